Background: an optimization exercise with open tools, aiming at small area, a short achievable clock period and few clock cycles. Do not read the settings as production practice. Only simulation tests tie the RTL to the original design; equivalence was not proved. The runs stand in the order in which they began. Some may have run side by side, so a run need not build on the results above it, and the first need not be the original design. Some runs may be left out. An edit can pass the tests and still lose a function that they never use. Power and IR drop assume default switching activity.

File: design/flow/config.mk
export PLATFORM = sky130hd
export DESIGN_NAME = multicycle_datapath
export DESIGN_NICKNAME = multicycle_datapath
export VERILOG_FILES = /design/flow/design.v
export SDC_FILE = /design/flow/constraint.sdc
export NUM_CORES = 4
export LEC_CHECK = 0
export CAP_MARGIN = 20
export CORE_MARGIN = 2
export CORE_UTILIZATION = 40
export SLEW_MARGIN = 20
File: design/flow/constraint.sdc
create_clock -name core_clock -period 8.0 [get_ports {clk}]
set_input_delay 1.6000 -clock core_clock [delete_from_list [all_inputs] [get_ports {clk}]]
set_output_delay 1.6000 -clock core_clock [all_outputs]
set_load 0.01 [all_outputs]
File: design/flow/design.v
module multicycle_datapath #(
  parameter int              XLEN     = 32,
  parameter logic [XLEN-1:0] RESET_PC = '0,
  parameter int              NREGS    = 32
) (
  input  logic            clk,
  input  logic            reset,
  output logic            mem_req,
  output logic            mem_we,
  output logic [XLEN-1:0] mem_addr,
  output logic [XLEN-1:0] mem_wdata,
  input  logic            mem_ready,
  input  logic [XLEN-1:0] mem_rdata,
  output logic [XLEN-1:0] pc,
  output logic            retire,
  output logic            halt
);
  localparam int SHW = $clog2(XLEN);
  localparam int RW  = $clog2(NREGS);
  typedef enum logic [2:0] {FETCH, DECODE, EXECUTE, MEM, WB, TRAP} state_t;
  typedef enum logic [2:0] {ALU_ADD, ALU_SUB, ALU_AND, ALU_OR, ALU_SLT, ALU_SLL, ALU_SRL} alu_t;
  state_t state, state_n;
  logic [31:0]     ir;
  logic [XLEN-1:0] a, b, aluout, aluout_n, mdr, tgt, pc_n;
  logic [XLEN-1:0] rf [NREGS];
  logic [6:0] opcode, f7;
  logic [4:0] rd, rs1, rs2;
  logic [2:0] f3;
  assign opcode = ir[6:0];
  assign rd     = ir[11:7];
  assign f3     = ir[14:12];
  assign rs1    = ir[19:15];
  assign rs2    = ir[24:20];
  assign f7     = ir[31:25];
  logic [XLEN-1:0] imm_i, imm_s, imm_b, imm_j;
  assign imm_i = {{(XLEN-12){ir[31]}}, ir[31:20]};
  assign imm_s = {{(XLEN-12){ir[31]}}, ir[31:25], ir[11:7]};
  assign imm_b = {{(XLEN-13){ir[31]}}, ir[31], ir[7], ir[30:25], ir[11:8], 1'b0};
  assign imm_j = {{(XLEN-21){ir[31]}}, ir[31], ir[19:12], ir[20], ir[30:21], 1'b0};
  function automatic logic idx_ok(input logic [4:0] idx);
    idx_ok = ({27'b0, idx} < NREGS);
  endfunction
  function automatic logic [XLEN-1:0] rf_rd(input logic [4:0] idx);
    rf_rd = (idx == 5'd0) ? '0 : rf[idx[RW-1:0]];
  endfunction
  logic is_r, is_lw, is_sw, is_beq, is_jal, legal, use_rs1, use_rs2, use_rd, legal_ok;
  alu_t alu_op;
  always_comb begin
    is_r = 1'b0; is_lw = 1'b0; is_sw = 1'b0; is_beq = 1'b0; is_jal = 1'b0;
    legal = 1'b0; use_rs1 = 1'b0; use_rs2 = 1'b0; use_rd = 1'b0;
    alu_op = ALU_ADD;
    case (opcode)
      7'b0110011: begin
        is_r = 1'b1; use_rs1 = 1'b1; use_rs2 = 1'b1; use_rd = 1'b1;
        case (f3)
          3'b000: begin legal = (f7 == 7'h00) || (f7 == 7'h20); alu_op = f7[5] ? ALU_SUB : ALU_ADD; end
          3'b001: begin legal = (f7 == 7'h00); alu_op = ALU_SLL; end
          3'b010: begin legal = (f7 == 7'h00); alu_op = ALU_SLT; end
          3'b101: begin legal = (f7 == 7'h00); alu_op = ALU_SRL; end
          3'b110: begin legal = (f7 == 7'h00); alu_op = ALU_OR;  end
          3'b111: begin legal = (f7 == 7'h00); alu_op = ALU_AND; end
          default: legal = 1'b0;
        endcase
      end
      7'b0010011: begin
        use_rs1 = 1'b1; use_rd = 1'b1;
        case (f3)
          3'b000: begin legal = 1'b1; alu_op = ALU_ADD; end
          3'b010: begin legal = 1'b1; alu_op = ALU_SLT; end
          3'b110: begin legal = 1'b1; alu_op = ALU_OR;  end
          3'b111: begin legal = 1'b1; alu_op = ALU_AND; end
          default: legal = 1'b0;
        endcase
      end
      7'b0000011: begin is_lw = 1'b1; use_rs1 = 1'b1; use_rd = 1'b1; legal = (f3 == 3'b010); end
      7'b0100011: begin is_sw = 1'b1; use_rs1 = 1'b1; use_rs2 = 1'b1; legal = (f3 == 3'b010); end
      7'b1100011: begin is_beq = 1'b1; use_rs1 = 1'b1; use_rs2 = 1'b1; legal = (f3 == 3'b000); end
      7'b1101111: begin is_jal = 1'b1; use_rd = 1'b1; legal = 1'b1; end
      default: legal = 1'b0;
    endcase
    legal_ok = legal && !(use_rs1 && !idx_ok(rs1)) && !(use_rs2 && !idx_ok(rs2))
                     && !(use_rd && !idx_ok(rd));
  end
  logic [XLEN-1:0] op2, alu_res;
  always_comb begin
    op2     = is_r ? b : imm_i;
    alu_res = '0;
    case (alu_op)
      ALU_ADD: alu_res = a + op2;
      ALU_SUB: alu_res = a - op2;
      ALU_AND: alu_res = a & op2;
      ALU_OR:  alu_res = a | op2;
      ALU_SLT: alu_res[0] = $signed(a) < $signed(op2);
      ALU_SLL: alu_res = a << op2[SHW-1:0];
      ALU_SRL: alu_res = a >> op2[SHW-1:0];
      default: alu_res = '0;
    endcase
  end
  logic acc, done, rf_we;
  logic [XLEN-1:0] rf_wd;
  assign acc = mem_req && mem_ready;
  always_comb begin
    state_n  = state;
    pc_n     = pc;
    aluout_n = aluout;
    done     = 1'b0;
    rf_we    = 1'b0;
    rf_wd    = '0;
    case (state)
      FETCH:   if (acc) state_n = DECODE;
      DECODE:  state_n = legal_ok ? EXECUTE : TRAP;
      EXECUTE: begin
        if (is_lw || is_sw) begin
          aluout_n = a + (is_sw ? imm_s : imm_i);
          state_n  = (aluout_n[1:0] != 2'b00) ? TRAP : MEM;
        end else if (is_beq) begin
          if (a != b) begin
            pc_n = pc + XLEN'(4); done = 1'b1; state_n = FETCH;
          end else if (tgt[1:0] != 2'b00) begin
            state_n = TRAP;
          end else begin
            pc_n = tgt; done = 1'b1; state_n = FETCH;
          end
        end else if (is_jal) begin
          if (tgt[1:0] != 2'b00) state_n = TRAP;
          else begin
            rf_we = 1'b1; rf_wd = pc + XLEN'(4);
            pc_n = tgt; done = 1'b1; state_n = FETCH;
          end
        end else begin
          aluout_n = alu_res;
          state_n  = WB;
        end
      end
      MEM: if (acc) begin
        if (is_sw) begin pc_n = pc + XLEN'(4); done = 1'b1; state_n = FETCH; end
        else state_n = WB;
      end
      WB: begin
        rf_we = 1'b1; rf_wd = is_lw ? mdr : aluout;
        pc_n = pc + XLEN'(4); done = 1'b1; state_n = FETCH;
      end
      default: state_n = TRAP;
    endcase
  end
  always_ff @(posedge clk) begin
    if (!reset) begin
      state <= FETCH; pc <= RESET_PC;
      ir <= '0; a <= '0; b <= '0; aluout <= '0; mdr <= '0; tgt <= '0;
      mem_req <= 1'b0; mem_we <= 1'b0; mem_addr <= '0; mem_wdata <= '0;
      retire <= 1'b0; halt <= 1'b0;
    end else begin
      state  <= state_n;
      pc     <= pc_n;
      aluout <= aluout_n;
      if (state == FETCH && acc) ir <= mem_rdata[31:0];
      if (state == DECODE) begin
        a   <= rf_rd(rs1);
        b   <= rf_rd(rs2);
        tgt <= pc + (is_jal ? imm_j : imm_b);
      end
      if (state == MEM && acc && is_lw) mdr <= mem_rdata;
      mem_req   <= (state_n == FETCH) || (state_n == MEM);
      mem_we    <= (state_n == MEM) && is_sw;
      mem_addr  <= (state_n == FETCH) ? pc_n : ((state_n == MEM) ? aluout_n : '0);
      mem_wdata <= (state_n == MEM) ? b : '0;
      retire    <= done;
      halt      <= (state_n == TRAP);
    end
  end
  always_ff @(posedge clk) begin
    if (reset && rf_we && rd != 5'd0 && idx_ok(rd)) rf[rd[RW-1:0]] <= rf_wd;
  end
endmodule
File: design/flow/run.sh
#!/bin/bash
# synth_recipe.tcl (not shown) runs the flow's synth.tcl, then flattens the netlist and writes it again
# the make line also repeats each setting of config.mk as NAME=value (left out here)
make -C /OpenROAD-flow-scripts/flow DESIGN_CONFIG=/design/flow/config.mk WORK_HOME=/design/flow/orfs CLKGATE_MAP_FILE= SYNTH_SCRIPT=/design/flow/synth_recipe.tcl finish
==> metrics.yaml, run 1 <==
timing:
  hold-worst-slack_ns: 0.453
  hold_viol_final: 0
  fmax_mhz: 161
  setup_viol: 0
  setup_tns_ns: 0
  grt_setup_unrepaired: "false"
  slew_headroom: 0.216
  fin_crit_sh: 0.775
  worst_slew_pin_slew_ns: 1.18
  report.final.slew_viol_count: 0
  finalCriticalPeriod_ns: 6.20
  fin_skew_ns: 0.0459
routing:
  detail_route.first_pass.iterations: 9
  wl_per_cell_um: 34.0
  antenna_left: 0
  routed_wl_um: 269000
  num_vias: 50900
  post_drt_via_cell_ratio: 6.43
  drc: 0
  drt_iter0_drc: 6495
clock_network:
  holdBufCountCts: 0
  cts_tree: "done"
  clkLatencyLatePin_ns: 0.82
  cts_root_buf: "clkbuf_16"
  post_cts_buffers: 0
  cts_buffers: 145
  cts-resized-gates: 0
  htreeDepth: 4
  cts.clk_slew.worst_paths_ns: 0.06
  cts_sinks: 1329
  cts_buffer_depth: 3
die:
  die_y_um: 426
  dieWidth_um: 426
  top_level_ports: 135
  core_mm2: 0.178
  die_area_mm2: 0.182
  start_util: 0.401
  rows: 155
pwr:
  ir_worst_vdd_mv: 0.189
  p_leak_uw: 0.0275
  power_density_mw_per_mm2: 193
logic_synthesis:
  synthMostInstantiatedCell: "edfxtp_1"
  ys_seq_area_frac: 0.516
  synth_warnings: 1
  yosys_most_used_dff: "edfxtp_1"
  synth_area_leader_cell: "edfxtp_1"
  syn_avg_cell_area_um2: 13.3
  synthTopCellsByCount: "1024 x edfxtp_1, 644 x mux4_2, 462 x nand2_1"
  ys_seq_elements: 1329
  async_reset_ff_frac: 0
  synth-edff-count: 1024
  yosys.cell_types.count: 101
  yosysTopAreaCellShare: 0.431
  netlist_area_mm2: 0.0714
  synthTopCellsByArea: "edfxtp_1 43%, mux4_2 20%, dfxtp_1 8.6%"
  postSynthCellCount: 5350
flow_run:
  cap_violations: 0
setup_path:
  critPathMaxStageDelay_ns: 0.86
  critPathKind: "flip-flop to flip-flop"
  cp.arrival_ns: 6.88
  path_cells: "nor4b_4, nand2_2, and2_1, a21o_1, inv_1, ha_1, inv_1, nor4_1, a21o_1, o21ai_0, o21a_1, a31oi_1, a31oi_1, xnor2_1, a211oi_1, a21oi_1, o21ai_1, a21oi_1"
  r2r_end: "aluout[27]"
  critPathMaxFanout: 21
  required_ns: 8.68
  cpLargestDelayFamily: "compound AO/OA/AOI/OAI gates"
  critPathLaunchType: "flip-flop"
  crit_slowest_cell: "nor4b_4"
  reg2reg_depth: 18
  setup.worst_path.start: "ir[4]"
  worstReg2RegStart: "ir[4]"
  crit_end: "aluout[27]"
  crit_buf_inv: 2
  end_kind: "flip-flop"
  crit_cells: 18
  reg2reg_slack_ns: 1.80
run_status:
  status: "complete, no violations"
placed_design:
  place_congestion: 1.04
  dp_hpwl_um: 186000
  port_buffers: 134
cells_and_area:
  nets: 5647
  final_core_utilization: 0.456
  multi_input_area_mm2: 0.0332
  fillCellCount: 15700
  regArea_mm2: 0.0369
  final_layout_size_suffix_gt1_frac: 0.213
  area_growth_pct: 13.8
global_routing:
  met3_usage: 0.0535
  top_usage_layer: "met2"
  grt_max_degree: 92
  first_global_vias: 49400
  use_met2: 0.464
  grt_pass1_wl_um: 376000
  grt_use_total: 0.294
  overflow: 0
  antenna_found_initial: 4
  grt_use_met1: 0.379
hold_path:
  hold_path_class: "flip-flop to flip-flop"
worst min-delay path by stage:
stage | cells after the start | from | slack (ns) | endpoint
2_1_floorplan | 2 | aluout[22] | 0.43 | mem_addr[22]
3_3_place_gp | 2 | tgt[16] | 0.44 | tgt[16]
3_5_place_dp | 2 | tgt[16] | 0.45 | tgt[16]
4_1_cts | 2 | tgt[12] | 0.45 | tgt[12]
5_1_grt | 2 | mdr[6] | 0.47 | mdr[6]
6_report | 2 | tgt[12] | 0.45 | tgt[12]
metal layers:
metal / up-vias / wire (µm)
li1: 21300 / -
met1: 26200 / 103000
met2: 2797 / 125000
met3: 633 / 22600
met4: 4 / 18500
met5: - / 28
state kept, by name, summed over array words and instances, names as in the netlist, named ones only:
signal and cells:
mem_req 1, aluout 32, b 32, mdr 32, rf 1024, state 3, ir 32, mem_wdata 32
pc 32, a 32, mem_we 1, mem_addr 32, halt 1, retire 1, tgt 32
worst reg2reg max path, cell delays in order (launching register included):
cell	delay [ns]
dfxtp_1	0.45
nor4b_4	0.86
nand2_2	0.40
and2_1	0.61
a21o_1	0.32
inv_1	0.08
ha_1	0.35
inv_1	0.21
nor4_1	0.49
a21o_1	0.17
o21ai_0	0.08
o21a_1	0.19
a31oi_1	0.31
a31oi_1	0.22
xnor2_1	0.19
a211oi_1	0.68
a21oi_1	0.19
o21ai_1	0.18
a21oi_1	0.08
cell usage in the layout, fill, tap and decap left out, types with 29 or more instances in the layout:
master,count
nor3_1,50
xor2_1,63
a31oi_1,30
conb_1,32
inv_1,121
and3_1,29
dfxtp_1,295
o211ai_1,44
ha_1,159
edfxtp_1,1024
and2_1,62
nand4_1,29
a21oi_1,383
nand2_1,461
buf_4,151
nand3_1,89
o21ai_0,190
mux4_2,644
clkdlybuf4s50_1,134
a21o_1,88
nor2_4,34
clkbuf_1,31
xnor2_1,84
nor2_1,369
clkbuf_16,149
mux2i_1,167
a211oi_1,48
power breakdown:
group	internal (µW)	leakage [µW]	switching, µW
combinational	489	0.0120	860
sequential	7360	0.0131	94.1
clock	4010	0.00240	2890
total	11900	0.0275	3840
final cells by class:
type | count | area share
Antenna cell | 4 | 0.000123
Timing Repair Buffer | 297 | 0.0337
Sequential cell | 1329 | 0.454
Clock buffer | 191 | 0.0491
Inverter | 127 | 0.00600
Clock inverter | 74 | 0.0113
Multi-Input combinational cell | 3550 | 0.409
Tap cell | 2355 | 0.0363
metrics by stage:
step	instance area (µm²)	setup WS (ns)	total power [µW]	std cells
floorplan	71500	3.09	8440	5381
global placement	76100	2.11	8930	7654
detailed placement	76100	2.01	8920	7654
CTS	81000	1.98	15800	7919
global route	81200	1.48	16100	7923
finish	81200	1.80	15700	7927
kinds of logic (layout without fill, tap and decap cells):
logic type / count (synthesis) / in the layout / share of synthesized area
XOR/XNOR: 147 / 147 / 0.0180
adder cells (fa/ha/maj): 162 / 162 / 0.0287
buffers and inverters: 502 / 689 / 0.0279
other: 1 / 36 / 0.0000525
multiplexers: 833 / 833 / 0.230
AND/OR/NAND/NOR: 1248 / 1248 / 0.0777
flip-flops: 1329 / 1329 / 0.516
AO/OA/AOI/OAI: 1128 / 1128 / 0.101
Testbench counts, summed over its fixed seeds: cycles 53,892.
==> run 2, diff against run 1 <==
==> design/flow/design.v (replaced) <==
module multicycle_datapath #(
  parameter int              XLEN     = 32,
  parameter logic [XLEN-1:0] RESET_PC = '0,
  parameter int              NREGS    = 32
) (
  input  logic            clk,
  input  logic            reset,
  output logic            mem_req,
  output logic            mem_we,
  output logic [XLEN-1:0] mem_addr,
  output logic [XLEN-1:0] mem_wdata,
  input  logic            mem_ready,
  input  logic [XLEN-1:0] mem_rdata,
  output logic [XLEN-1:0] pc,
  output logic            retire,
  output logic            halt
);
  logic [31:0] rf [1:31];
  logic        req_fetch;           
  logic        f_stale;             
  logic [31:2] fa;                  
  logic [31:2] maddr;
  logic        d_valid, d_jdone;
  logic [31:0] d_ir;
  logic [31:2] d_pc;
  logic        e_valid, e_trap, e_wr, e_lw, e_sw, e_beq, e_jal;
  logic        e_add, e_sub, e_and, e_or, e_slt, e_sll, e_srl;
  logic        e_use1, e_use2;
  logic [4:0]  e_rd, e_rs1, e_rs2;
  logic [31:0] e_a, e_b;
  logic [11:0] e_imm;
  logic        m_valid, m_lw;
  logic [4:0]  m_rd;
  assign mem_addr = {maddr, 2'b00};
  logic [6:0] opcode, f7;
  logic [2:0] f3;
  logic [4:0] rd, rs1, rs2;
  assign opcode = d_ir[6:0];
  assign rd     = d_ir[11:7];
  assign f3     = d_ir[14:12];
  assign rs1    = d_ir[19:15];
  assign rs2    = d_ir[24:20];
  assign f7     = d_ir[31:25];
  logic [31:0] imm_i, imm_j;
  assign imm_i = {{20{d_ir[31]}}, d_ir[31:20]};
  assign imm_j = {{11{d_ir[31]}}, d_ir[31], d_ir[19:12], d_ir[20], d_ir[30:21], 1'b0};
  logic is_r, is_i, is_lw, is_sw, is_beq, is_jal, legal;
  logic a_add, a_sub, a_and, a_or, a_slt, a_sll, a_srl;
  always_comb begin
    is_r   = opcode == 7'b0110011;
    is_i   = opcode == 7'b0010011;
    is_lw  = opcode == 7'b0000011;
    is_sw  = opcode == 7'b0100011;
    is_beq = opcode == 7'b1100011;
    is_jal = opcode == 7'b1101111;
    legal  = 1'b0;
    if (is_r)
      case (f3)
        3'b000:                         legal = (f7 == 7'h00) || (f7 == 7'h20);
        3'b001, 3'b010, 3'b101, 3'b110,
        3'b111:                         legal = (f7 == 7'h00);
        default:                        legal = 1'b0;
      endcase
    else if (is_i)
      legal = (f3 == 3'b000) || (f3 == 3'b010) || (f3 == 3'b110) || (f3 == 3'b111);
    else if (is_lw || is_sw)
      legal = (f3 == 3'b010);
    else if (is_beq)
      legal = (f3 == 3'b000);
    else if (is_jal)
      legal = 1'b1;
    a_add = (is_r || is_i) && f3 == 3'b000 && !(is_r && f7[5]);
    a_sub = is_r && f3 == 3'b000 && f7[5];
    a_sll = f3 == 3'b001;
    a_slt = f3 == 3'b010;
    a_srl = f3 == 3'b101;
    a_or  = f3 == 3'b110;
    a_and = f3 == 3'b111;
  end
  logic d_use1, d_use2;
  assign d_use1 = (is_r || is_i || is_lw || is_sw || is_beq) && rs1 != 5'd0;
  assign d_use2 = (is_r || is_sw || is_beq) && rs2 != 5'd0;
  logic [31:0] pc4, sum, diff, e_res, e_addr, e_tgt;
  logic        slt_r, e_eq;
  assign pc4   = pc + 32'd4;
  assign sum   = e_a + e_b;
  assign diff  = e_a - e_b;
  assign slt_r = (e_a[31] != e_b[31]) ? e_a[31] : diff[31];
  always_comb begin
    e_res = ({32{e_add}} & sum) | ({32{e_sub}} & diff) | ({32{e_and}} & (e_a & e_b))
          | ({32{e_or}} & (e_a | e_b)) | ({32{e_sll}} & (e_a << e_b[4:0]))
          | ({32{e_srl}} & (e_a >> e_b[4:0])) | ({32{e_jal}} & pc4);
    e_res[0] = e_res[0] | (e_slt & slt_r);
  end
  assign e_addr = e_a + {{20{e_imm[11]}}, e_imm};
  assign e_tgt  = pc + {{19{e_imm[11]}}, e_imm, 1'b0};
  assign e_eq   = e_a == e_b;
  logic held, acc;
  assign acc  = mem_req && mem_ready;
  assign held = mem_req && !mem_ready;
  logic e_run, e_trapnow, e_mem, e_memgo, e_done, e_redir, e_free;
  assign e_run     = e_valid && !m_valid && !halt;
  assign e_mem     = e_lw || e_sw;
  assign e_trapnow = e_trap || (e_mem && e_addr[1:0] != 2'b00) || (e_beq && e_eq && e_imm[0]);
  assign e_memgo   = e_run && !e_trapnow && e_mem && !held;
  assign e_done    = e_run && !e_trapnow && !e_mem;
  assign e_redir   = e_done && e_beq && e_eq;
  assign e_free    = !e_valid || e_done || e_memgo;
  logic m_done;
  assign m_done = m_valid && mem_ready;
  logic [31:0] r1, r2, op1, op2, d_tgt;
  logic        d_adv, d_redir;
  always_comb begin
    r1 = (rs1 == 5'd0) ? 32'd0 : rf[rs1];
    r2 = (rs2 == 5'd0) ? 32'd0 : rf[rs2];
    if (e_valid && e_wr && e_rd == rs1)      op1 = e_res;
    else if (m_valid && m_lw && m_rd == rs1) op1 = mem_rdata;
    else                                     op1 = r1;
    if (e_valid && e_wr && e_rd == rs2)      op2 = e_res;
    else if (m_valid && m_lw && m_rd == rs2) op2 = mem_rdata;
    else                                     op2 = r2;
  end
  assign d_tgt   = {d_pc, 2'b00} + imm_j;
  assign d_adv   = d_valid && e_free && !e_redir && !halt;
  assign d_redir = d_valid && is_jal && !d_ir[21] && !d_jdone && !e_redir && !halt;
  logic f_acc, redir;
  logic [31:2] fa_n;
  assign redir = e_redir || d_redir;
  assign f_acc = acc && req_fetch && !f_stale && !redir && (!d_valid || d_adv);
  always_comb begin
    if (e_redir)      fa_n = e_tgt[31:2];
    else if (d_redir) fa_n = d_tgt[31:2];
    else if (f_acc)   fa_n = fa + 30'd1;
    else              fa_n = fa;
  end
  logic halt_n;
  assign halt_n = halt || (e_run && e_trapnow && !held);
  always_ff @(posedge clk) begin
    if (!reset) begin
      mem_req <= 1'b1; req_fetch <= 1'b1; mem_we <= 1'b0; maddr <= RESET_PC[31:2];
      f_stale <= 1'b0; fa <= RESET_PC[31:2];
      d_valid <= 1'b0; e_valid <= 1'b0; m_valid <= 1'b0;
      pc <= RESET_PC; retire <= 1'b0; halt <= 1'b0;
    end else begin
      halt   <= halt_n;
      retire <= e_done || m_done;
      if (e_done)      pc <= e_redir ? e_tgt : (e_jal ? e_b : pc4);
      else if (m_done) pc <= pc4;
      fa <= fa_n;
      if (held) begin
        f_stale <= f_stale || (req_fetch && redir);
      end else begin
        f_stale <= 1'b0;
        if (e_memgo) begin
          mem_req <= 1'b1; req_fetch <= 1'b0; mem_we <= e_sw; maddr <= e_addr[31:2];
          mem_wdata <= e_b;
        end else if (halt_n) begin
          mem_req <= 1'b0; req_fetch <= 1'b0; mem_we <= 1'b0;
        end else begin
          mem_req <= 1'b1; req_fetch <= 1'b1; mem_we <= 1'b0; maddr <= fa_n;
        end
      end
      if (m_done) m_valid <= 1'b0;
      if (e_memgo) begin
        m_valid <= 1'b1; m_lw <= e_lw && e_rd != 5'd0; m_rd <= e_rd;
      end
      if (f_acc) begin
        d_ir <= mem_rdata; d_pc <= maddr; d_jdone <= 1'b0;
      end else if (d_redir) d_jdone <= 1'b1;
      if (f_acc) d_valid <= 1'b1;
      else if (d_adv || e_redir) d_valid <= 1'b0;
      if (d_adv) begin
        e_valid <= 1'b1;
        e_trap  <= !legal || (is_jal && d_ir[21]);
        e_wr    <= (is_r || is_i || is_jal) && rd != 5'd0;
        e_lw  <= is_lw;  e_sw  <= is_sw;  e_beq <= is_beq; e_jal <= is_jal;
        e_add <= a_add;
        e_sub <= a_sub;
        e_and <= (is_r || is_i) && a_and;
        e_or  <= (is_r || is_i) && a_or;
        e_slt <= (is_r || is_i) && a_slt;
        e_sll <= is_r && a_sll;
        e_srl <= is_r && a_srl;
        e_use1 <= d_use1; e_use2 <= d_use2;
        e_rd <= rd; e_rs1 <= rs1; e_rs2 <= rs2;
        e_a  <= is_jal ? 32'd0 : op1;
        e_b  <= (is_r || is_sw || is_beq) ? op2 : (is_jal ? d_tgt : imm_i);
        e_imm <= is_sw ? {d_ir[31:25], d_ir[11:7]}
               : (is_beq ? {d_ir[31], d_ir[7], d_ir[30:25], d_ir[11:8]} : d_ir[31:20]);
      end else begin
        if (e_done || e_memgo || e_redir) e_valid <= 1'b0;
        if (m_done && m_lw) begin
          if (e_use1 && e_rs1 == m_rd) e_a <= mem_rdata;
          if (e_use2 && e_rs2 == m_rd) e_b <= mem_rdata;
        end
      end
    end
  end
  logic        w_en;
  logic [4:0]  w_rd;
  logic [31:0] w_d;
  assign w_en = (e_done && e_wr) || (m_done && m_lw);
  assign w_rd = m_valid ? m_rd : e_rd;
  assign w_d  = m_valid ? mem_rdata : e_res;
  always_ff @(posedge clk) begin
    if (reset && w_en) rf[w_rd] <= w_d;
  end
endmodule
==> run 2 against run 1 <==
Core utilization is 0.42 points lower. Non-clock buffer count is 6 lower. Clock power is 2% lower. Area after synthesis is 4.1% higher. First-iteration DRC count is 23% higher. Sequential cell count is 19 lower. Via count is 6.3% higher. Global-route usage is 0.82 points higher. Cell area is 3.1% higher. Worst setup slack hardly changed.
==> metrics.yaml, run 2 <==
run_status:
  status: "complete, no violations"
routing:
  antenna_left: 0  # unchanged
  drt_iter0_drc: 7996  # +23%
  detail_route.first_pass.iterations: 6  # -3
  drc: 0  # unchanged
  post_drt_via_cell_ratio: 6.63  # +3.1%
  num_vias: 54100  # +6.3%
  wl_per_cell_um: 35.8  # +5.4%
  routed_wl_um: 292000  # +8.6%
pwr:
  ir_worst_vdd_mv: 0.237  # +25%
  p_seq_frac: 0.451  # -0.024
  combPwrFrac: 0.157  # +0.071
  p_int_uw: 12400  # +4.7%
  swShare: 0.280  # +0.0353
  p_clk_frac: 0.392  # -0.047
  p_sw_uw: 4830  # +26%
  p_leak_uw: 0.0277  # +0.62%
  power_density_mw_per_mm2: 206  # +6.6%
setup_path:
  end_kind: "flip-flop"
  required_ns: 8.47  # -0.21 ns
  reg2reg_depth: 18  # unchanged
  critPathKind: "flip-flop to flip-flop"
  cp.arrival_ns: 6.67  # -0.21 ns
  critPathMaxFanout: 31  # +48%
  critPathLaunchType: "flip-flop"
  worstReg2RegStart: "e_b[1]"
  reg2reg_slack_ns: 1.80  # about the same
  r2r_end: "rf[26][31]"
die:
  die_y_um: 435  # +2.0%
  top_level_ports: 135  # unchanged
  start_util: 0.401  # about the same
  die_area_mm2: 0.189  # +4.0%
  rows: 158  # +1.9%
  core_mm2: 0.185  # +4.0%
  dieWidth_um: 435  # +2.0%
hold_path:
  hold_start: "e_b[16]"
  hold_end: "mem_wdata[16]"
  hold_path_class: "flip-flop to flip-flop"
  hold_depth: 0  # -2
logic_synthesis:
  ys_seq_elements: 1310  # -1.4%
  synthTopCellsByCount: "1199 x edfxtp_1, 596 x mux4_2, 387 x nor2_1"
  synthTopCellsByArea: "edfxtp_1 48%, mux4_2 18%, ha_1 3.2%"
  syn_avg_cell_area_um2: 13.6  # +1.6%
  yosys_most_used_dff: "edfxtp_1"
  ys_seq_area_frac: 0.515  # -0.00176
  synth_area_leader_cell: "edfxtp_1"
  netlist_area_mm2: 0.0743  # +4.1%
  async_reset_ff_frac: 0  # unchanged
  synth_warnings: 1  # unchanged
  synth-edff-count: 1199  # +17%
  postSynthCellCount: 5480  # +2.4%
  yosys.cell_types.count: 106  # +5.0%
  synthMostInstantiatedCell: "edfxtp_1"
  yosysTopAreaCellShare: 0.485  # +0.0539
cells_and_area:
  regArea_mm2: 0.0383  # +3.7%
  final_common_cell: "edfxtp_1"
  largest_register_ffs: 992  # -3.1%
  multi_input_area_mm2: 0.0343  # +3.3%
  nets: 5785  # +2.4%
  final_core_utilization: 0.452  # -0.00419
  final_cell_mix: "1199 x edfxtp_1, 596 x mux4_2, 356 x nor2_1"
  final_layout_size_suffix_gt1_frac: 0.205  # -0.00825
  area_growth_pct: 12.7
  fillCellCount: 16600  # +6.1%
placed_design:
  place_congestion: 1.05  # +0.71%
  port_buffers: 132  # -1.5%
  dp_hpwl_um: 205000  # +10%
timing:
  worst_slew_pin_slew_ns: 1.32  # +0.147 ns
  slew_headroom: 0.106  # -0.110
  fmax_mhz: 161  # about the same
  setup_viol: 0  # unchanged
  hold-worst-slack_ns: 0.490  # +0.0368 ns
  fin_skew_ns: 0.0459  # -0.0000310 ns
  report.final.slew_viol_count: 0  # unchanged
  hold_viol_final: 0  # unchanged
  grt_setup_unrepaired: "false"
  fin_crit_sh: 0.775  # about the same
  finalCriticalPeriod_ns: 6.20  # -0.000190 ns
  setup_tns_ns: 0  # unchanged
global_routing:
  overflow: 0  # unchanged
  first_global_vias: 52000  # +5.3%
  grt_max_degree: 126  # +37%
  grt_pass1_wl_um: 407000  # +8.3%
  antenna_found_initial: 26  # +22
  grt_use_total: 0.302  # +0.00819
flow_run:
  cap_violations: 0  # unchanged
clock_network:
  cts_tree: "done"
  cts-resized-gates: 0  # unchanged
  cts.clk_slew.worst_paths_ns: 0.06  # about the same
  cts_sinks: 1310  # -1.4%
  cts_buffers: 148  # +2.1%
  holdBufCountCts: 0  # unchanged
  post_cts_buffers: 0  # unchanged
  clkLatencyLatePin_ns: 0.82  # about the same
  cts_root_buf: "clkbuf_16"
  htreeDepth: 4  # unchanged
  cts_buffer_depth: 3  # unchanged
==> run 2: cell count changes in the layout (fill, tap and decap cells not counted), moves of 21 or more <==
cell and delta:
inv_1 +35, mux2_2 +40, o21ai_0 +63, edfxtp_1 +175
dfxtp_1 -195, mux4_2 -48, a211oi_1 +91, a21oi_1 -37
a221oi_1 +21, nand2_1 -136, a21o_1 -32, and2_1 -36
conb_1 -30, ha_1 +29
==> run 2: layer usage <==
layer | part of all wire | vias to the layer above | wire, µm | GRT usage
li1 | - | 22200 | - | -
met1 | 0.39 | 28000 | 114000 | 0.401
met2 | 0.46 | 3297 | 133000 | 0.467
met3 | 0.088 | 653 | 25800 | 0.0528
met4 | 0.066 | 8 | 19400 | 0.175
met5 | 0.00016 | - | 48 | 0
==> run 2: metrics by stage <==
step	total power (µW)	instance area [µm²]	std cells	setup slack, ns
6_report	17300	83700	8170	1.80
5_1_grt	17700	83700	8162	1.62
4_1_cts	17300	83600	8155	1.91
3_5_place_dp	10600	78900	7886	1.93
3_3_place_gp	10600	78900	7886	1.92
2_1_floorplan	9500	74300	5481	2.40
==> run 2: cell families (layout without fill, tap and decap cells) <==
family	after synthesis	count (layout)	share of synthesized area
compound gates	1291	1291	0.116
xor+xnor	170	170	0.0200
fa+ha+maj	194	194	0.0333
buf+inv	530	724	0.0286
flops	1310	1310	0.515
mux	850	850	0.216
other cells	1	17	0.0000505
simple gates	1134	1134	0.0714
==> run 2: worst max-delay path by stage <==
stage          slack [ns]  cells after the start  startpoint         end
6_report             1.80                     18      e_b[1]  rf[26][31]
5_1_grt              1.62                     18      e_b[1]  rf[28][31]
4_1_cts              1.91                     18      e_b[1]  rf[30][31]
3_5_place_dp         1.93                     18      e_b[1]  rf[31][31]
3_3_place_gp         1.92                     18      e_b[1]  rf[30][31]
2_1_floorplan        2.40                     17      e_b[3]  rf[10][24]
==> run 2: worst max-delay path: stages (launching register included) <==
cell and delay [ns]:
edfxtp_1 0.41, inv_2 0.54, ha_1 0.33, nor2_1 0.10, o311a_1 0.35, o41a_1 0.42
a221oi_1 0.67, a21oi_1 0.29, nand4_1 0.23, o21ai_0 0.11, a21oi_1 0.16, o21bai_1 0.11
fa_1 0.45, a222oi_1 0.30, o21ai_0 0.12, a21oi_1 0.13, o2111ai_1 0.12, a311o_1 0.46
mux2_2 0.54
==> run 2: power by group through the flow <==
stage	clock, µW	combinational, µW	sequential [µW]
3_5_place_dp	0	2630	7920
2_1_floorplan	0	1680	7810
3_3_place_gp	0	2640	7920
5_1_grt	7100	2800	7790
4_1_cts	6830	2640	7780
6_report	6770	2700	7780
==> run 2: final cells by class <==
cell class	count	area share
clock inverter	87	0.00967
antenna	15	0.000449
tap	2480	0.0371
inverter	164	0.00736
timing repair buffer	291	0.0313
sequential	1310	0.457
multi-input combinational	3641	0.410
clock buffer	182	0.0472
Testbench counts for the RTL of run 2, summed over its fixed seeds: cycles 20,175.
==> run 3, diff against run 2 <==
==> design/flow/design.v (replaced) <==
module multicycle_datapath #(
  parameter int              XLEN     = 32,
  parameter logic [XLEN-1:0] RESET_PC = '0,
  parameter int              NREGS    = 32
) (
  input  logic            clk,
  input  logic            reset,
  output logic            mem_req,
  output logic            mem_we,
  output logic [XLEN-1:0] mem_addr,
  output logic [XLEN-1:0] mem_wdata,
  input  logic            mem_ready,
  input  logic [XLEN-1:0] mem_rdata,
  output logic [XLEN-1:0] pc,
  output logic            retire,
  output logic            halt
);
  logic [31:0] rf [1:31];           
  logic        req_fetch;           
  logic        f_stale;             
  logic [31:2] fa;                  
  logic [31:2] maddr;
  logic [31:2] pcq;                 
  logic        stop;                
  logic        bt_v;
  logic [31:2] bt_pc, bt_tgt;
  logic        d_valid, d_jdone;    
  logic [31:0] d_ir;
  logic [31:2] d_pc;
  logic        e_valid, e_trap, e_wr, e_lw, e_sw, e_beq, e_jal;
  logic        e_add, e_inv, e_and, e_or, e_slt, e_sll, e_srl;
  logic        e_use1, e_use2;
  logic [4:0]  e_rd, e_rs1, e_rs2;
  logic [31:0] e_a, e_b;
  logic [11:0] e_imm;
  logic        m_valid, m_lw;
  logic [4:0]  m_rd;
  logic        w_v;
  logic [4:0]  w_rd;
  logic [31:0] w_d;
  assign mem_addr = {maddr, 2'b00};
  assign pc       = {pcq, 2'b00};
  logic [6:0] opcode, f7;
  logic [2:0] f3;
  logic [4:0] rd, rs1, rs2;
  assign opcode = d_ir[6:0];
  assign rd     = d_ir[11:7];
  assign f3     = d_ir[14:12];
  assign rs1    = d_ir[19:15];
  assign rs2    = d_ir[24:20];
  assign f7     = d_ir[31:25];
  logic [31:0] imm_i, imm_j;
  assign imm_i = {{20{d_ir[31]}}, d_ir[31:20]};
  assign imm_j = {{11{d_ir[31]}}, d_ir[31], d_ir[19:12], d_ir[20], d_ir[30:21], 1'b0};
  logic is_r, is_i, is_alu, is_lw, is_sw, is_beq, is_jal, legal;
  always_comb begin
    is_r   = opcode == 7'b0110011;
    is_i   = opcode == 7'b0010011;
    is_alu = is_r || is_i;
    is_lw  = opcode == 7'b0000011;
    is_sw  = opcode == 7'b0100011;
    is_beq = opcode == 7'b1100011;
    is_jal = opcode == 7'b1101111;
    legal  = 1'b0;
    if (is_r)
      case (f3)
        3'b000:                         legal = (f7 == 7'h00) || (f7 == 7'h20);
        3'b001, 3'b010, 3'b101, 3'b110,
        3'b111:                         legal = (f7 == 7'h00);
        default:                        legal = 1'b0;
      endcase
    else if (is_i)
      legal = (f3 == 3'b000) || (f3 == 3'b010) || (f3 == 3'b110) || (f3 == 3'b111);
    else if (is_lw || is_sw)
      legal = (f3 == 3'b010);
    else if (is_beq)
      legal = (f3 == 3'b000);
    else if (is_jal)
      legal = 1'b1;
  end
  logic d_use1, d_use2;
  assign d_use1 = (is_alu || is_lw || is_sw || is_beq) && rs1 != 5'd0;
  assign d_use2 = (is_r || is_sw || is_beq) && rs2 != 5'd0;
  logic [31:0] pc4, sum, e_res, e_addr, e_tgt;
  logic        slt_r, e_eq;
  assign pc4   = pc + 32'd4;
  assign sum   = e_a + (e_b ^ {32{e_inv}}) + {31'd0, e_inv};
  assign slt_r = (e_a[31] != e_b[31]) ? e_a[31] : sum[31];
  always_comb begin
    e_res = ({32{e_add}} & sum) | ({32{e_and}} & (e_a & e_b))
          | ({32{e_or}} & (e_a | e_b)) | ({32{e_sll}} & (e_a << e_b[4:0]))
          | ({32{e_srl}} & (e_a >> e_b[4:0])) | ({32{e_jal}} & pc4);
    e_res[0] = e_res[0] | (e_slt & slt_r);
  end
  assign e_addr = e_a + {{20{e_imm[11]}}, e_imm};
  assign e_tgt  = pc + {{19{e_imm[11]}}, e_imm, 1'b0};
  assign e_eq   = e_a == e_b;
  logic held, acc;
  assign acc  = mem_req && mem_ready;
  assign held = mem_req && !mem_ready;
  logic e_run, e_trapnow, e_mem, e_memgo, e_done, e_redir, e_free, stop_n;
  assign e_run     = e_valid && !m_valid && !stop;
  assign e_mem     = e_lw || e_sw;
  assign e_trapnow = e_trap || (e_mem && e_addr[1:0] != 2'b00) || (e_beq && e_eq && e_imm[0]);
  assign e_memgo   = e_run && !e_trapnow && e_mem && !held;
  assign e_done    = e_run && !e_trapnow && !e_mem;
  assign e_redir   = e_done && e_beq && e_eq;
  assign e_free    = !e_valid || (e_run && !(e_mem && held));
  assign stop_n    = stop || (e_run && e_trapnow);
  logic m_done;
  assign m_done = m_valid && mem_ready;
  logic [31:0] r1, r2, op1, op2, d_tgt;
  logic        d_redir, bt_new;
  always_comb begin
    r1 = '0;
    r2 = '0;
    for (int i = 1; i < 32; i++) begin
      r1 = r1 | ({32{rs1 == 5'(i)}} & rf[i]);
      r2 = r2 | ({32{rs2 == 5'(i)}} & rf[i]);
    end
    if (e_valid && e_wr && e_rd == rs1)      op1 = e_res;
    else if (m_valid && m_lw && m_rd == rs1) op1 = mem_rdata;
    else if (w_v && w_rd == rs1)             op1 = w_d;
    else                                     op1 = r1;
    if (e_valid && e_wr && e_rd == rs2)      op2 = e_res;
    else if (m_valid && m_lw && m_rd == rs2) op2 = mem_rdata;
    else if (w_v && w_rd == rs2)             op2 = w_d;
    else                                     op2 = r2;
  end
  assign d_tgt   = {d_pc, 2'b00} + (is_jal ? imm_j : 32'd4);
  assign bt_new  = d_valid && is_jal && !d_ir[21] && !d_jdone;
  assign d_redir = d_valid && !e_redir && !stop && (is_jal ? bt_new : d_jdone);
  logic d_take, f_ok, redir, bt_hit;
  logic [31:2] fa_n;
  assign bt_hit = bt_v && fa == bt_pc;
  assign redir  = e_redir || d_redir;
  assign d_take = !d_valid || e_free;
  assign f_ok   = acc && req_fetch && !f_stale && !redir && d_take;
  always_comb begin
    if (e_redir)      fa_n = e_tgt[31:2];
    else if (d_redir) fa_n = d_tgt[31:2];
    else if (f_ok)    fa_n = bt_hit ? bt_tgt : fa + 30'd1;
    else              fa_n = fa;
  end
  always_ff @(posedge clk) begin
    if (!reset) begin
      mem_req <= 1'b1; req_fetch <= 1'b1; mem_we <= 1'b0;
      f_stale <= 1'b0; fa <= RESET_PC[31:2]; pcq <= RESET_PC[31:2];
      d_valid <= 1'b0; e_valid <= 1'b0; m_valid <= 1'b0; w_v <= 1'b0; bt_v <= 1'b0;
      retire <= 1'b0; halt <= 1'b0; stop <= 1'b0;
    end else begin
      stop   <= stop_n;
      halt   <= halt || (stop_n && !held);
      retire <= e_done || m_done;
      if (e_done)       pcq <= e_redir ? e_tgt[31:2] : (e_jal ? e_b[31:2] : pc4[31:2]);
      else if (e_memgo) pcq <= pc4[31:2];
      fa <= fa_n;
      if (held) begin
        f_stale <= f_stale || (req_fetch && redir);
      end else begin
        f_stale <= 1'b0;
        if (e_memgo) begin
          mem_req <= 1'b1; req_fetch <= 1'b0; mem_we <= e_sw;
        end else if (stop_n) begin
          mem_req <= 1'b0; req_fetch <= 1'b0; mem_we <= 1'b0;
        end else begin
          mem_req <= 1'b1; req_fetch <= 1'b1; mem_we <= 1'b0;
        end
      end
      if (e_memgo)     m_valid <= 1'b1;
      else if (m_done) m_valid <= 1'b0;
      w_v <= (e_done && e_wr) || (m_done && m_lw);
      if (bt_new) bt_v <= 1'b1;
      if (d_take) d_valid <= f_ok;
      else if (e_redir) d_valid <= 1'b0;
      if (e_free) e_valid <= d_valid && !e_redir;
    end
  end
  always_ff @(posedge clk) begin
    if (!reset) maddr <= RESET_PC[31:2];
    else if (!held) begin
      if (e_memgo) begin
        maddr <= e_addr[31:2]; mem_wdata <= e_b;
      end else maddr <= fa_n;
    end
    if (e_memgo) begin
      m_lw <= e_lw && e_rd != 5'd0; m_rd <= e_rd;
    end
    w_rd <= m_valid ? m_rd : e_rd;
    w_d  <= m_valid ? mem_rdata : e_res;
    if (bt_new) begin
      bt_pc <= d_pc; bt_tgt <= d_tgt[31:2];
    end
    if (d_take) begin
      d_ir <= mem_rdata; d_pc <= maddr; d_jdone <= bt_hit;
    end else if (d_redir) d_jdone <= is_jal;
    if (e_free) begin
      e_trap <= !legal || (is_jal && d_ir[21]);
      e_wr   <= (is_alu || is_jal) && rd != 5'd0;
      e_lw   <= is_lw; e_sw <= is_sw; e_beq <= is_beq; e_jal <= is_jal;
      e_add  <= is_alu && f3 == 3'b000;
      e_inv  <= is_alu && ((f3 == 3'b000 && is_r && f7[5]) || f3 == 3'b010);
      e_and  <= is_alu && f3 == 3'b111;
      e_or   <= is_alu && f3 == 3'b110;
      e_slt  <= is_alu && f3 == 3'b010;
      e_sll  <= is_r && f3 == 3'b001;
      e_srl  <= is_r && f3 == 3'b101;
      e_use1 <= d_use1; e_use2 <= d_use2;
      e_rd   <= rd; e_rs1 <= rs1; e_rs2 <= rs2;
      e_a    <= is_jal ? 32'd0 : op1;
      e_b    <= (is_r || is_sw || is_beq) ? op2 : (is_jal ? d_tgt : imm_i);
      e_imm  <= is_sw ? {d_ir[31:25], d_ir[11:7]}
              : (is_beq ? {d_ir[31], d_ir[7], d_ir[30:25], d_ir[11:8]} : d_ir[31:20]);
    end else if (m_valid && m_lw) begin
      if (e_use1 && e_rs1 == m_rd) e_a <= mem_rdata;
      if (e_use2 && e_rs2 == m_rd) e_b <= mem_rdata;
    end
  end
  always_ff @(posedge clk) begin
    if (w_v) rf[w_rd] <= w_d;
  end
endmodule
--- a/design/flow/config.mk
+++ b/design/flow/config.mk
@@ -9,3 +9,5 @@
 export CORE_MARGIN = 2
 export CORE_UTILIZATION = 40
+export SETUP_SLACK_MARGIN = 4
 export SLEW_MARGIN = 20
+export TNS_END_PERCENT = 5
==> run 3 against run 2 <==
Still clean. Die area is 2.2% lower. Global-route usage up 7.7 points. Area after synthesis shrank 2.2%. Critical endpoint is now e_b[10]. Highest routed layer unchanged.
==> metrics.yaml, run 3 <==
die:
  dieWidth_um: 430  # -1.1%
  die_area_mm2: 0.185  # -2.2%
  die_y_um: 430  # -1.1%
  core_mm2: 0.181  # -2.4%
  start_util: 0.402  # +0.000937
  top_level_ports: 135  # unchanged
  rows: 156  # -1.3%
pwr:
  power_density_mw_per_mm2: 246  # +19%
  ir_worst_vdd_mv: 0.181  # -24%
  p_leak_uw: 0.0303  # +9.5%
setup_path:
  critPathKind: "flip-flop to flip-flop"
  path_cells: "buf_4, or3b_2, nor2_4, buf_4, a22oi_1, nand2_1, nor3_1, a31oi_1, mux2i_1, nand2_1, o211ai_1, a31oi_1"
  end_kind: "flip-flop"
  reg2reg_depth: 12  # -6
  critPathMaxFanout: 15  # -52%
  crit_buf_inv: 2  # +1
  crit_slowest_cell: "nor2_4"
  worstReg2RegStart: "d_ir[21]"
  r2r_end: "e_b[10]"
  cpLargestDelayFamily: "simple AND/OR/NAND/NOR gates"
  required_ns: 8.65  # +0.18 ns
  cp.arrival_ns: 5.06  # -1.61 ns
  critPathLaunchType: "flip-flop"
  reg2reg_slack_ns: 3.59  # +1.79 ns
  critPathMaxStageDelay_ns: 0.67  # about the same
run_status:
  status: "complete, no violations"
global_routing:
  first_global_vias: 61400  # +18%
  grt_pass1_wl_um: 491000  # +21%
  grt_use_total: 0.379  # +0.0773
  grt_max_degree: 70  # -44%
  overflow: 0  # unchanged
  antenna_found_initial: 26  # unchanged
routing:
  detail_route.first_pass.iterations: 11  # +5
  antenna_left: 0  # unchanged
  drc: 0  # unchanged
  num_vias: 66500  # +23%
  wl_per_cell_um: 39.8  # +11%
  drt_iter0_drc: 14900  # +87%
  post_drt_via_cell_ratio: 7.25  # +9.4%
  routed_wl_um: 365000  # +25%
timing:
  hold_viol_final: 0  # unchanged
  hold-worst-slack_ns: 0.458  # -0.0318 ns
  fmax_mhz: 227  # +41%
  fin_skew_ns: 0.0729  # +0.0270 ns
  finalCriticalPeriod_ns: 4.41  # -1.79 ns
  setup_tns_ns: 0  # unchanged
  worst_slew_pin_slew_ns: 1.20  # -0.120 ns
  setup_slack_ns: 3.59  # +1.79 ns
  slew_headroom: 0.197  # +0.0911
  grt_setup_unrepaired: "true"
  setup_viol: 0  # unchanged
  report.final.slew_viol_count: 0  # unchanged
  fin_crit_sh: 0.551  # -0.224
clock_network:
  htreeDepth: 4  # unchanged
  cts_buffer_depth: 3  # unchanged
  clkLatencyLatePin_ns: 0.84  # +0.02 ns
  cts.clk_slew.worst_paths_ns: 0.06  # about the same
  cts_buffers: 148  # unchanged
  cts_root_buf: "clkbuf_16"
  cts_tree: "done"
  holdBufCountCts: 0  # unchanged
  cts_sinks: 1398  # +6.7%
cells_and_area:
  final_core_utilization: 0.474  # +0.0213
  nets: 6874  # +19%
  largest_register_ffs: 992  # unchanged
  final_common_cell: "edfxtp_1"
  final_layout_size_suffix_gt1_frac: 0.149  # -0.0561
  area_growth_pct: 17.7
  final_cell_mix: "1259 x edfxtp_1, 861 x a22oi_1, 569 x nand2_1"
logic_synthesis:
  postSynthCellCount: 6417  # +17%
  yosys_most_used_dff: "edfxtp_1"
  netlist_area_mm2: 0.0726  # -2.2%
  ys_seq_area_frac: 0.559  # +0.0441
  synthMostInstantiatedCell: "edfxtp_1"
  synth_warnings: 1  # unchanged
  synth-edff-count: 1259  # +5.0%
  synthTopCellsByCount: "1259 x edfxtp_1, 861 x a22oi_1, 580 x nand2_1"
  yosys.cell_types.count: 100  # -5.7%
  yosysTopAreaCellShare: 0.520  # +0.0357
  synth_area_leader_cell: "edfxtp_1"
  synthTopCellsByArea: "edfxtp_1 52%, a22oi_1 8.9%, dfxtp_1 3.8%"
  syn_avg_cell_area_um2: 11.3  # -16%
  async_reset_ff_frac: 0  # unchanged
  ys_seq_elements: 1398  # +6.7%
hold_path:
  hold_start: "halt"
  hold_depth: 2  # +2
  hold_end: "halt"
  hold_path_class: "flip-flop to flip-flop"
placed_design:
  dp_slack_ns: 2.13  # +0.206 ns
  dp_hpwl_um: 218000  # +6.5%
  place_congestion: 1.00  # -4.9%
  port_buffers: 130  # -1.5%
flow_run:
  cap_violations: 0  # unchanged
[run 3: changes by cell type after synthesis, moves of 36 or more]
cell and change:
a211oi_1 -84, a222oi_1 +60, a22oi_1 +844, a31oi_1 +36
clkbuf_1 +76, edfxtp_1 +60, mux2i_1 -105, mux4_2 -542
nand2_1 +254, nand3_1 +95, nand4_1 +43, nor2_1 +98
nor3_1 +56, nor4_1 +50
[run 3: worst max-delay path by stage]
stage,from,endpoint,slack [ns],cells after the start
2_1_floorplan,mem_ready,e_a[0],3.12,8
3_3_place_gp,mem_ready,e_b[21],2.17,12
3_5_place_dp,mem_ready,e_b[21],2.13,12
4_1_cts,e_b[1],e_a[25],3.70,12
5_1_grt,d_ir[4],e_b[26],3.60,18
6_report,d_ir[21],e_b[10],3.59,12
[run 3: per-layer routing]
layer | part of all wire | wire [µm] | GRT usage | vias to the layer above
met5 | 0.0010 | 381 | 0.00625 | -
met4 | 0.099 | 36100 | 0.290 | 26
met3 | 0.16 | 58500 | 0.150 | 1955
met2 | 0.41 | 151000 | 0.550 | 6794
met1 | 0.33 | 119000 | 0.450 | 31900
li1 | - | - | - | 25800
[run 3: metrics by stage]
stage / instances / power [µW] / cell area, µm²
5_1_grt: 9151 / 21400 / 85500
2_1_floorplan: 6420 / 11500 / 72700
4_1_cts: 9092 / 20600 / 84600
6_report: 9169 / 21000 / 85500
3_5_place_dp: 8701 / 13300 / 77600
3_3_place_gp: 8699 / 13200 / 77500
[run 3: kinds of logic after synthesis]
| group | Yosys count | share of synthesized area |
|---|---|---|
| muxes | 190 | 0.0364 |
| DFF | 1398 | 0.559 |
| AOI/OAI and AO/OA | 2087 | 0.200 |
| and+or+nand+nor | 1780 | 0.114 |
| adders and majority gates | 190 | 0.0331 |
| other | 1 | 0.0000516 |
| xor gates and xnor gates | 215 | 0.0261 |
| buffers and inverters | 556 | 0.0311 |
[run 3: power breakdown]
| part | total [µW] | switching, µW | internal (µW) |
|---|---|---|---|
| sequential | 9390 | 724 | 8670 |
| clock | 7340 | 3130 | 4210 |
| combinational | 4300 | 2840 | 1460 |
| total | 21000 | 6690 | 14300 |
[run 3: timing repair]
action                     in CTS  in global routing
setup endpoints to repair     273                202
pin swaps                      71                 25
gates resized for setup       174                 59
setup buffers                 110                 48
gates cloned                    3                  3
[run 3: final cells by class]
| class | count | area [µm²] |
|---|---|---|
| fill | 16000 | 95000 |
| sequential | 1398 | 40600 |
| timing repair buffer | 497 | 4550 |
| antenna | 22 | 55.1 |
| tap | 2370 | 2970 |
| clock buffer | 204 | 4120 |
| clock inverter | 74 | 1050 |
| inverter | 136 | 527 |
| multi-input combinational | 4468 | 31600 |
[run 3: worst min-delay path, delay by kind of cell (launching register included)]
| family | cells | cell delay (ns) |
|---|---|---|
| flip-flops | 1 | 0.31 |
| AND/OR/NAND/NOR | 2 | 0.11 |
Testbench counts for the RTL of run 3, summed over its fixed seeds: cycles 18,677.
==> run 4, diff against run 3 <==
--- a/design/flow/config.mk
+++ b/design/flow/config.mk
@@ -9,5 +9,3 @@
 export CORE_MARGIN = 2
 export CORE_UTILIZATION = 40
-export SETUP_SLACK_MARGIN = 4
 export SLEW_MARGIN = 20
-export TNS_END_PERCENT = 5
==> run 4 against run 3 <==
Clock power decreased by 1%. Final cell count decreased by 1.7%. Global-route usage increased by 0.11 points. Combinational power decreased by 5.6%. Sequential share of layout area increased by 1.6 points. Clock-buffer cell count increased by 1. Area after synthesis unchanged. Worst setup slack got worse by 1.6 ns. Non-clock buffer count decreased by 148. Highest routed layer unchanged.
==> metrics.yaml, run 4 <==
global_routing:
  overflow: 0  # unchanged
  grt_pass1_wl_um: 492000  # +0.20%
  grt_max_degree: 66  # -5.7%
  grt_use_total: 0.380  # +0.00115
  first_global_vias: 60600  # -1.2%
  antenna_found_initial: 14  # -46%
pwr:
  power_density_mw_per_mm2: 251  # +2.1%
  p_leak_uw: 0.0293  # -3.5%
  ir_worst_vdd_mv: 0.204  # +13%
logic_synthesis:
  yosysTopAreaCellShare: 0.520  # unchanged
  synth_area_leader_cell: "edfxtp_1"
  postSynthCellCount: 6417  # unchanged
  async_reset_ff_frac: 0  # unchanged
  yosys.cell_types.count: 100  # unchanged
  synthTopCellsByArea: "edfxtp_1 52%, a22oi_1 8.9%, dfxtp_1 3.8%"
  ys_seq_area_frac: 0.559  # unchanged
  synth_warnings: 1  # unchanged
  ys_seq_elements: 1398  # unchanged
  yosys_most_used_dff: "edfxtp_1"
  synthTopCellsByCount: "1259 x edfxtp_1, 861 x a22oi_1, 580 x nand2_1"
  synth-edff-count: 1259  # unchanged
  netlist_area_mm2: 0.0726  # unchanged
  syn_avg_cell_area_um2: 11.3  # unchanged
  synthMostInstantiatedCell: "edfxtp_1"
setup_path:
  required_ns: 8.63  # -0.02 ns
  cp.arrival_ns: 6.62  # +1.56 ns
  critPathLaunchType: "flip-flop"
  critPathMaxFanout: 30  # +15
  end_kind: "flip-flop"
  critPathKind: "flip-flop to flip-flop"
timing:
  finalCriticalPeriod_ns: 5.99  # +1.58 ns
  fmax_mhz: 167  # -26%
  report.final.slew_viol_count: 0  # unchanged
  setup_viol: 0  # unchanged
  setup_tns_ns: 0  # unchanged
  grt_setup_unrepaired: "false"
  fin_crit_sh: 0.748  # +0.197
  hold_viol_final: 0  # unchanged
  fin_skew_ns: 0.0516  # -0.0213 ns
  setup_slack_ns: 2.01  # -1.58 ns
  slew_headroom: 0.145  # -0.0515
  worst_slew_pin_slew_ns: 1.27  # +0.0655 ns
cells_and_area:
  final_common_cell: "edfxtp_1"
  final_layout_size_suffix_gt1_frac: 0.112  # -0.0374
  final_area_mm2: 0.0828  # -3.2%
  largest_register_ffs: 992  # unchanged
  instances_no_fill: 9010  # -1.7%
  final_cell_mix: "1259 x edfxtp_1, 861 x a22oi_1, 580 x nand2_1"
  final_core_utilization: 0.458  # -0.0151
  nets: 6727  # -2.1%
  area_growth_pct: 13.9
placed_design:
  place_congestion: 0.995  # -0.46%
  placed_area_mm2: 0.0776  # about the same
  dp.cells: 8718  # +0.20%
  port_buffers: 130  # unchanged
  dp_slack_ns: 2.23  # +0.0913 ns
  dp_hpwl_um: 225000  # +3.2%
routing:
  num_vias: 65200  # -1.9%
  wl_per_cell_um: 40.5  # +1.6%
  drt_iter0_drc: 13500  # -9.5%
  post_drt_via_cell_ratio: 7.24  # -0.20%
  drc: 0  # unchanged
  routed_wl_um: 365000  # -0.17%
  detail_route.first_pass.iterations: 13  # +2
  antenna_left: 0  # unchanged
clock_network:
  cts_tree: "done"
  cts.clk_slew.worst_paths_ns: 0.07  # about the same
  post_cts_buffers: 0  # -100%
  cts_buffer_depth: 3  # unchanged
  htreeDepth: 4  # unchanged
  cts_buffers: 151  # +2.0%
  clkLatencyLatePin_ns: 0.83  # about the same
  holdBufCountCts: 0  # unchanged
  cts_sinks: 1398  # unchanged
  cts-resized-gates: 0  # -100%
  cts_root_buf: "clkbuf_16"
die:
  die_y_um: 430  # unchanged
  rows: 156  # unchanged
  die_area_mm2: 0.185  # unchanged
  top_level_ports: 135  # unchanged
  core_mm2: 0.181  # unchanged
  start_util: 0.402  # unchanged
  dieWidth_um: 430  # unchanged
run_status:
  status: "complete, no violations"
flow_run:
  cap_violations: 0  # unchanged
hold_path:
  hold_path_class: "flip-flop to flip-flop"
## run 4: cell count changes in the layout (fill, tap and decap cells not counted), moves of 12 or more
cell / delta
buf_6: -20
clkinv_2: +15
diode_2: -12
ha_4: -16
ha_1: +19
buf_4: -97
buf_12: -22
a31oi_1: +15
## run 4: worst max-delay path, cell delays in order (launching register included)
cell and delay [ns]:
edfxtp_1 0.47, nand2_2 0.09, or4_4 0.71, inv_1 0.78, nand2_1 0.19, inv_1 0.39, ha_1 0.33, nand4_1 0.28
nor3_1 0.35, nand3_1 0.13, a21oi_1 0.20, nor3_1 0.10, o311ai_1 1.05, a21boi_0 0.42, o211ai_1 0.27
## run 4: metrics by stage
step	hold WS (ns)	power, µW
2_1_floorplan	0.421	11500
4_1_cts	0.461	20500
6_report	0.462	20800
5_1_grt	0.499	21200
3_5_place_dp	0.453	13400
3_3_place_gp	0.453	13400
## run 4: logic make-up (layout without fill, tap and decap cells)
| group | after synthesis | in the layout | share of synthesized area |
|---|---|---|---|
| simple gates | 1780 | 1780 | 0.114 |
| compound gates | 2087 | 2087 | 0.200 |
| fa+ha+maj | 190 | 190 | 0.0331 |
| other cells | 1 | 14 | 0.0000516 |
| mux | 190 | 190 | 0.0364 |
| flops | 1398 | 1398 | 0.559 |
| xor+xnor | 215 | 215 | 0.0261 |
| buf+inv | 556 | 766 | 0.0311 |
## run 4: cell type report
class	instances	area, µm²
clock inverter	76	903
sequential	1398	40600
inverter	136	510
antenna	10	25.0
clock buffer	205	4180
multi-input combinational	4466	30600
timing repair buffer	349	2960
tap	2370	2970
fill	16300	97800
## run 4: path summary, 6_finish.rpt
path	start	end	slack, ns	cells after the start
min	mem_we	mem_we	0.46	2
max reg2reg	d_ir[6]	e_b[30]	2.01	14
min reg2reg	mem_we	mem_we	0.46	2
max	d_ir[6]	e_b[30]	2.01	14
## run 4: layer usage
layer	GRT usage	up-vias	share of wire
li1	-	25500	-
met1	0.462	31300	0.34
met2	0.553	6616	0.42
met3	0.147	1788	0.16
met4	0.269	16	0.091
met5	0.00104	-	0.00039
## run 4: report_power, final
group,switching (µW),internal (µW)
Clock,3170,4100
Combinational,2750,1310
Sequential,783,8670
Total,6700,14100
==> run 5, diff against run 4 <==
--- a/design/flow/design.v
+++ b/design/flow/design.v
@@ -25,8 +25,9 @@
   logic        bt_v;
   logic [31:2] bt_pc, bt_tgt;
-  logic        d_valid, d_jdone;    
+  logic        d_valid, d_pred;     
   logic [31:0] d_ir;
   logic [31:2] d_pc;
-  logic        e_valid, e_trap, e_wr, e_lw, e_sw, e_beq, e_jal;
+  logic        e_valid, e_trap, e_wr, e_lw, e_sw, e_beq, e_jal, e_pred, e_tmis;
+  logic [31:2] e_tgt;               
   logic        e_add, e_inv, e_and, e_or, e_slt, e_sll, e_srl;
   logic        e_use1, e_use2;
@@ -82,34 +83,36 @@
   assign d_use1 = (is_alu || is_lw || is_sw || is_beq) && rs1 != 5'd0;
   assign d_use2 = (is_r || is_sw || is_beq) && rs2 != 5'd0;
-  logic [31:0] pc4, sum, e_res, e_addr, e_tgt;
+  logic [31:0] pc4, sum, e_res, e_addr;
   logic        slt_r, e_eq;
   assign pc4   = pc + 32'd4;
   assign sum   = e_a + (e_b ^ {32{e_inv}}) + {31'd0, e_inv};
   assign slt_r = (e_a[31] != e_b[31]) ? e_a[31] : sum[31];
-  always_comb begin
-    e_res = ({32{e_add}} & sum) | ({32{e_and}} & (e_a & e_b))
-          | ({32{e_or}} & (e_a | e_b)) | ({32{e_sll}} & (e_a << e_b[4:0]))
-          | ({32{e_srl}} & (e_a >> e_b[4:0])) | ({32{e_jal}} & pc4);
-    e_res[0] = e_res[0] | (e_slt & slt_r);
+  logic [31:0] e_oth;
+  always_comb begin
+    e_oth = ({32{e_and}} & (e_a & e_b)) | ({32{e_or}} & (e_a | e_b))
+          | ({32{e_sll}} & (e_a << e_b[4:0])) | ({32{e_srl}} & (e_a >> e_b[4:0]))
+          | ({32{e_jal}} & pc4);
+    e_res = e_add ? sum : e_oth;
+    if (e_slt) e_res[0] = slt_r;
   end
   assign e_addr = e_a + {{20{e_imm[11]}}, e_imm};
-  assign e_tgt  = pc + {{19{e_imm[11]}}, e_imm, 1'b0};
   assign e_eq   = e_a == e_b;
   logic held, acc;
   assign acc  = mem_req && mem_ready;
   assign held = mem_req && !mem_ready;
-  logic e_run, e_trapnow, e_mem, e_memgo, e_done, e_redir, e_free, stop_n;
+  logic e_run, e_trapnow, e_mem, e_memgo, e_done, e_taken, e_redir, e_free, stop_n;
   assign e_run     = e_valid && !m_valid && !stop;
   assign e_mem     = e_lw || e_sw;
-  assign e_trapnow = e_trap || (e_mem && e_addr[1:0] != 2'b00) || (e_beq && e_eq && e_imm[0]);
+  assign e_taken   = e_jal || (e_beq && e_eq);
+  assign e_trapnow = e_trap || (e_mem && e_addr[1:0] != 2'b00) || (e_taken && e_tmis);
   assign e_memgo   = e_run && !e_trapnow && e_mem && !held;
   assign e_done    = e_run && !e_trapnow && !e_mem;
-  assign e_redir   = e_done && e_beq && e_eq;
+  assign e_redir   = e_done && (e_taken != e_pred);
   assign e_free    = !e_valid || (e_run && !(e_mem && held));
   assign stop_n    = stop || (e_run && e_trapnow);
   logic m_done;
   assign m_done = m_valid && mem_ready;
-  logic [31:0] r1, r2, op1, op2, d_tgt;
-  logic        d_redir, bt_new;
+  logic [31:0] r1, r2, op1, op2, b_early, imm_b, d_tgt;
+  logic        b_reg;
   always_comb begin
     r1 = '0;
@@ -119,25 +122,27 @@
       r2 = r2 | ({32{rs2 == 5'(i)}} & rf[i]);
     end
-    if (e_valid && e_wr && e_rd == rs1)      op1 = e_res;
-    else if (m_valid && m_lw && m_rd == rs1) op1 = mem_rdata;
-    else if (w_v && w_rd == rs1)             op1 = w_d;
-    else                                     op1 = r1;
-    if (e_valid && e_wr && e_rd == rs2)      op2 = e_res;
-    else if (m_valid && m_lw && m_rd == rs2) op2 = mem_rdata;
-    else if (w_v && w_rd == rs2)             op2 = w_d;
-    else                                     op2 = r2;
-  end
-  assign d_tgt   = {d_pc, 2'b00} + (is_jal ? imm_j : 32'd4);
-  assign bt_new  = d_valid && is_jal && !d_ir[21] && !d_jdone;
-  assign d_redir = d_valid && !e_redir && !stop && (is_jal ? bt_new : d_jdone);
+    if (e_valid && e_wr && e_rd == rs1 && !is_jal)      op1 = e_res;
+    else if (m_valid && m_lw && m_rd == rs1 && !is_jal) op1 = mem_rdata;
+    else if (is_jal)                                    op1 = '0;
+    else if (w_v && w_rd == rs1)                        op1 = w_d;
+    else                                                op1 = r1;
+    b_reg = is_r || is_sw || is_beq;
+    if (!b_reg)                  b_early = imm_i;
+    else if (w_v && w_rd == rs2) b_early = w_d;
+    else                         b_early = r2;
+    if (e_valid && e_wr && e_rd == rs2 && b_reg)      op2 = e_res;
+    else if (m_valid && m_lw && m_rd == rs2 && b_reg) op2 = mem_rdata;
+    else                                              op2 = b_early;
+  end
+  assign imm_b = {{19{d_ir[31]}}, d_ir[31], d_ir[7], d_ir[30:25], d_ir[11:8], 1'b0};
+  assign d_tgt = {d_pc, 2'b00} + (d_ir[3] ? imm_j : imm_b);
   logic d_take, f_ok, redir, bt_hit;
   logic [31:2] fa_n;
   assign bt_hit = bt_v && fa == bt_pc;
-  assign redir  = e_redir || d_redir;
+  assign redir  = e_redir;
   assign d_take = !d_valid || e_free;
   assign f_ok   = acc && req_fetch && !f_stale && !redir && d_take;
   always_comb begin
-    if (e_redir)      fa_n = e_tgt[31:2];
-    else if (d_redir) fa_n = d_tgt[31:2];
+    if (e_redir)      fa_n = e_taken ? e_tgt : pc4[31:2];
     else if (f_ok)    fa_n = bt_hit ? bt_tgt : fa + 30'd1;
     else              fa_n = fa;
@@ -153,5 +158,5 @@
       halt   <= halt || (stop_n && !held);
       retire <= e_done || m_done;
-      if (e_done)       pcq <= e_redir ? e_tgt[31:2] : (e_jal ? e_b[31:2] : pc4[31:2]);
+      if (e_done)       pcq <= e_taken ? e_tgt : pc4[31:2];
       else if (e_memgo) pcq <= pc4[31:2];
       fa <= fa_n;
@@ -171,5 +176,5 @@
       else if (m_done) m_valid <= 1'b0;
       w_v <= (e_done && e_wr) || (m_done && m_lw);
-      if (bt_new) bt_v <= 1'b1;
+      if (e_done && e_jal && !e_pred) bt_v <= 1'b1;
       if (d_take) d_valid <= f_ok;
       else if (e_redir) d_valid <= 1'b0;
@@ -189,12 +194,15 @@
     w_rd <= m_valid ? m_rd : e_rd;
     w_d  <= m_valid ? mem_rdata : e_res;
-    if (bt_new) begin
-      bt_pc <= d_pc; bt_tgt <= d_tgt[31:2];
+    if (e_done && e_jal && !e_pred) begin
+      bt_pc <= pcq; bt_tgt <= e_tgt;
     end
     if (d_take) begin
-      d_ir <= mem_rdata; d_pc <= maddr; d_jdone <= bt_hit;
-    end else if (d_redir) d_jdone <= is_jal;
+      d_ir <= mem_rdata; d_pc <= maddr; d_pred <= bt_hit;
+    end
     if (e_free) begin
-      e_trap <= !legal || (is_jal && d_ir[21]);
+      e_trap <= !legal;
+      e_pred <= d_pred;
+      e_tmis <= d_ir[3] ? d_ir[21] : d_ir[8];
+      e_tgt  <= d_tgt[31:2];
       e_wr   <= (is_alu || is_jal) && rd != 5'd0;
       e_lw   <= is_lw; e_sw <= is_sw; e_beq <= is_beq; e_jal <= is_jal;
@@ -208,8 +216,7 @@
       e_use1 <= d_use1; e_use2 <= d_use2;
       e_rd   <= rd; e_rs1 <= rs1; e_rs2 <= rs2;
-      e_a    <= is_jal ? 32'd0 : op1;
-      e_b    <= (is_r || is_sw || is_beq) ? op2 : (is_jal ? d_tgt : imm_i);
-      e_imm  <= is_sw ? {d_ir[31:25], d_ir[11:7]}
-              : (is_beq ? {d_ir[31], d_ir[7], d_ir[30:25], d_ir[11:8]} : d_ir[31:20]);
+      e_a    <= op1;
+      e_b    <= op2;
+      e_imm  <= is_sw ? {d_ir[31:25], d_ir[11:7]} : d_ir[31:20];
     end else if (m_valid && m_lw) begin
       if (e_use1 && e_rs1 == m_rd) e_a <= mem_rdata;
--- a/design/flow/config.mk
+++ b/design/flow/config.mk
@@ -9,3 +9,5 @@
 export CORE_MARGIN = 2
 export CORE_UTILIZATION = 40
+export SETUP_SLACK_MARGIN = 4.5
 export SLEW_MARGIN = 20
+export TNS_END_PERCENT = 5
==> run 5 against run 4 <==
Clock-buffer cell count shrank 11. Register-to-register slack gained 2.0 ns. First-iteration DRC count grew 2.3%. Core utilization grew 1.7 points. Clock power grew 0.7%. Sequential share of layout area grew 1.1 points. Die area shrank 3.3%. Sequential power shrank 0.4%. Cell area is essentially flat. Combinational power shrank 1%. Largest power group unchanged. Via count shrank 5.0%. Clock skew grew 0.011 ns.
==> metrics.yaml, run 5 <==
routing:
  routed_wl_um: 346000  # -5.1%
  antenna_left: 0  # unchanged
  post_drt_via_cell_ratio: 7.28  # +0.61%
  detail_route.first_pass.iterations: 13  # unchanged
  wl_per_cell_um: 40.7  # +0.52%
  drc: 0  # unchanged
  drt_iter0_drc: 13800  # +2.3%
  num_vias: 61900  # -5.0%
logic_synthesis:
  synth_warnings: 1  # unchanged
  async_reset_ff_frac: 0  # unchanged
  postSynthCellCount: 5805  # -9.5%
  yosys_most_used_dff: "edfxtp_1"
  synth_area_leader_cell: "edfxtp_1"
  synthTopCellsByArea: "edfxtp_1 55%, a22oi_1 6.5%, dfxtp_1 4.0%"
  ys_seq_area_frac: 0.591  # +0.0327
  syn_avg_cell_area_um2: 12.1  # +6.9%
  synthTopCellsByCount: "1291 x edfxtp_1, 604 x a22oi_1, 457 x nor2_1"
  synth-edff-count: 1291  # +2.5%
  yosys.cell_types.count: 92  # -8.0%
  netlist_area_mm2: 0.0702  # -3.3%
  synthMostInstantiatedCell: "edfxtp_1"
  yosysTopAreaCellShare: 0.552  # +0.0314
  ys_seq_elements: 1430  # +2.3%
die:
  die_area_mm2: 0.179  # -3.3%
  die_y_um: 423  # -1.6%
  dieWidth_um: 423  # -1.6%
  core_mm2: 0.174  # -3.5%
  start_util: 0.403  # +0.000918
  top_level_ports: 135  # unchanged
  rows: 153  # -1.9%
placed_design:
  dp.cells: 8054  # -7.6%
  dp_hpwl_um: 204000  # -9.4%
  port_buffers: 130  # unchanged
  dp_slack_ns: 2.49  # +0.264 ns
  place_congestion: 0.994  # -0.17%
  placed_area_mm2: 0.0752  # -3.2%
cells_and_area:
  final_area_mm2: 0.0828  # about the same
  instances_no_fill: 8506  # -5.6%
  nets: 6242  # -7.2%
  regArea_mm2: 0.0416  # +2.4%
  largest_register_ffs: 992  # unchanged
  final_layout_size_suffix_gt1_frac: 0.157  # +0.0453
  area_growth_pct: 17.9
  final_cell_mix: "1291 x edfxtp_1, 604 x a22oi_1, 376 x nand2_1"
  final_common_cell: "edfxtp_1"
  fillCellCount: 15400  # -5.3%
  multi_input_area_mm2: 0.0283  # -7.7%
timing:
  grt_setup_unrepaired: "true"
  setup_tns_ns: 0  # unchanged
  report.final.slew_viol_count: 0  # unchanged
  hold-worst-slack_ns: 0.422  # -0.0393 ns
  fin_crit_sh: 0.501  # -0.247
  hold_viol_final: 0  # unchanged
  setup_viol: 0  # unchanged
  finalCriticalPeriod_ns: 4.01  # -1.97 ns
  worst_slew_pin_slew_ns: 1.27  # +0.00283 ns
  setup_slack_ns: 3.99  # +1.97 ns
  slew_headroom: 0.143  # -0.00191
  fmax_mhz: 249  # +49%
  fin_skew_ns: 0.0627  # +0.0111 ns
setup_path:
  critPathKind: "flip-flop to flip-flop"
  critPathLaunchType: "flip-flop"
  critPathMaxFanout: 17  # -43%
  required_ns: 8.65  # +0.02 ns
  end_kind: "flip-flop"
  reg2reg_depth: 12  # -2
  reg2reg_slack_ns: 3.99  # +1.97 ns
  cp.arrival_ns: 4.66  # -1.96 ns
clock_network:
  cts_sinks: 1430  # +2.3%
  cts.clk_slew.worst_paths_ns: 0.06  # about the same
  htreeDepth: 4  # unchanged
  holdBufCountCts: 0  # unchanged
  cts_tree: "done"
  cts_buffers: 153  # +1.3%
  cts_root_buf: "clkbuf_16"
  cts_buffer_depth: 3  # unchanged
  clkLatencyLatePin_ns: 0.84  # about the same
pwr:
  p_leak_uw: 0.0282  # -3.7%
  ir_worst_vdd_mv: 0.242  # +19%
  power_density_mw_per_mm2: 250  # -0.34%
global_routing:
  grt_pass1_wl_um: 465000  # -5.5%
  antenna_found_initial: 16  # +2
  grt_use_total: 0.372  # -0.00837
  grt_max_degree: 86  # +30%
  overflow: 0  # unchanged
  first_global_vias: 56800  # -6.4%
flow_run:
  cap_violations: 0  # unchanged
hold_path:
  hold_depth: 0  # -2
  hold_path_class: "flip-flop to flip-flop"
run_status:
  status: "complete, no violations"
run 5: cell types whose count changed after synthesis, moves of 27 or more:
cell and delta:
a22oi_1 -257, nand2_1 -199, a22o_1 +139, a221oi_1 +130, a21oi_1 -74, nand3_1 -45
nand4_1 +39, o21ai_0 -38, a31oi_1 -37, nor3_1 -35, edfxtp_1 +32, ha_1 -29
nor2_1 -28, mux2i_1 -27
run 5: final cells by class:
cell class,instances,area share
clock buffer,194,0.0497
timing repair buffer,491,0.0545
tap,2325,0.0351
multi-input combinational,3861,0.341
sequential,1430,0.502
clock inverter,84,0.0121
inverter,109,0.00508
timing repair inverter,1,0.0000906
antenna,11,0.000332
run 5: worst paths after layout:
kind                                from      end
worst max-delay path            d_ir[20]  e_b[26]
worst max register to register  d_ir[20]  e_b[26]
worst min register to register    d_pred   e_pred
worst min-delay path              d_pred   e_pred
run 5: logic make-up (layout without fill, tap and decap cells):
| logic type | after synthesis | count (layout) | share of synthesized area |
|---|---|---|---|
| AO/OA/AOI/OAI | 1916 | 1916 | 0.198 |
| AND/OR/NAND/NOR | 1433 | 1435 | 0.0963 |
| buffers and inverters | 519 | 879 | 0.0295 |
| flip-flops | 1430 | 1430 | 0.591 |
| multiplexers | 142 | 142 | 0.0303 |
| XOR/XNOR | 204 | 204 | 0.0256 |
| adder cells (fa/ha/maj) | 160 | 160 | 0.0288 |
| other | 1 | 15 | 0.0000534 |
run 5: routing by layer:
| layer | wire length, µm | up-vias | track usage |
|---|---|---|---|
| li1 | - | 23700 | - |
| met1 | 115000 | 29800 | 0.450 |
| met2 | 142000 | 6510 | 0.537 |
| met3 | 56700 | 1862 | 0.152 |
| met4 | 32500 | 18 | 0.258 |
| met5 | 294 | - | 0.00618 |
run 5: worst max-delay path, cell delays in order, from the launching register on:
cell and delay, ns:
edfxtp_1 0.41, buf_12 0.17, or3b_2 0.60, nor2_4 0.41, buf_6 0.39, buf_4 0.40
a22oi_1 0.17, nand2_1 0.11, nor4_1 0.06, and4_1 0.20, a31oi_2 0.47, o22ai_1 0.23
a21oi_1 0.16
run 5: repair_timing:
| item | CTS | global route |
|---|---|---|
| setup endpoints to repair | 371 | 259 |
| gates resized for setup | 159 | 91 |
| cloned | 6 | 3 |
| setup buffers | 99 | 55 |
| pin swaps | 37 | 37 |
run 5: report_power, final:
part           total (µW)  internal, µW  switching (µW)
Clock                7320          4140            3180
Sequential           9410          8780             633
Combinational        4000          1420            2580
run 5: per-stage QoR:
step	utilization	power, µW
2_1_floorplan	-	11400
3_3_place_gp	0.431	12900
3_5_place_dp	0.431	12900
4_1_cts	0.470	20400
5_1_grt	0.475	21200
6_report	0.475	20700
Testbench counts for the RTL of run 5, summed over its fixed seeds: cycles 18,895.
==> run 6, diff against run 5 <==
--- a/design/flow/design.v
+++ b/design/flow/design.v
@@ -28,5 +28,8 @@
   logic [31:0] d_ir;
   logic [31:2] d_pc;
+  logic [3:0]  d_s1lo, d_s2lo;      
+  logic [7:0]  d_s1hi, d_s2hi;      
   logic        e_valid, e_trap, e_wr, e_lw, e_sw, e_beq, e_jal, e_pred, e_tmis;
+  logic        e_off8;              
   logic [31:2] e_tgt;               
   logic        e_add, e_inv, e_and, e_or, e_slt, e_sll, e_srl;
@@ -101,12 +104,17 @@
   assign acc  = mem_req && mem_ready;
   assign held = mem_req && !mem_ready;
-  logic e_run, e_trapnow, e_mem, e_memgo, e_done, e_taken, e_redir, e_free, stop_n;
+  logic e_run, e_trapnow, e_mem, e_go, e_memgo, e_done, e_taken, e_redir, e_refetch, e_free;
+  logic e_skip;
+  logic stop_n;
   assign e_run     = e_valid && !m_valid && !stop;
   assign e_mem     = e_lw || e_sw;
   assign e_taken   = e_jal || (e_beq && e_eq);
   assign e_trapnow = e_trap || (e_mem && e_addr[1:0] != 2'b00) || (e_taken && e_tmis);
-  assign e_memgo   = e_run && !e_trapnow && e_mem && !held;
-  assign e_done    = e_run && !e_trapnow && !e_mem;
-  assign e_redir   = e_done && (e_taken != e_pred);
+  assign e_refetch = e_run && !e_trapnow && e_pred && !e_jal;
+  assign e_go      = e_run && !e_trapnow && !(e_pred && !e_jal);
+  assign e_memgo   = e_go && e_mem && !held;
+  assign e_done    = e_go && !e_mem;
+  assign e_skip    = e_done && e_beq && e_eq && e_off8 && !e_pred && d_valid && !d_pred;
+  assign e_redir   = (e_done && e_taken && !e_pred && !e_skip) || e_refetch;
   assign e_free    = !e_valid || (e_run && !(e_mem && held));
   assign stop_n    = stop || (e_run && e_trapnow);
@@ -119,6 +127,6 @@
     r2 = '0;
     for (int i = 1; i < 32; i++) begin
-      r1 = r1 | ({32{rs1 == 5'(i)}} & rf[i]);
-      r2 = r2 | ({32{rs2 == 5'(i)}} & rf[i]);
+      r1 = r1 | ({32{d_s1lo[i % 4] && d_s1hi[i / 4]}} & rf[i]);
+      r2 = r2 | ({32{d_s2lo[i % 4] && d_s2hi[i / 4]}} & rf[i]);
     end
     if (e_valid && e_wr && e_rd == rs1 && !is_jal)      op1 = e_res;
@@ -144,5 +152,6 @@
   assign f_ok   = acc && req_fetch && !f_stale && !redir && d_take;
   always_comb begin
-    if (e_redir)      fa_n = e_taken ? e_tgt : pc4[31:2];
+    if (e_refetch)    fa_n = pcq;
+    else if (e_redir) fa_n = e_tgt;
     else if (f_ok)    fa_n = bt_hit ? bt_tgt : fa + 30'd1;
     else              fa_n = fa;
@@ -177,7 +186,8 @@
       w_v <= (e_done && e_wr) || (m_done && m_lw);
       if (e_done && e_jal && !e_pred) bt_v <= 1'b1;
+      else if (e_refetch) bt_v <= 1'b0;
       if (d_take) d_valid <= f_ok;
       else if (e_redir) d_valid <= 1'b0;
-      if (e_free) e_valid <= d_valid && !e_redir;
+      if (e_free) e_valid <= d_valid && !e_redir && !e_skip;
     end
   end
@@ -199,4 +209,12 @@
     if (d_take) begin
       d_ir <= mem_rdata; d_pc <= maddr; d_pred <= bt_hit;
+      for (int k = 0; k < 4; k++) begin
+        d_s1lo[k] <= mem_rdata[16:15] == 2'(k);
+        d_s2lo[k] <= mem_rdata[21:20] == 2'(k);
+      end
+      for (int k = 0; k < 8; k++) begin
+        d_s1hi[k] <= mem_rdata[19:17] == 3'(k);
+        d_s2hi[k] <= mem_rdata[24:22] == 3'(k);
+      end
     end
     if (e_free) begin
@@ -204,4 +222,5 @@
       e_pred <= d_pred;
       e_tmis <= d_ir[3] ? d_ir[21] : d_ir[8];
+      e_off8 <= {d_ir[31], d_ir[7], d_ir[30:25], d_ir[11:8]} == 12'd4;
       e_tgt  <= d_tgt[31:2];
       e_wr   <= (is_alu || is_jal) && rd != 5'd0;
--- a/design/flow/config.mk
+++ b/design/flow/config.mk
@@ -11,3 +11,3 @@
 export SETUP_SLACK_MARGIN = 4.5
 export SLEW_MARGIN = 20
-export TNS_END_PERCENT = 5
+export TNS_END_PERCENT = 20
==> run 6 against run 5 <==
Still clean on timing, DRC and antenna. Clock-buffer cell count up 6. Die area up 2.3%. Non-clock buffer count down 28. Synthesized cell count up 2.3%. Register-to-register slack better by 0.26 ns. Clock skew up 0.018 ns. Combinational power down 31%. Critical path depth down 9. Fmax up 6.9%. Via count up 2.7%. Final cell count up 1.0%. Global-route usage down 0.87 points. Largest power group unchanged.
==> metrics.yaml, run 6 <==
cells_and_area:
  final_area_mm2: 0.0847  # +2.2%
  nets: 6291  # +0.79%
  area_growth_pct: 17.8
  final_layout_size_suffix_gt1_frac: 0.168  # +0.0107
  final_common_cell: "edfxtp_1"
  final_cell_mix: "1316 x edfxtp_1, 568 x a22oi_1, 305 x nor2_1"
  largest_register_ffs: 992  # unchanged
timing:
  hold_viol_final: 0  # unchanged
  fin_skew_ns: 0.0804  # +0.0177 ns
  fmax_mhz: 267  # +6.9%
  setup_tns_ns: 0  # unchanged
  setup_viol: 0  # unchanged
  finalCriticalPeriod_ns: 3.75  # -0.260 ns
  worst_slew_pin_slew_ns: 1.25  # -0.0188 ns
  fin_crit_sh: 0.469  # -0.0326
  report.final.slew_viol_count: 0  # unchanged
  setup_slack_ns: 4.25  # +0.260 ns
  grt_setup_unrepaired: "true"
  hold-worst-slack_ns: 0.456  # +0.0333 ns
  slew_headroom: 0.156  # +0.0127
setup_path:
  reg2reg_slack_ns: 4.25  # +0.26 ns
  end_kind: "flip-flop"
  required_ns: 8.46  # -0.19 ns
  critPathMaxFanout: 18  # +1
  reg2reg_depth: 3  # -9
  critPathLaunchType: "flip-flop"
  cp.arrival_ns: 4.21  # -0.45 ns
  critPathKind: "flip-flop to flip-flop"
flow_run:
  cap_violations: 0  # unchanged
logic_synthesis:
  synthMostInstantiatedCell: "edfxtp_1"
  yosysTopAreaCellShare: 0.550  # -0.00230
  async_reset_ff_frac: 0  # unchanged
  synth_warnings: 1  # unchanged
  yosys.cell_types.count: 109  # +18%
  syn_avg_cell_area_um2: 12.1  # about the same
  postSynthCellCount: 5939  # +2.3%
  synthTopCellsByCount: "1316 x edfxtp_1, 569 x a22oi_1, 373 x clkbuf_1"
  netlist_area_mm2: 0.0719  # +2.4%
  ys_seq_area_frac: 0.588  # -0.00322
  synth_area_leader_cell: "edfxtp_1"
  ys_seq_elements: 1455  # +1.7%
  synthTopCellsByArea: "edfxtp_1 55%, a22oi_1 5.9%, dfxtp_1 3.9%"
  synth-edff-count: 1316  # +1.9%
  yosys_most_used_dff: "edfxtp_1"
pwr:
  swShare: 0.278  # -0.0302
  combPwrFrac: 0.145  # -0.048
  p_sw_uw: 5310  # -17%
  p_seq_frac: 0.454  # about the same
  p_int_uw: 13800  # -3.9%
  p_leak_uw: 0.0289  # +2.6%
  ir_worst_vdd_mv: 0.205  # -16%
  p_clk_frac: 0.401  # +0.048
  power_density_mw_per_mm2: 225  # -9.9%
routing:
  detail_route.first_pass.iterations: 13  # unchanged
  wl_met1_um: 118000  # +3.1%
  wl_per_cell_um: 41.0  # +0.71%
  post_drt_via_cell_ratio: 7.40  # +1.6%
  routed_wl_um: 352000  # +1.7%
  routed.top_layer: "met5"
  antenna_left: 0  # unchanged
  drc: 0  # unchanged
  num_vias: 63600  # +2.7%
  met2_length_um: 144000  # +1.6%
  met3_wirelength_um: 57800  # +1.8%
  drt_iter0_drc: 15400  # +12%
clock_network:
  cts.clk_slew.worst_paths_ns: 0.06  # about the same
  cts_buffer_depth: 3  # unchanged
  cts_sinks: 1455  # +1.7%
  clkLatencyLatePin_ns: 0.86  # +0.02 ns
  htreeDepth: 4  # unchanged
  cts_root_buf: "clkbuf_16"
  cts_buffers: 156  # +2.0%
  cts_tree: "done"
global_routing:
  antenna_found_initial: 18  # +2
  grt_max_degree: 87  # +1.2%
  overflow: 0  # unchanged
  grt_pass1_wl_um: 469000  # +0.79%
  grt_use_total: 0.363  # -0.00874
  first_global_vias: 57600  # +1.4%
placed_design:
  port_buffers: 130  # unchanged
  place_congestion: 1.02  # +2.5%
  placed_area_mm2: 0.0759  # +1.0%
  dp_hpwl_um: 203000  # -0.33%
  dp_slack_ns: 2.95  # +0.459 ns
die:
  rows: 155  # +1.3%
  top_level_ports: 135  # unchanged
  die_area_mm2: 0.183  # +2.3%
  core_mm2: 0.179  # +2.5%
  die_y_um: 428  # +1.2%
  start_util: 0.403  # -0.000662
  dieWidth_um: 428  # +1.2%
hold_path:
  hold_path_class: "flip-flop to flip-flop"
  hold_depth: 0  # unchanged
run_status:
  status: "complete, no violations"
## run 6: changes by cell type in the layout (fill, tap and decap cells not counted), moves of 29 or more
cell      previous run  this run
nor3_1              76       130
o211ai_1            16        57
and2_2               0        46
a22oi_1            604       568
nor2_1             360       305
o22ai_1             47        18
nor2_4              93        36
nand2_1            376       296
nand4_1            131       195
buf_4              306       264
## run 6: cells by family (layout without fill, tap and decap cells)
| logic type | Yosys count | count (layout) | synth area share |
|---|---|---|---|
| buf+inv | 594 | 872 | 0.0327 |
| flops | 1455 | 1455 | 0.588 |
| mux | 128 | 128 | 0.0270 |
| other cells | 1 | 14 | 0.0000522 |
| simple gates | 1441 | 1445 | 0.100 |
| compound gates | 1953 | 1958 | 0.198 |
| xor+xnor | 207 | 207 | 0.0256 |
| fa+ha+maj | 160 | 160 | 0.0282 |
## run 6: area by class of cell
class / count / area [µm²]
Fill cell: 15700 / 93900
Sequential cell: 1455 / 42300
Multi-Input combinational cell: 3902 / 29200
Timing Repair Buffer: 463 / 4390
Clock buffer: 200 / 4230
Tap cell: 2355 / 2950
Clock inverter: 91 / 1100
Inverter: 118 / 455
Antenna cell: 10 / 25.0
## run 6: power by group through the flow
stage / Clock (µW) / Sequential (µW) / Combinational, µW
CTS: 7630 / 8660 / 2340
floorplan: 0 / 8700 / 1360
finish: 7660 / 8660 / 2770
global placement: 0 / 8870 / 2130
detailed placement: 0 / 8880 / 2130
global route: 7940 / 8660 / 2850
## run 6: worst max-delay path: stages, from the launching register on
cell     delay [ns]
dfxtp_1        0.82
nand3_1        0.80
nor2_4         1.12
buf_4          0.60
## run 6: path summary, 6_finish.rpt
path	endpoint	startpoint
worst max-delay path	rf[11][18]	w_v
worst min-delay path	e_pred	d_pred
worst max register to register	rf[11][18]	w_v
worst min register to register	e_pred	d_pred
## run 6: what timing repair did
action	in CTS	in global routing
gates cloned	7	15
pin swaps	24	84
endpoints found under the setup margin	428	312
setup buffers	67	88
gates resized for setup	148	254
hold buffers	0	0
## run 6: metal layers
| layer | vias to the layer above | track usage |
|---|---|---|
| met5 | - | 0.00338 |
| met4 | 24 | 0.247 |
| met3 | 1975 | 0.149 |
| met2 | 6826 | 0.521 |
| met1 | 30600 | 0.445 |
| li1 | 24200 | - |
## run 6: per-stage QoR
stage                util  instances  total power (µW)
finish              0.474       8594             19100
global route        0.474       8584             19400
detailed placement  0.425       8115             11000
global placement    0.425       8114             11000
floorplan               -       5942             10100
CTS                 0.462       8480             18600
Testbench counts for the RTL of run 6, summed over its fixed seeds: cycles 18,385.
==> run 7, diff against run 6 <==
--- a/design/flow/config.mk
+++ b/design/flow/config.mk
@@ -9,4 +9,6 @@
 export CORE_MARGIN = 2
 export CORE_UTILIZATION = 40
+export CTS_CLUSTER_DIAMETER = 100
+export CTS_CLUSTER_SIZE = 20
 export SETUP_SLACK_MARGIN = 4.5
 export SLEW_MARGIN = 20
==> run 7 against run 6 <==
Largest power group unchanged. Still clean on timing, DRC and antenna. Routed wire length shrank 1.0%. First-iteration DRC count shrank 1.4%. Sequential power is essentially flat. Clock power shrank 36%. Non-clock buffer count grew 1.
==> metrics.yaml, run 7 <==
placed_design:
  dp_hpwl_um: 203000  # unchanged
  place_congestion: 1.02  # unchanged
  dp.cells: 8115  # unchanged
  port_buffers: 130  # unchanged
logic_synthesis:
  postSynthCellCount: 5939  # unchanged
  synth_comb_area_leader: "compound AO/OA/AOI/OAI gates"
  synth-edff-count: 1316  # unchanged
  synthTopCellsByArea: "edfxtp_1 55%, a22oi_1 5.9%, dfxtp_1 3.9%"
  synthTopCellsByCount: "1316 x edfxtp_1, 569 x a22oi_1, 373 x clkbuf_1"
  yosys_most_used_dff: "edfxtp_1"
  async_reset_ff_frac: 0  # unchanged
  synth_fa_ha_area_frac: 0.0282  # unchanged
  yosys.cell_types.count: 109  # unchanged
  synth_compound_area_frac: 0.198  # unchanged
  synth_warnings: 1  # unchanged
  synthMuxAreaShare: 0.0270  # unchanged
  syn_avg_cell_area_um2: 12.1  # unchanged
  synthMostInstantiatedCell: "edfxtp_1"
  ys_seq_area_frac: 0.588  # unchanged
  yosys.area_share.simple: 0.100  # unchanged
  ys_seq_elements: 1455  # unchanged
  synthXorXnorAreaFrac: 0.0256  # unchanged
  yosysTopAreaCellShare: 0.550  # unchanged
  synth_area_leader_cell: "edfxtp_1"
  netlist_area_mm2: 0.0719  # unchanged
cells_and_area:
  area_growth_pct: 13.4
  nets: 6221  # -1.1%
  final_layout_size_suffix_gt1_frac: 0.141  # -0.0266
  instances_no_fill: 8460  # -1.6%
  final_common_cell: "edfxtp_1"
  fillCellCount: 16000  # +1.7%
  largest_register_ffs: 992  # unchanged
  final_cell_mix: "1316 x edfxtp_1, 568 x a22oi_1, 308 x nor2_1"
clock_network:
  cts_buffer_depth: 3  # unchanged
  holdBufCountCts: 0  # unchanged
  cts.clk_slew.worst_paths_ns: 0.09  # +0.03 ns
  cts_buffers: 87  # -44%
  htreeDepth: 3  # -1
  cts_tree: "done"
  cts_root_buf: "clkbuf_16"
  cts_sinks: 1455  # unchanged
  clkLatencyLatePin_ns: 0.80  # -0.06 ns
setup_path:
  worstReg2RegStart: "d_s2lo[3]"
  cp.arrival_ns: 4.46  # +0.25 ns
  critPathLaunchType: "flip-flop"
  end_kind: "flip-flop"
  critPathMaxFanout: 19  # +1
  setup.worst_path.start: "d_s2lo[3]"
  critPathKind: "flip-flop to flip-flop"
  required_ns: 8.54  # +0.08 ns
global_routing:
  grt_use_total: 0.360  # -0.00294
  first_global_vias: 57000  # -0.94%
  antenna_found_initial: 18  # unchanged
  overflow: 0  # unchanged
  grt_max_degree: 87  # unchanged
  grt_pass1_wl_um: 465000  # -0.71%
timing:
  grt_setup_unrepaired: "true"
  worst_slew_pin_slew_ns: 1.28  # +0.0272 ns
  fin_skew_ns: 0.0739  # -0.00650 ns
  finalCriticalPeriod_ns: 3.92  # +0.167 ns
  slew_headroom: 0.147  # -0.00928
  report.final.slew_viol_count: 0  # unchanged
  setup_viol: 0  # unchanged
  fin_crit_sh: 0.490  # +0.0209
  fmax_mhz: 255  # -4.3%
  setup_tns_ns: 0  # unchanged
  hold_viol_final: 0  # unchanged
run_status:
  status: "complete, no violations"
die:
  start_util: 0.403  # unchanged
  top_level_ports: 135  # unchanged
  dieWidth_um: 428  # unchanged
  die_area_mm2: 0.183  # unchanged
  rows: 155  # unchanged
  die_y_um: 428  # unchanged
  core_mm2: 0.179  # unchanged
flow_run:
  cap_violations: 0  # unchanged
pwr:
  ir_worst_vdd_mv: 0.182  # -11%
  power_density_mw_per_mm2: 199  # -12%
  p_leak_uw: 0.0275  # -5.0%
routing:
  num_vias: 62800  # -1.3%
  antenna_left: 0  # unchanged
  wl_per_cell_um: 41.2  # +0.55%
  detail_route.first_pass.iterations: 14  # +1
  post_drt_via_cell_ratio: 7.42  # +0.31%
  drt_iter0_drc: 15200  # -1.4%
  drc: 0  # unchanged
  routed_wl_um: 349000  # -1.0%
hold_path:
  hold_path_class: "flip-flop to flip-flop"
  hold_start: "d_pred"
run 7: power by group:
part | internal, µW | switching, µW | total [µW]
registers | 8390 | 253 | 8650
clock network | 2140 | 2750 | 4890
logic | 968 | 1720 | 2690
total | 11500 | 4720 | 16200
run 7: area by class of cell:
class	instances	area, µm²	share of cell area
diodes	14	35.0	0.000430
clock buffers	141	2420	0.0297
clock inverters	13	244	0.00299
inverters	118	458	0.00562
multi-input cells	3900	28800	0.353
flip-flops and latches	1455	42300	0.519
well taps	2355	2950	0.0361
repair buffers	464	4300	0.0527
run 7: repair_timing:
| action | CTS | global route |
|---|---|---|
| pin swaps | 31 | 46 |
| gates resized for setup | 161 | 144 |
| endpoints found under the hold margin | 0 | 0 |
| cloned | 7 | 11 |
| endpoints found under the setup margin | 417 | 329 |
| setup buffers | 80 | 79 |
run 7: cell families (layout without fill, tap and decap cells):
logic type | count (synthesis) | count (layout)
AOI/OAI and AO/OA | 1953 | 1956
xor gates and xnor gates | 207 | 207
adders and majority gates | 160 | 160
buffers and inverters | 594 | 736
DFF | 1455 | 1455
muxes | 128 | 128
other | 1 | 18
and+or+nand+nor | 1441 | 1445
run 7: metrics by stage:
stage | instance area, µm² | setup WS, ns | total power, µW | utilization | hold slack [ns]
after CTS | 80000 | 4.30 | 15900 | 0.448 | 0.476
final | 81500 | 4.08 | 16200 | 0.456 | 0.472
after floorplan | 72000 | 4.14 | 10100 | - | 0.424
after global placement | 75900 | 3.05 | 11000 | 0.425 | 0.448
after detailed placement | 75900 | 2.95 | 11000 | 0.425 | 0.459
after global routing | 81500 | 4.15 | 16500 | 0.456 | 0.498
run 7: path summary, 6_finish.rpt:
check                                to  slack [ns]  cells after the start
worst min register to register   e_pred        0.47                      0
worst max register to register  e_b[16]        4.08                     11
worst min-delay path             e_pred        0.47                      0
worst max-delay path            e_b[16]        4.08                     11
run 7: metal layers:
layer  share of wire  vias to the layer above  global-route usage
li1                -                    23900                   -
met1            0.34                    30200               0.445
met2            0.41                     6713               0.523
met3            0.16                     1917               0.143
met4           0.089                       22               0.230
met5         0.00076                        -             0.00572
run 7: worst max-delay path: stages (launching register included):
cell	delay (ns)
edfxtp_1	0.59
and2_2	0.78
buf_4	0.60
a22o_1	0.25
a221oi_1	0.06
nand4_1	0.15
nor3_1	0.07
nand4_1	0.09
o21ai_0	0.37
o21ai_0	0.31
o21ai_0	0.12
a21oi_1	0.25
==> run 8, diff against run 7 <==
--- a/design/flow/design.v
+++ b/design/flow/design.v
@@ -28,6 +28,5 @@
   logic [31:0] d_ir;
   logic [31:2] d_pc;
-  logic [3:0]  d_s1lo, d_s2lo;      
-  logic [7:0]  d_s1hi, d_s2hi;      
+  logic [31:1] d_s1, d_s2;          
   logic        e_valid, e_trap, e_wr, e_lw, e_sw, e_beq, e_jal, e_pred, e_tmis;
   logic        e_off8;              
@@ -43,4 +42,5 @@
   logic [4:0]  w_rd;
   logic [31:0] w_d;
+  logic [31:1] w_en;                
   assign mem_addr = {maddr, 2'b00};
   assign pc       = {pcq, 2'b00};
@@ -127,6 +127,6 @@
     r2 = '0;
     for (int i = 1; i < 32; i++) begin
-      r1 = r1 | ({32{d_s1lo[i % 4] && d_s1hi[i / 4]}} & rf[i]);
-      r2 = r2 | ({32{d_s2lo[i % 4] && d_s2hi[i / 4]}} & rf[i]);
+      r1 = r1 | ({32{d_s1[i]}} & rf[i]);
+      r2 = r2 | ({32{d_s2[i]}} & rf[i]);
     end
     if (e_valid && e_wr && e_rd == rs1 && !is_jal)      op1 = e_res;
@@ -203,4 +203,6 @@
     end
     w_rd <= m_valid ? m_rd : e_rd;
+    for (int k = 1; k < 32; k++)
+      w_en[k] <= (e_done && e_wr && e_rd == 5'(k)) || (m_done && m_lw && m_rd == 5'(k));
     w_d  <= m_valid ? mem_rdata : e_res;
     if (e_done && e_jal && !e_pred) begin
@@ -209,11 +211,7 @@
     if (d_take) begin
       d_ir <= mem_rdata; d_pc <= maddr; d_pred <= bt_hit;
-      for (int k = 0; k < 4; k++) begin
-        d_s1lo[k] <= mem_rdata[16:15] == 2'(k);
-        d_s2lo[k] <= mem_rdata[21:20] == 2'(k);
-      end
-      for (int k = 0; k < 8; k++) begin
-        d_s1hi[k] <= mem_rdata[19:17] == 3'(k);
-        d_s2hi[k] <= mem_rdata[24:22] == 3'(k);
+      for (int k = 1; k < 32; k++) begin
+        d_s1[k] <= mem_rdata[19:15] == 5'(k);
+        d_s2[k] <= mem_rdata[24:20] == 5'(k);
       end
     end
@@ -244,5 +242,6 @@
   end
   always_ff @(posedge clk) begin
-    if (w_v) rf[w_rd] <= w_d;
+    for (int k = 1; k < 32; k++)
+      if (w_en[k]) rf[k] <= w_d;
   end
 endmodule
==> run 8 against run 7 <==
Largest power group unchanged. Worst hold slack lost 0.0026 ns. Critical endpoint is now e_b[4]. Combinational power is 110% higher. Synthesized cell count fell by 1.2%. Sequential power increased by 18%.
==> metrics.yaml, run 8 <==
setup_path:
  end_kind: "flip-flop"
  path_cells: "buf_4, a22o_1, a221oi_1, nand4_1, nor3_2, a211oi_1, a21oi_1, a211oi_1, a21oi_1, o21ai_0"
  critPathKind: "flip-flop to flip-flop"
  reg2reg_slack_ns: 4.21  # +0.13 ns
  crit_buf_inv: 1  # unchanged
  reg2reg_depth: 10  # -1
  required_ns: 8.58  # +0.04 ns
  crit_slowest_cell: "edfxtp_1"
  critPathLaunchType: "flip-flop"
  worstReg2RegStart: "d_s2[17]"
  cpLargestDelayFamily: "compound AO/OA/AOI/OAI gates"
  r2r_end: "e_b[4]"
  critPathMaxFanout: 25  # +6
  critPathMaxStageDelay_ns: 0.94  # +0.16 ns
  cp.arrival_ns: 4.37  # -0.09 ns
cells_and_area:
  nets: 6246  # +0.40%
  final_common_cell: "edfxtp_1"
  largest_register_ffs: 992  # unchanged
  final_layout_size_suffix_gt1_frac: 0.140  # -0.00109
  multi_input_area_mm2: 0.0280  # -2.7%
  fillCellCount: 16200  # +0.99%
  regArea_mm2: 0.0442  # +4.3%
  area_growth_pct: 13.9
  final_core_utilization: 0.459  # +0.00282
  final_area_mm2: 0.0831  # +1.9%
  final_cell_mix: "1354 x edfxtp_1, 382 x nor2_1, 353 x a22oi_1"
logic_synthesis:
  ys_seq_area_frac: 0.604  # +0.0159
  syn_avg_cell_area_um2: 12.4  # +2.7%
  yosys_most_used_dff: "edfxtp_1"
  postSynthCellCount: 5865  # -1.2%
  synth-edff-count: 1354  # +2.9%
  yosys.cell_types.count: 92  # -16%
  synth_area_leader_cell: "edfxtp_1"
  netlist_area_mm2: 0.0729  # +1.4%
  synthTopCellsByCount: "1354 x edfxtp_1, 387 x nor2_1, 353 x a22oi_1"
  synth_warnings: 2  # +1
  synthTopCellsByArea: "edfxtp_1 56%, dfxtp_1 4.7%, a22o_1 3.7%"
  async_reset_ff_frac: 0  # unchanged
  ys_seq_elements: 1524  # +4.7%
  yosysTopAreaCellShare: 0.557  # +0.00793
  synthMostInstantiatedCell: "edfxtp_1"
timing:
  grt_setup_unrepaired: "true"
  setup_tns_ns: 0  # unchanged
  worst_slew_pin_slew_ns: 1.19  # -0.0893 ns
  slew_headroom: 0.204  # +0.0571
  hold-worst-slack_ns: 0.470  # -0.00261 ns
  finalCriticalPeriod_ns: 3.79  # -0.131 ns
  setup_slack_ns: 4.21  # +0.131 ns
  fin_skew_ns: 0.0952  # +0.0213 ns
  setup_viol: 0  # unchanged
  fmax_mhz: 264  # +3.5%
  fin_crit_sh: 0.473  # -0.0164
  hold_viol_final: 0  # unchanged
  report.final.slew_viol_count: 0  # unchanged
flow_run:
  cap_violations: 0  # unchanged
pwr:
  p_seq_frac: 0.489  # -0.044
  power_density_mw_per_mm2: 252  # +27%
  swShare: 0.348  # +0.0574
  p_int_uw: 13700  # +19%
  p_sw_uw: 7300  # +55%
  ir_worst_vdd_mv: 0.195  # +7.4%
  combPwrFrac: 0.268  # +0.102
  p_leak_uw: 0.0278  # +1.3%
  p_clk_frac: 0.243  # -0.058
routing:
  post_drt_via_cell_ratio: 7.38  # -0.55%
  drc: 0  # unchanged
  met3_wirelength_um: 55900  # -0.68%
  wl_met1_um: 118000  # +0.18%
  drt_iter0_drc: 13900  # -9.0%
  wl_per_cell_um: 41.6  # +1.0%
  routed_wl_um: 354000  # +1.6%
  antenna_left: 0  # unchanged
  num_vias: 62800  # -0.032%
  detail_route.first_pass.iterations: 10  # -4
  met2_length_um: 147000  # +2.8%
  routed.top_layer: "met5"
placed_design:
  dp_slack_ns: 2.74  # -0.210 ns
  placed_area_mm2: 0.0774  # +1.9%
  place_congestion: 0.995  # -2.3%
  dp_hpwl_um: 207000  # +1.8%
  port_buffers: 130  # unchanged
clock_network:
  cts_root_buf: "clkbuf_16"
  htreeDepth: 3  # unchanged
  cts_tree: "done"
  cts_buffers: 89  # +2.3%
  cts.clk_slew.worst_paths_ns: 0.09  # about the same
  cts_sinks: 1524  # +4.7%
  holdBufCountCts: 0  # unchanged
  clkLatencyLatePin_ns: 0.83  # +0.03 ns
  cts_buffer_depth: 3  # unchanged
die:
  dieWidth_um: 431  # +0.70%
  start_util: 0.403  # +0.000487
  die_area_mm2: 0.186  # +1.4%
  rows: 156  # +0.65%
  core_mm2: 0.181  # +1.3%
  die_y_um: 431  # +0.70%
  top_level_ports: 135  # unchanged
hold_path:
  hold_start: "halt"
  hold_depth: 2  # +2
  hold_path_class: "flip-flop to flip-flop"
  hold_end: "halt"
run_status:
  status: "complete, no violations"
global_routing:
  grt_max_degree: 78  # -10%
  antenna_found_initial: 21  # +3
  overflow: 0  # unchanged
  grt_use_total: 0.367  # +0.00691
  grt_pass1_wl_um: 476000  # +2.3%
  first_global_vias: 57800  # +1.4%
==> run 8: repair_timing <==
action / CTS / global route
setup buffers: 64 / 89
pin swaps: 19 / 45
gates cloned: 10 / 2
resized for setup: 168 / 194
setup endpoints to repair: 630 / 342
hold endpoints to repair: 0 / 0
==> run 8: area by class of cell <==
cell class,count,area share
timing repair inverter,1,0.000105
timing repair buffer,507,0.0561
inverter,118,0.00596
clock buffer,149,0.0298
antenna,10,0.000301
tap,2370,0.0357
clock inverter,15,0.00340
multi-input combinational,3810,0.337
sequential,1524,0.532
==> run 8: tightest hold or removal path, cell delays in order (launching register included) <==
cell     delay [ns]
dfxtp_1        0.32
nand2_1        0.06
nand2_1        0.05
==> run 8: per-stage QoR <==
step	cells	total power, µW
after CTS	8402	20200
after global placement	8162	14900
after detailed placement	8164	15000
final	8504	20900
after global routing	8498	21300
after floorplan	5868	12700
==> run 8: how the worst max path moves through the flow <==
stage          startpoint         to  slack, ns  cells past startpoint
5_1_grt            e_a[0]  maddr[27]       4.33                     15
4_1_cts            pcq[3]      pc[3]       4.30                      1
2_1_floorplan      e_a[0]  bt_pc[10]       3.72                      8
3_3_place_gp    mem_ready  maddr[16]       2.77                     12
3_5_place_dp    mem_ready   d_s2[27]       2.74                      7
6_report         d_s2[17]     e_b[4]       4.21                     10
==> run 8: cells by family (layout without fill, tap and decap cells) <==
logic type      Yosys count  after routing  synth area share
compound gates         1976           1977             0.198
simple gates           1338           1342            0.0885
mux                     121            121            0.0278
buf+inv                 539            790            0.0288
xor+xnor                206            206            0.0249
fa+ha+maj               160            160            0.0278
flops                  1524           1524             0.604
other cells               1             14         0.0000514
==> run 8: power groups by stage <==
stage | clock network [µW] | registers [µW] | logic, µW
after floorplan | 0 | 10100 | 2660
after global placement | 0 | 10500 | 4460
after detailed placement | 0 | 10500 | 4470
after CTS | 5060 | 10200 | 4920
after global routing | 5330 | 10300 | 5740
final | 5090 | 10200 | 5610
==> run 8: routing by layer <==
metal | up-vias | track usage
li1 | 24000 | -
met4 | 40 | 0.254
met3 | 1804 | 0.149
met1 | 30400 | 0.445
met2 | 6446 | 0.533
met5 | - | 0
Testbench counts for the RTL of run 8, summed over its fixed seeds: cycles 18,385.
==> run 9, diff against run 8 <==
--- a/design/flow/config.mk
+++ b/design/flow/config.mk
@@ -9,6 +9,4 @@
 export CORE_MARGIN = 2
 export CORE_UTILIZATION = 40
-export CTS_CLUSTER_DIAMETER = 100
-export CTS_CLUSTER_SIZE = 20
 export SETUP_SLACK_MARGIN = 4.5
 export SLEW_MARGIN = 20
==> run 9 against run 8 <==
Core utilization rose by 1.4 points. Non-clock buffer count rose by 8. Sequential cell count did not move. Critical path depth did not move. Worst setup slack improved by 0.025 ns. Highest routed layer unchanged.
==> metrics.yaml, run 9 <==
logic_synthesis:
  synthTopCellsByArea: "edfxtp_1 56%, dfxtp_1 4.7%, a22o_1 3.7%"
  ys_seq_elements: 1524  # unchanged
  synth-edff-count: 1354  # unchanged
  async_reset_ff_frac: 0  # unchanged
  ys_seq_area_frac: 0.604  # unchanged
  synth_warnings: 2  # unchanged
  synthMostInstantiatedCell: "edfxtp_1"
  synthTopCellsByCount: "1354 x edfxtp_1, 387 x nor2_1, 353 x a22oi_1"
  yosysTopAreaCellShare: 0.557  # unchanged
  postSynthCellCount: 5865  # unchanged
  yosys.cell_types.count: 92  # unchanged
  synth_area_leader_cell: "edfxtp_1"
  yosys_most_used_dff: "edfxtp_1"
  netlist_area_mm2: 0.0729  # unchanged
  syn_avg_cell_area_um2: 12.4  # unchanged
flow_run:
  cap_violations: 0  # unchanged
cells_and_area:
  nets: 6323  # +1.2%
  multi_input_area_mm2: 0.0281  # +0.14%
  final_cell_mix: "1354 x edfxtp_1, 381 x nor2_1, 353 x a22oi_1"
  fillCellCount: 16000  # -1.2%
  area_growth_pct: 17.5
  final_layout_size_suffix_gt1_frac: 0.160  # +0.0197
  regArea_mm2: 0.0442  # about the same
  final_common_cell: "edfxtp_1"
  largest_register_ffs: 992  # unchanged
global_routing:
  grt_max_degree: 78  # unchanged
  grt_use_total: 0.370  # +0.00253
  first_global_vias: 58700  # +1.4%
  overflow: 0  # unchanged
  grt_pass1_wl_um: 479000  # +0.64%
  antenna_found_initial: 26  # +24%
timing:
  fin_skew_ns: 0.0762  # -0.0190 ns
  grt_setup_unrepaired: "true"
  hold_viol_final: 0  # unchanged
  setup_viol: 0  # unchanged
  worst_slew_pin_slew_ns: 1.18  # -0.0113 ns
  report.final.slew_viol_count: 0  # unchanged
  finalCriticalPeriod_ns: 3.76  # -0.0249 ns
  setup_tns_ns: 0  # unchanged
  fin_crit_sh: 0.470  # -0.00311
  fmax_mhz: 266  # +0.66%
  slew_headroom: 0.214  # +0.0100
clock_network:
  cts_buffers: 159  # +79%
  clkLatencyLatePin_ns: 0.86  # +0.03 ns
  cts.clk_slew.worst_paths_ns: 0.06  # -0.03 ns
  htreeDepth: 4  # +1
  cts_tree: "done"
  cts_sinks: 1524  # unchanged
  cts_root_buf: "clkbuf_16"
  cts_buffer_depth: 3  # unchanged
die:
  rows: 156  # unchanged
  dieWidth_um: 431  # unchanged
  core_mm2: 0.181  # unchanged
  top_level_ports: 135  # unchanged
  start_util: 0.403  # unchanged
  die_area_mm2: 0.186  # unchanged
  die_y_um: 431  # unchanged
routing:
  detail_route.first_pass.iterations: 11  # +1
  wl_per_cell_um: 41.3  # -0.83%
  post_drt_via_cell_ratio: 7.36  # -0.34%
  drt_iter0_drc: 14700  # +6.1%
  routed_wl_um: 357000  # +0.79%
  antenna_left: 0  # unchanged
  num_vias: 63600  # +1.3%
  drc: 0  # unchanged
pwr:
  p_leak_uw: 0.0291  # +4.7%
  p_sw_uw: 7860  # +7.7%
  ir_worst_vdd_mv: 0.190  # -2.5%
  p_clk_frac: 0.324  # +0.081
  finalPower_uw: 23500  # +12%
  combPwrFrac: 0.240  # -0.028
  power_density_mw_per_mm2: 274  # +8.7%
  swShare: 0.334  # -0.0140
  p_int_uw: 15600  # +15%
  p_seq_frac: 0.436  # -0.053
placed_design:
  dp_hpwl_um: 207000  # unchanged
  place_congestion: 0.995  # unchanged
  port_buffers: 130  # unchanged
setup_path:
  critPathMaxFanout: 25  # unchanged
  setup.worst_path.start: "d_s2[17]"
  reg2reg_slack_ns: 4.24  # +0.02 ns
  crit_end: "e_b[2]"
  critPathKind: "flip-flop to flip-flop"
  end_kind: "flip-flop"
  worstReg2RegStart: "d_s2[17]"
  r2r_end: "e_b[2]"
  critPathLaunchType: "flip-flop"
  cp.arrival_ns: 4.31  # -0.06 ns
  required_ns: 8.55  # -0.03 ns
  reg2reg_depth: 10  # unchanged
run_status:
  status: "complete, no violations"
hold_path:
  hold_path_class: "flip-flop to flip-flop"
-- run 9: cell counts after synthesis --
Identical to the previous run, type by type.
-- run 9: power by group through the flow --
| stage | Sequential (µW) | Clock (µW) | Combinational [µW] |
|---|---|---|---|
| global placement | 10500 | 0 | 4460 |
| global route | 10300 | 7900 | 5770 |
| finish | 10200 | 7610 | 5630 |
| detailed placement | 10500 | 0 | 4470 |
| floorplan | 10100 | 0 | 2660 |
| CTS | 10200 | 7600 | 4890 |
-- run 9: through the flow --
stage	utilization	instances	hold WS [ns]	setup slack, ns	cell area, µm²
detailed placement	0.428	8164	0.455	2.74	77400
global placement	0.427	8162	0.457	2.77	77300
global route	0.473	8630	0.482	4.33	85700
floorplan	-	5868	0.424	3.72	73000
finish	0.474	8643	0.463	4.24	85700
CTS	0.463	8527	0.472	4.27	83800
-- run 9: per-layer routing --
layer	vias to the layer above	GRT usage	routed length (µm)
met5	-	0.00260	406
met4	30	0.256	32000
met3	1898	0.154	56700
met2	6761	0.536	149000
met1	30600	0.445	119000
li1	24300	-	-
-- run 9: cell families (layout without fill, tap and decap cells) --
group / count (synthesis) / in the layout / share of synthesized area
other cells: 1 / 18 / 0.0000514
buf+inv: 539 / 926 / 0.0288
fa+ha+maj: 160 / 160 / 0.0278
xor+xnor: 206 / 206 / 0.0249
flops: 1524 / 1524 / 0.604
mux: 121 / 121 / 0.0278
compound gates: 1976 / 1977 / 0.198
simple gates: 1338 / 1341 / 0.0885
-- run 9: worst min path at each step --
stage | start | slack [ns] | cells after the start | to
2_1_floorplan | d_ir[15] | 0.42 | 0 | e_rs1[0]
3_3_place_gp | halt | 0.46 | 2 | halt
3_5_place_dp | halt | 0.45 | 2 | halt
4_1_cts | halt | 0.47 | 2 | halt
5_1_grt | halt | 0.48 | 2 | halt
6_report | halt | 0.46 | 2 | halt
-- run 9: final cells by class --
class | instances | area share
diodes | 14 | 0.000409
inverters | 118 | 0.00578
multi-input cells | 3809 | 0.327
repair inverters | 1 | 0.000102
flip-flops and latches | 1524 | 0.515
clock buffers | 207 | 0.0503
well taps | 2370 | 0.0346
repair buffers | 515 | 0.0552
clock inverters | 85 | 0.0109
-- run 9: worst max-delay path: stages, from the launching register on --
cell and delay (ns):
edfxtp_1 0.76, buf_4 0.55, a22o_1 0.34, a221oi_1 0.24, nand3_1 0.15, nor3_1 0.55, a211oi_1 0.18, a21oi_1 0.35
mux2i_1 0.13, nand2_1 0.10, a31oi_1 0.12
-- run 9: timing repair --
| item | in CTS | in global routing |
|---|---|---|
| endpoints found under the setup margin | 616 | 361 |
| setup buffers | 62 | 95 |
| hold buffers | 0 | 0 |
| cloned | 9 | 5 |
| resized for setup | 150 | 214 |
| pin swaps | 16 | 51 |
==> run 10, diff against run 9 <==
--- a/design/flow/config.mk
+++ b/design/flow/config.mk
@@ -8,5 +8,7 @@
 export CAP_MARGIN = 20
 export CORE_MARGIN = 2
-export CORE_UTILIZATION = 40
+export CORE_UTILIZATION = 60
+export CTS_CLUSTER_DIAMETER = 100
+export CTS_CLUSTER_SIZE = 20
 export SETUP_SLACK_MARGIN = 4.5
 export SLEW_MARGIN = 20
==> run 10 against run 9 <==
Synthesized cell count unchanged. Cell area decreased by 6.3%. Area after synthesis unchanged. Sequential power about the same. Final cell count decreased by 12%. Total power decreased by 13%.
==> metrics.yaml, run 10 <==
hold_path:
  hold_path_class: "flip-flop to flip-flop"
  hold_end: "halt"
  hold_start: "halt"
  hold_depth: 2  # unchanged
clock_network:
  cts_buffers: 86  # -46%
  cts_buffer_depth: 3  # unchanged
  cts_root_buf: "clkbuf_16"
  holdBufCountCts: 0  # unchanged
  cts_sinks: 1524  # unchanged
  cts_tree: "done"
  cts.clk_slew.worst_paths_ns: 0.09  # +0.03 ns
  htreeDepth: 3  # -1
  clkLatencyLatePin_ns: 0.75  # -0.11 ns
timing:
  worst_slew_pin_slew_ns: 1.31  # +0.134 ns
  finalCriticalPeriod_ns: 3.87  # +0.107 ns
  hold_viol_final: 0  # unchanged
  fmax_mhz: 258  # -2.8%
  setup_tns_ns: 0  # unchanged
  report.final.slew_viol_count: 0  # unchanged
  fin_crit_sh: 0.484  # +0.0134
  fin_skew_ns: 0.0527  # -0.0235 ns
  setup_viol: 0  # unchanged
  slew_headroom: 0.124  # -0.0894
  grt_setup_unrepaired: "true"
die:
  die_area_mm2: 0.124  # -33%
  die_y_um: 353  # -18%
  dieWidth_um: 353  # -18%
  top_level_ports: 135  # unchanged
  rows: 127  # -19%
  start_util: 0.606  # +0.203
  core_mm2: 0.120  # -34%
setup_path:
  worstReg2RegStart: "e_b[2]"
  critPathLaunchType: "flip-flop"
  path_cells: "buf_4, buf_4, nor3_1, buf_4, nand3b_1, o2111ai_1, a221oi_2, a21oi_2, nor2_1, a211oi_1, a21oi_1, o21ai_0"
  critPathMostFrequentCell: "buf_4"
  crit_slowest_cell: "nor3_1"
  critPathMaxStageDelay_ns: 0.70  # -0.06 ns
  crit_buf_inv: 3  # +2
  reg2reg_depth: 12  # +2
  cp.arrival_ns: 4.34  # +0.03 ns
  end_kind: "flip-flop"
  setup.worst_path.start: "e_b[2]"
  required_ns: 8.47  # -0.08 ns
  cpLargestDelayFamily: "compound AO/OA/AOI/OAI gates"
  critPathMaxFanout: 42  # +68%
  r2r_end: "e_b[1]"
  reg2reg_slack_ns: 4.13  # -0.11 ns
  critPathKind: "flip-flop to flip-flop"
cells_and_area:
  fillCellCount: 8912  # -44%
  final_cell_mix: "1354 x edfxtp_1, 381 x nor2_1, 351 x a22oi_1"
  largest_register_ffs: 992  # unchanged
  multi_input_area_mm2: 0.0276  # -1.6%
  final_layout_size_suffix_gt1_frac: 0.109  # -0.0503
  regArea_mm2: 0.0441  # about the same
  final_common_cell: "edfxtp_1"
  instances_no_fill: 7614  # -12%
  nets: 6124  # -3.1%
  area_growth_pct: 10.1
pwr:
  ir_worst_vdd_mv: 0.242  # +27%
  finalPower_uw: 20300  # -13%
  p_leak_uw: 0.0270  # -7.4%
  p_clk_frac: 0.236  # -0.088
  swShare: 0.342  # +0.00811
  p_sw_uw: 6960  # -11%
  p_int_uw: 13400  # -15%
  p_seq_frac: 0.501  # +0.065
  power_density_mw_per_mm2: 253  # -7.7%
  combPwrFrac: 0.262  # +0.022
logic_synthesis:
  synth-edff-count: 1354  # unchanged
  ys_seq_elements: 1524  # unchanged
  synthMostInstantiatedCell: "edfxtp_1"
  yosys_most_used_dff: "edfxtp_1"
  synthTopCellsByCount: "1354 x edfxtp_1, 387 x nor2_1, 353 x a22oi_1"
  syn_avg_cell_area_um2: 12.4  # unchanged
  postSynthCellCount: 5865  # unchanged
  yosys.cell_types.count: 92  # unchanged
  synth_area_leader_cell: "edfxtp_1"
  synth_warnings: 2  # unchanged
  ys_seq_area_frac: 0.604  # unchanged
  async_reset_ff_frac: 0  # unchanged
  yosysTopAreaCellShare: 0.557  # unchanged
  synthTopCellsByArea: "edfxtp_1 56%, dfxtp_1 4.7%, a22o_1 3.7%"
  netlist_area_mm2: 0.0729  # unchanged
routing:
  detail_route.first_pass.iterations: 12  # +1
  drc: 0  # unchanged
  wl_per_cell_um: 43.1  # +4.5%
  antenna_left: 0  # unchanged
  drt_iter0_drc: 14600  # -0.61%
  post_drt_via_cell_ratio: 8.21  # +12%
  num_vias: 62500  # -1.7%
  routed_wl_um: 328000  # -8.0%
global_routing:
  grt_max_degree: 127  # +63%
  grt_pass1_wl_um: 444000  # -7.2%
  antenna_found_initial: 19  # -27%
  first_global_vias: 57400  # -2.1%
  overflow: 0  # unchanged
  grt_use_total: 0.510  # +0.140
placed_design:
  dp_hpwl_um: 187000  # -9.5%
  place_congestion: 1.02  # +2.0%
  port_buffers: 130  # unchanged
  dp.cells: 7362  # -9.8%
flow_run:
  cap_violations: 0  # unchanged
run_status:
  status: "complete, no violations"
run 10: through the flow:
stage / hold WS (ns) / instance area, µm² / worst slack [ns] / util
6_report: 0.461 / 80300 / 4.13 / 0.668
5_1_grt: 0.474 / 80300 / 4.21 / 0.668
4_1_cts: 0.463 / 79800 / 4.31 / 0.664
3_5_place_dp: 0.448 / 76100 / 2.83 / 0.633
3_3_place_gp: 0.443 / 76100 / 2.91 / 0.632
2_1_floorplan: 0.424 / 73000 / 3.72 / -
run 10: layout make-up:
class	count	share of cell area
repair buffers	391	0.0443
clock buffers	152	0.0305
diodes	3	0.0000935
clock inverters	6	0.00126
flip-flops and latches	1524	0.549
multi-input cells	3807	0.344
repair inverters	1	0.0000623
inverters	118	0.00569
well taps	1612	0.0251
run 10: logic make-up (layout without fill, tap and decap cells):
logic type               Yosys count  in the layout  share of synthesized area
AO/OA/AOI/OAI                   1976           1977                      0.198
XOR/XNOR                         206            206                     0.0249
adder cells (fa/ha/maj)          160            160                     0.0278
buffers and inverters            539            668                     0.0288
flip-flops                      1524           1524                      0.604
multiplexers                     121            121                     0.0278
other                              1              7                  0.0000514
AND/OR/NAND/NOR                 1338           1339                     0.0885
run 10: worst max path at each step:
stage           endpoint  slack [ns]  depth (start not counted)
2_1_floorplan  bt_pc[10]        3.72                          8
3_3_place_gp     e_b[13]        2.91                         10
3_5_place_dp     e_b[13]        2.83                         10
4_1_cts           pc[10]        4.31                          1
5_1_grt          w_d[19]        4.21                         14
6_report          e_b[1]        4.13                         12
run 10: routing by layer:
metal	global-route usage	wire length (µm)	vias to the layer above
met3	0.223	58600	2229
met1	0.605	100000	29500
met4	0.422	37400	28
li1	-	-	23800
met2	0.716	132000	6962
met5	0	206	-
run 10: worst reg2reg max path, stage by stage (launching register included):
cell and delay [ns]:
edfxtp_1 0.52, buf_4 0.22, buf_4 0.29, nor3_1 0.72
buf_4 0.26, nand3b_1 0.09, o2111ai_1 0.14, a221oi_2 0.11
a21oi_2 0.36, nor2_1 0.09, a211oi_1 0.22, a21oi_1 0.07
o21ai_0 0.50
run 10: repair_timing:
item / 4_1_cts / 5_1_grt
endpoints found under the setup margin: 579 / 288
resized for setup: 144 / 77
setup buffers: 68 / 13
pin swaps: 20 / 9
cloned: 5 / 2
run 10: power groups by stage:
stage          registers (µW)  logic, µW  clock network, µW
3_5_place_dp            10500       4380                  0
4_1_cts                 10100       4830               4750
2_1_floorplan           10100       2660                  0
6_report                10200       5330               4810
3_3_place_gp            10400       4370                  0
5_1_grt                 10200       5420               5030

static timing again, ports no longer ideal:
In the flow no input, the clock included, has a driving cell. The finished layouts below were timed again as built, in two steps.
Step 1 assumes that a clkbuf_16 drives the clock port and a buf_2 every other input.
Step 2 adds t to the input delays and takes it off the output delays; t is the mean of the earliest and latest rising clock arrival at the registers after step 1. Input paths then give back, and output paths get back, about the clock's delay inside the block.
Slacks: ideal ports / drivers / drivers and shift; pairs: ideal ports / drivers.
| run | shift t [ns] | slack for setup (ns) | worst hold slack (ns) | clock arrival spread, ns |
|---|---|---|---|---|
| run 1 | 0.879 | 1.798 / 1.798 / 1.798 | 0.453 / 0.453 / 0.453 | 0.047 / 0.047 |
| run 2 | 0.875 | 1.798 / 1.798 / 1.798 | 0.490 / 0.490 / 0.490 | 0.046 / 0.045 |
| run 3 | 0.881 | 3.590 / 3.590 / 2.968 | 0.458 / 0.458 / 0.458 | 0.073 / 0.074 |
| run 4 | 0.886 | 2.015 / 2.015 / 2.015 | 0.462 / 0.462 / 0.462 | 0.051 / 0.052 |
| run 5 | 0.891 | 3.989 / 3.989 / 3.675 | 0.422 / 0.422 / 0.422 | 0.068 / 0.067 |
| run 6 | 0.903 | 4.249 / 4.249 / 3.838 | 0.456 / 0.456 / 0.456 | 0.085 / 0.085 |
| run 7 | 0.845 | 4.083 / 4.083 / 3.687 | 0.472 / 0.472 / 0.472 | 0.083 / 0.082 |
| run 8 | 0.873 | 4.214 / 4.214 / 3.679 | 0.470 / 0.470 / 0.470 | 0.104 / 0.105 |
| run 9 | 0.913 | 4.239 / 4.213 / 3.649 | 0.463 / 0.463 / 0.463 | 0.078 / 0.077 |
| run 10 | 0.806 | 4.131 / 4.131 / 3.659 | 0.461 / 0.461 / 0.461 | 0.054 / 0.054 |
After both steps every run listed still meets setup and hold. For run 3, which loses most, drivers alone change the setup slack by 0.000 ns; drivers and shift together by -0.622 ns.
